From an optimization exercise on the open Yosys and OpenROAD flow, aimed at small area; shortcuts taken in it are not production practice. RTL that was checked went through simulation tests only; none was proved equivalent to the original. The runs stand in the order in which they began. Some may have run side by side, so a run need not build on the results above it, and the first need not be the original design. Some runs may be left out. An edit can pass the tests and still lose a function that they never use. No functional check of the RTL was part of runs 1, 3 to 6 and 10. No activity file was given, so power comes from the tool's default toggle rates. No driver is modelled on the clock port, so clocking that relies on it looks cheaper here than on a real chip.

**design/flow/config.mk**
```make
export PLATFORM = sky130hd
export DESIGN_NAME = branch_target_buffer
export DESIGN_NICKNAME = branch_target_buffer
export VERILOG_FILES = /design/flow/design.v
export SDC_FILE = /design/flow/constraint.sdc
export NUM_CORES = 4
export LEC_CHECK = 0
export CAP_MARGIN = 20
export CORE_MARGIN = 2
export CORE_UTILIZATION = 40
export SLEW_MARGIN = 20
```
**design/flow/design.v**
```verilog
package branch_target_buffer_pkg;
  localparam int XLEN = 32;
  typedef enum logic [1:0] {
    PCp4_I,
    Jump_R,
    Branch_C,
    Trap_C
  } pcSrc;
  localparam logic [1:0] BTB_CTR_RESET = 2'b01;
  localparam logic [XLEN-1:0] EVEN_MASK = {{(XLEN-1){1'b1}}, 1'b0};
  typedef struct packed {
    logic            valid;
    logic [XLEN-1:0] tag;
    logic [XLEN-1:0] target;
    logic [1:0]      ctr;
  } btbEntry;
  typedef struct packed {
    logic            v;
    logic [XLEN-1:0] pc;
    logic            pred;
    logic [XLEN-1:0] tgt;
  } btbSlot;
endpackage
module branch_target_buffer_counter (
  input  logic [1:0] ctr,
  input  logic       taken,
  output logic [1:0] ctr_next
);
  always_comb begin
    ctr_next = ctr;
    unique case (1'b1)
      (taken && ctr != 2'b11):  ctr_next = ctr + 2'd1;
      (!taken && ctr != 2'b00): ctr_next = ctr - 2'd1;
      default: ;
    endcase
  end
endmodule
import branch_target_buffer_pkg::*;
module branch_target_buffer
#(
  parameter int ENTRIES = 16
) (
  input  logic            clk,
  input  logic            reset,
  input  logic [branch_target_buffer_pkg::XLEN-1:0] PC_I,
  output logic            Predict,
  output logic [branch_target_buffer_pkg::XLEN-1:0] Prediction,
  input  logic            StallI,
  input  logic            StallR,
  input  logic            FlushIR,
  input  logic            FlushRC,
  input  branch_target_buffer_pkg::pcSrc PCSrc_R,
  input  logic [branch_target_buffer_pkg::XLEN-1:0] PCpImm_R,
  input  logic            IsControl_C,
  input  logic            IsJump_C,
  input  logic            Taken_C,
  input  logic [branch_target_buffer_pkg::XLEN-1:0] Target_C,
  output logic            PredictionCorrect_R,
  output logic            PredictionCorrect_C
);
  localparam int IDX = $clog2(ENTRIES);
  logic [ENTRIES-1:0]           valid_q, valid_d;
  logic [ENTRIES-1:0][XLEN-1:0] tag_q, tag_d;
  logic [ENTRIES-1:0][XLEN-1:0] target_q, target_d;
  logic [ENTRIES-1:0][1:0]      ctr_q, ctr_d;
  logic            r_v_q, r_v_d, r_pred_q, r_pred_d;
  logic [XLEN-1:0] r_pc_q, r_pc_d, r_tgt_q, r_tgt_d;
  logic            c_v_q, c_v_d, c_pred_q, c_pred_d;
  logic [XLEN-1:0] c_pc_q, c_pc_d, c_tgt_q, c_tgt_d;
  logic [IDX-1:0]  idx_i;
  logic            hit_i;
  assign idx_i = PC_I[IDX+1:2];
  assign hit_i = valid_q[idx_i] && (tag_q[idx_i] == (PC_I >> (IDX+2)));
  assign Predict    = hit_i && ctr_q[idx_i][1];
  assign Prediction = hit_i ? (target_q[idx_i] & EVEN_MASK) : '0;
  logic [IDX-1:0] idx_c;
  logic           hit_c;
  logic           train;
  logic [1:0]     ctr_c;
  logic [1:0]     ctr_next;
  assign idx_c = c_pc_q[IDX+1:2];
  assign ctr_c = ctr_q[idx_c];
  assign hit_c = valid_q[idx_c] && (tag_q[idx_c] == (c_pc_q >> (IDX+2)));
  assign train = c_v_q && IsControl_C && !StallR;
  branch_target_buffer_counter u_ctr (
    .ctr      (ctr_c),
    .taken    (Taken_C),
    .ctr_next (ctr_next)
  );
  always_comb begin
    valid_d  = valid_q;
    tag_d    = tag_q;
    target_d = target_q;
    ctr_d    = ctr_q;
    for (int i = 0; i < ENTRIES; i++) begin
      if (train && (idx_c == IDX'(i))) begin
        if (hit_c && IsJump_C) begin
          ctr_d[i]    = 2'b11;
          target_d[i] = Target_C;
        end else if (hit_c && !IsJump_C) begin
          ctr_d[i] = ctr_next;
          if (Taken_C) target_d[i] = Target_C;
        end else if (!hit_c && Taken_C) begin
          valid_d[i]  = 1'b1;
          tag_d[i]    = c_pc_q >> (IDX+2);
          target_d[i] = Target_C;
          ctr_d[i]    = IsJump_C ? 2'b11 : 2'b10;
        end
      end
    end
  end
  always_comb begin
    r_v_d    = r_v_q;
    r_pc_d   = r_pc_q;
    r_pred_d = r_pred_q;
    r_tgt_d  = r_tgt_q;
    if (FlushIR) r_v_d = 1'b0;
    else if (!StallI) begin
      r_v_d    = 1'b1;
      r_pc_d   = PC_I;
      r_pred_d = Predict;
      r_tgt_d  = Prediction;
    end
  end
  always_comb begin
    c_v_d    = c_v_q;
    c_pc_d   = c_pc_q;
    c_pred_d = c_pred_q;
    c_tgt_d  = c_tgt_q;
    if (FlushRC) c_v_d = 1'b0;
    else if (!StallR) begin
      if (StallI && !FlushIR) c_v_d = 1'b0;
      else begin
        c_v_d    = r_v_q;
        c_pc_d   = r_pc_q;
        c_pred_d = r_pred_q;
        c_tgt_d  = r_tgt_q;
      end
    end
  end
  always_ff @(posedge clk or posedge reset) begin
    if (reset) begin
      for (int i = 0; i < ENTRIES; i++) begin
        valid_q[i]  <= 1'b0;
        tag_q[i]    <= '0;
        target_q[i] <= '0;
        ctr_q[i]    <= BTB_CTR_RESET;
      end
      r_v_q <= 1'b0; r_pc_q <= '0; r_pred_q <= 1'b0; r_tgt_q <= '0;
      c_v_q <= 1'b0; c_pc_q <= '0; c_pred_q <= 1'b0; c_tgt_q <= '0;
    end else begin
      valid_q  <= valid_d;
      tag_q    <= tag_d;
      target_q <= target_d;
      ctr_q    <= ctr_d;
      r_v_q <= r_v_d; r_pc_q <= r_pc_d; r_pred_q <= r_pred_d; r_tgt_q <= r_tgt_d;
      c_v_q <= c_v_d; c_pc_q <= c_pc_d; c_pred_q <= c_pred_d; c_tgt_q <= c_tgt_d;
    end
  end
  assign PredictionCorrect_R = r_v_q && r_pred_q && (PCSrc_R == Jump_R) &&
                               (r_tgt_q == (PCpImm_R & EVEN_MASK));
  assign PredictionCorrect_C = c_v_q && IsControl_C && (c_pred_q == Taken_C) &&
                               (!Taken_C || (c_tgt_q == (Target_C & EVEN_MASK)));
endmodule
```
**design/flow/constraint.sdc**
```tcl
create_clock -name core_clock -period 7.0 [get_ports {clk}]
set_input_delay 1.4000 -clock core_clock [delete_from_list [all_inputs] [get_ports {clk}]]
set_output_delay 1.4000 -clock core_clock [all_outputs]
set_load 0.01 [all_outputs]
```
**design/flow/run.sh**
```bash
#!/bin/bash
# synth_recipe.tcl (not shown) runs the flow's synth.tcl, then flattens the netlist and writes it again
# the make line also repeats each setting of config.mk as NAME=value (left out here)
make -C /OpenROAD-flow-scripts/flow DESIGN_CONFIG=/design/flow/config.mk WORK_HOME=/design/flow/orfs CLKGATE_MAP_FILE= SYNTH_SCRIPT=/design/flow/synth_recipe.tcl finish
```
==> out/metrics.json, run 1 <==
{
  "die": {
    "die_w_um": 370,
    "die_h_um": 370,
    "floorplan.io_pins": 142,
    "area_enclosed_by_the_die_boundary_mm2": 0.137,
    "core.rowCount": 134,
    "initial_utilization_pct": 40.2,
    "core_box_area_mm2": 0.133
  },
  "sta": {
    "fin_hold_ws_ps": 462,
    "final.min_clock_period_ps": 6800,
    "slew_headroom_pct": 27.8,
    "clock_skew_ps": 54.8,
    "tightest_pin_transition_ps": 1070,
    "max_slew_vio_count": 0,
    "timing.final.setup_violations": 0,
    "maximum_clock_rate_ghz": 0.147,
    "post_route_fraction_of_the_period_consumed_by_the_critical_path_pct": 97.1,
    "hold_viol_final": 0,
    "rsz0062_at_grt": "no"
  },
  "routing": {
    "ant_nets": 0,
    "route.detailed.drc": 0,
    "avgViaCountPerCell": 5.83,
    "total_routed_wirelength_mm": 151,
    "routed-via-count": 31500,
    "detailedRoute.firstIterationViolations": 2423,
    "dr.pass1.iters": 5,
    "wl_per_cell_um": 27.9
  },
  "synth": {
    "syn_area_mm2": 0.0536,
    "biggest_area_contributors_in_the_synthesized_netlist": "sky130_fd_sc_hd__dfrtp_1, sky130_fd_sc_hd__mux2_2, sky130_fd_sc_hd__mux4_2",
    "syn_area_per_cell_um2": 15.5,
    "synth-edff-count": 0,
    "synth_sequential_area_ratio_pct": 50.7,
    "synth.net_count": 3573,
    "synth.top_cell.area_share_pct": 50.0,
    "postSynthRegisterBits": 1086,
    "ys_async_sr_fraction_pct": 100,
    "yosys.area.top_type": "sky130_fd_sc_hd__dfrtp_1",
    "synth_cells": 3466,
    "synth_flop_cell": "sky130_fd_sc_hd__dfrtp_1",
    "ys_warn_count": 2,
    "synth_cell_type_count": 66
  },
  "flow_run": {
    "maxCapViolations": 0
  },
  "place": {
    "gp_congestion": 0.830,
    "detailedPlacementHpwl_mm": 91.3,
    "port_buf_inserts": 136
  },
  "min_path": {
    "min-delay-start": "r_pc_q[9]",
    "hold_class": "flip-flop to flip-flop",
    "hold_path_depth": 2,
    "worst_hold_path.endpoint": "c_pc_q[9]"
  },
  "power_and_ir_drop": {
    "vdd_ir_drop_max_mv": 0.223,
    "report.power.total_uw": 15500,
    "total_leakage_power_uw": 0.0284,
    "power_density_mw_per_mm2": 254
  },
  "cells_and_area": {
    "utilization_pct": 45.8,
    "layout.cells.most_common": "sky130_fd_sc_hd__dfrtp_1",
    "final_net_count": 3644,
    "synth_to_final_area_change_pct": 13.9,
    "layout_common_cells": "sky130_fd_sc_hd__dfrtp_1, sky130_fd_sc_hd__mux2_2, sky130_fd_sc_hd__mux4_2",
    "final_layout_size_suffix_gt1_share_pct": 44.9
  },
  "worst_setup_path": {
    "crit_path_max_fanout": 34,
    "critical_path.reg2reg.endpoint": "tag_q[327]",
    "setup.worst_path.start_class": "input port",
    "critPathRequiredTime_ps": 5600,
    "critical_path_start_end_classification": "input port to primary output",
    "end_kind": "primary output",
    "setup.reg_to_reg.worst_slack_ps": 1240,
    "reg2reg_depth": 13,
    "timing.rr.start": "c_pc_q[2]",
    "worstSetupStartpoint": "PC_I[4]",
    "cp_data_arrival_time_ps": 5400
  },
  "clock_network": {
    "cts.reportedPaths.clkPinSlew_ps": 60,
    "clk-insertion-delay-late_ps": 770,
    "htreeDepth": 3,
    "cts.root.buffer_cell": "sky130_fd_sc_hd__clkbuf_16",
    "cts_setup_buffers": 0,
    "cts-hold-fix-buffers": 0,
    "clock_path_buffers": 3,
    "cts.sinks": 1086,
    "cts_made_buffers": 118,
    "tritoncts": "built"
  },
  "grt": {
    "global_route.overflow_total": 0,
    "antenna_found_initial": 12,
    "grt_pass1_vias": 32600,
    "grt_pass1_wl_mm": 226,
    "track_usage_pct": 22.3,
    "grt_start_max_net_pins": 146
  },
  "status": {
    "outcome": "complete, no violations"
  }
}
==> cell families after synthesis <==
group,Yosys count,share of synthesized area [%]
other,1,0.00700
muxes,1507,39.4
and+or+nand+nor,264,2.86
AOI/OAI and AO/OA,179,2.12
DFF,1086,50.7
xor gates and xnor gates,110,1.80
buffers and inverters,319,3.03
==> cell type report <==
cell class                      instances  area, µm²
Antenna cell                            2       5.00
Fill cell                           11800      72300
Sequential cell                      1086      27200
Multi-Input combinational cell       2061      24900
Timing Repair Buffer                  257       2670
Clock buffer                          171       3450
Inverter                               13       52.6
Clock inverter                         45        554
Tap cell                             1768       2210
==> how the worst max path moves through the flow <==
stage	to	slack [ps]	depth (start not counted)
CTS	Prediction[19]	80	11
global route	Prediction[7]	50	12
detailed placement	Prediction[19]	-130	11
finish	Prediction[19]	200	11
floorplan	c_pc_q[10]	-9370	1
global placement	Prediction[7]	-130	11
==> metrics by stage <==
step	std cells	area (µm²)	setup TNS, ps	setup WS (ps)
4_1_cts	5401	61000	0	81.0
3_3_place_gp	5185	57000	-2070	-129
2_1_floorplan	3466	53600	-	-9370
3_5_place_dp	5185	57000	-1800	-131
5_1_grt	5402	61000	0	46.2
6_report	5403	61000	0	200
==> report_power, final <==
group / switching, µW / internal, µW
sequential: 480 / 6620
combinational: 1060 / 931
clock: 2660 / 3750
total: 4200 / 11300
==> Yosys cell counts (all sizes together) (3+ instances only) <==
cell and instances:
dfrtp 1070, mux2 1054, mux4 378, buf 168, clkbuf 138, a21oi 76
mux2i 75, xnor2 72, nand2 51, nor2b 45, nand2b 38, nor2 38
xor2 38, nand4 22, nor3 20, nand3 18, o21ai 18, dfstp 16
o22ai 15, a22oi 14, inv 13, nor4 13, a211oi 8, a221oi 8
a31oi 7, and2 5, a22o 4, or2 4, a221o 3, a2bb2oi 3
==> what timing repair did <==
item / 4_1_cts / 5_1_grt
resized for setup: 1 / 1
setup endpoints to repair: 31 / 1
cloned: 0 / 0
==> routing by layer <==
layer	routed length, µm	vias up	GRT usage, %
li1	-	13200	-
met1	66500	17300	31.0
met2	73300	713	36.3
met3	7110	215	3.51
met4	3880	10	5.90
met5	62	-	0
==> sequential cells by signal, indices dropped and copies added, names as in the netlist, 16 cells and up <==
name / count
c_tgt_q: 31
ctr_q: 32
valid_q: 16
c_pc_q: 30
tag_q: 416
r_tgt_q: 31
target_q: 496
r_pc_q: 30
==> critical path, stage by stage <==
cell and delay [ps]:
sky130_fd_sc_hd__buf_8 330, sky130_fd_sc_hd__buf_4 340, sky130_fd_sc_hd__mux4_2 520, sky130_fd_sc_hd__mux4_2 480
sky130_fd_sc_hd__xor2_1 200, sky130_fd_sc_hd__nor4_4 460, sky130_fd_sc_hd__buf_4 200, sky130_fd_sc_hd__nand4_1 230
sky130_fd_sc_hd__buf_12 250, sky130_fd_sc_hd__nor2b_1 280, sky130_fd_sc_hd__clkdlybuf4s50_1 590
==> run 2, diff against run 1 <==
==> design/flow/design.v (replaced) <==
package branch_target_buffer_pkg;
  localparam int XLEN = 32;
  typedef enum logic [1:0] {
    PCp4_I,
    Jump_R,
    Branch_C,
    Trap_C
  } pcSrc;
  localparam logic [1:0] BTB_CTR_RESET = 2'b01;
  localparam logic [XLEN-1:0] EVEN_MASK = {{(XLEN-1){1'b1}}, 1'b0};
  typedef struct packed {
    logic            valid;
    logic [XLEN-1:0] tag;
    logic [XLEN-1:0] target;
    logic [1:0]      ctr;
  } btbEntry;
  typedef struct packed {
    logic            v;
    logic [XLEN-1:0] pc;
    logic            pred;
    logic [XLEN-1:0] tgt;
  } btbSlot;
endpackage
module branch_target_buffer_counter (
  input  logic [1:0] ctr,
  input  logic       taken,
  output logic [1:0] ctr_next
);
  always_comb begin
    ctr_next = ctr;
    if (taken && ctr != 2'b11)       ctr_next = ctr + 2'd1;
    else if (!taken && ctr != 2'b00) ctr_next = ctr - 2'd1;
  end
endmodule
import branch_target_buffer_pkg::*;
module branch_target_buffer
#(
  parameter int ENTRIES = 16
) (
  input  logic            clk,
  input  logic            reset,
  input  logic [branch_target_buffer_pkg::XLEN-1:0] PC_I,
  output logic            Predict,
  output logic [branch_target_buffer_pkg::XLEN-1:0] Prediction,
  input  logic            StallI,
  input  logic            StallR,
  input  logic            FlushIR,
  input  logic            FlushRC,
  input  branch_target_buffer_pkg::pcSrc PCSrc_R,
  input  logic [branch_target_buffer_pkg::XLEN-1:0] PCpImm_R,
  input  logic            IsControl_C,
  input  logic            IsJump_C,
  input  logic            Taken_C,
  input  logic [branch_target_buffer_pkg::XLEN-1:0] Target_C,
  output logic            PredictionCorrect_R,
  output logic            PredictionCorrect_C
);
  localparam int IDX = $clog2(ENTRIES);
  localparam int TW  = XLEN - IDX - 2;    
  logic [ENTRIES-1:0]           valid_q;
  logic [ENTRIES-1:0][TW-1:0]   tag_q;
  logic [ENTRIES-1:0][XLEN-1:1] target_q;
  logic [ENTRIES-1:0][1:0]      ctr_q;
  logic            r_v_q, r_pred_q, r_hit_q;
  logic [XLEN-1:2] r_pc_q;
  logic [XLEN-1:1] r_tgt_q;
  logic            c_v_q, c_pred_q, c_hit_q;
  logic [XLEN-1:2] c_pc_q;
  logic [XLEN-1:1] c_tgt_q;
  logic [IDX-1:0] idx_i;
  logic           hit_i;
  assign idx_i = PC_I[IDX+1:2];
  assign hit_i = valid_q[idx_i] && (tag_q[idx_i] == PC_I[XLEN-1:IDX+2]);
  assign Predict    = hit_i && ctr_q[idx_i][1];
  assign Prediction = hit_i ? {target_q[idx_i], 1'b0} : '0;
  logic [IDX-1:0] idx_c;
  logic [1:0]     ctr_c, ctr_step, ctr_new;
  logic           train, wr, wr_ctr, alloc;
  assign idx_c  = c_pc_q[IDX+1:2];
  assign ctr_c  = ctr_q[idx_c];
  assign train  = c_v_q && IsControl_C && !StallR;
  assign wr     = train && (Taken_C || (c_hit_q && IsJump_C));
  assign wr_ctr = train && (Taken_C || c_hit_q);
  assign alloc  = train && !c_hit_q && Taken_C;
  branch_target_buffer_counter u_ctr (
    .ctr      (ctr_c),
    .taken    (Taken_C),
    .ctr_next (ctr_step)
  );
  assign ctr_new = IsJump_C ? 2'b11 : (c_hit_q ? ctr_step : 2'b10);
  logic same_ic, eq_ic, same_rc, eq_rc;
  logic hit_i_new, r_hit_new;
  assign same_ic = (PC_I[IDX+1:2] == idx_c);
  assign eq_ic   = (PC_I[XLEN-1:IDX+2] == c_pc_q[XLEN-1:IDX+2]);
  assign same_rc = (r_pc_q[IDX+1:2] == idx_c);
  assign eq_rc   = (r_pc_q[XLEN-1:IDX+2] == c_pc_q[XLEN-1:IDX+2]);
  assign hit_i_new = (alloc && same_ic) ? eq_ic : hit_i;
  assign r_hit_new = (alloc && same_rc) ? eq_rc : r_hit_q;
  always_ff @(posedge clk or posedge reset) begin
    if (reset) begin
      valid_q <= '0;
      r_v_q   <= 1'b0;
      c_v_q   <= 1'b0;
    end else begin
      for (int i = 0; i < ENTRIES; i++)
        if (wr && (idx_c == IDX'(i))) valid_q[i] <= 1'b1;
      if (FlushIR)      r_v_q <= 1'b0;
      else if (!StallI) r_v_q <= 1'b1;
      if (FlushRC)      c_v_q <= 1'b0;
      else if (!StallR) c_v_q <= (StallI && !FlushIR) ? 1'b0 : r_v_q;
    end
  end
  always_ff @(posedge clk) begin
    for (int i = 0; i < ENTRIES; i++) begin
      if (wr && (idx_c == IDX'(i))) begin
        tag_q[i]    <= c_pc_q[XLEN-1:IDX+2];
        target_q[i] <= Target_C[XLEN-1:1];
      end
      if (wr_ctr && (idx_c == IDX'(i))) ctr_q[i] <= ctr_new;
    end
    if (!StallI) begin
      r_pc_q   <= PC_I[XLEN-1:2];
      r_pred_q <= Predict;
      r_tgt_q  <= Prediction[XLEN-1:1];
      r_hit_q  <= hit_i_new;
    end else begin
      r_hit_q  <= r_hit_new;
    end
    if (!StallR) begin
      c_pc_q   <= r_pc_q;
      c_pred_q <= r_pred_q;
      c_tgt_q  <= r_tgt_q;
      c_hit_q  <= r_hit_new;
    end
  end
  assign PredictionCorrect_R = r_v_q && r_pred_q && (PCSrc_R == Jump_R) &&
                               (r_tgt_q == PCpImm_R[XLEN-1:1]);
  assign PredictionCorrect_C = c_v_q && IsControl_C && (c_pred_q == Taken_C) &&
                               (!Taken_C || (c_tgt_q == Target_C[XLEN-1:1]));
endmodule
==> out/metrics.json, run 2 <==
{
  "cells_and_area": {
    "top_regs": "target_q: 496 flops, tag_q: 416 flops, ctr_q: 32 flops",
    "synth_to_final_area_change_pct": 17.3,
    "final_net_count": {"value": 2348, "change": "-36%"},
    "largest_register_ff_count": {"value": 496, "change": "unchanged"},
    "layout.cells.most_common": "sky130_fd_sc_hd__edfxtp_1",
    "top_reg_by_flops": "target_q",
    "layout_common_cells": "sky130_fd_sc_hd__edfxtp_1, sky130_fd_sc_hd__mux4_2, sky130_fd_sc_hd__clkdlybuf4s50_1",
    "final_layout_size_suffix_gt1_share": {"value": 23.6, "unit": "%", "change": "-21 points"}
  },
  "clock_network": {
    "htreeDepth": {"value": 3, "change": "unchanged"},
    "cts.reportedPaths.clkPinSlew": {"value": 60, "unit": "ps", "change": "about the same"},
    "clock_path_buffers": {"value": 3, "change": "unchanged"},
    "cts_made_buffers": {"value": 109, "change": "-7.6%"},
    "tritoncts": "built",
    "cts.root.buffer_cell": "sky130_fd_sc_hd__clkbuf_16",
    "clk-insertion-delay-late": {"value": 690, "unit": "ps", "change": "-80 ps"},
    "cts.sinks": {"value": 1088, "change": "+0.18%"},
    "cts_setup_buffers": {"value": 0, "change": "unchanged"}
  },
  "synth": {
    "synthTopCellsByCount": "sky130_fd_sc_hd__edfxtp_1, sky130_fd_sc_hd__mux4_2, sky130_fd_sc_hd__xnor2_1",
    "syn_area_per_cell": {"value": 21.5, "unit": "µm²", "change": "+39%"},
    "ys_warn_count": {"value": 2, "change": "unchanged"},
    "ys_async_sr_fraction": {"value": 1.65, "unit": "%", "change": "-98 points"},
    "syn_area": {"value": 0.0427, "unit": "mm²", "change": "-20%"},
    "yosys.cell_count.top_type": "sky130_fd_sc_hd__edfxtp_1",
    "synth_cell_type_count": {"value": 64, "change": "-3.0%"},
    "synth_sequential_area_ratio": {"value": 76.2, "unit": "%", "change": "+25 points"},
    "postSynthRegisterBits": {"value": 1088, "change": "+0.18%"},
    "yosys.area.top_type": "sky130_fd_sc_hd__edfxtp_1",
    "synth_flop_cell": "sky130_fd_sc_hd__edfxtp_1",
    "synth_cells": {"value": 1986, "change": "-43%"},
    "synth.net_count": {"value": 2095, "change": "-41%"},
    "synth.top_cell.area_share": {"value": 75.1, "unit": "%", "change": "+25 points"},
    "biggest_area_contributors_in_the_synthesized_netlist": "sky130_fd_sc_hd__edfxtp_1, sky130_fd_sc_hd__mux4_2, sky130_fd_sc_hd__xnor2_1",
    "synth-edff-count": {"value": 1069, "change": "+1069"}
  },
  "worst_setup_path": {
    "setup.reg_to_reg.worst_slack": {"value": 3260, "unit": "ps", "change": "+2020 ps"},
    "cp_data_arrival_time": {"value": 5410, "unit": "ps", "change": "about the same"},
    "reg2reg_depth": {"value": 11, "change": "-2"},
    "timing.rr.start": "tag_q[283]",
    "end_kind": "primary output",
    "worstSetupStartpoint": "PC_I[2]",
    "critical_path.reg2reg.endpoint": "r_tgt_q[24]",
    "crit_path_max_fanout": {"value": 30, "change": "-12%"},
    "critPathRequiredTime": {"value": 5600, "unit": "ps", "change": "about the same"},
    "critical_path_start_end_classification": "input port to primary output",
    "setup.worst_path.start_class": "input port"
  },
  "power_and_ir_drop": {
    "total_leakage_power": {"value": 0.0160, "unit": "µW", "change": "-44%"},
    "internal_power_of_the_cells": {"value": 11000, "unit": "µW", "change": "-2.7%"},
    "power.net_switching": {"value": 2900, "unit": "µW", "change": "-31%"},
    "power_density": {"value": 277, "unit": "mW/mm²", "change": "+9.1%"},
    "power.share.switching": {"value": 20.9, "unit": "%", "change": "-6.2 points"},
    "comb_power_share": {"value": 5.1, "unit": "%", "change": "-7.8 points"},
    "share_seq_of_total_power": {"value": 52.6, "unit": "%", "change": "+6.8 points"},
    "report.power.total": {"value": 13900, "unit": "µW", "change": "-10%"},
    "pwr-share-clk": {"value": 42.3, "unit": "%", "change": "+1.0 points"},
    "vdd_ir_drop_max": {"value": 0.191, "unit": "mV", "change": "-15%"}
  },
  "die": {
    "core_box_area": {"value": 0.106, "unit": "mm²", "change": "-21%"},
    "core.rowCount": {"value": 119, "change": "-11%"},
    "initial_utilization": {"value": 40.5, "unit": "%", "change": "+0.26 points"},
    "area_enclosed_by_the_die_boundary": {"value": 0.109, "unit": "mm²", "change": "-20%"},
    "die_w": {"value": 331, "unit": "µm", "change": "-11%"},
    "die_h": {"value": 331, "unit": "µm", "change": "-11%"},
    "floorplan.io_pins": {"value": 142, "change": "unchanged"}
  },
  "routing": {
    "avgViaCountPerCell": {"value": 5.69, "change": "-2.4%"},
    "wl_per_cell": {"value": 29.0, "unit": "µm", "change": "+3.8%"},
    "ant_nets": {"value": 0, "change": "unchanged"},
    "dr.pass1.iters": {"value": 5, "change": "unchanged"},
    "detailedRoute.firstIterationViolations": {"value": 2264, "change": "-6.6%"},
    "routed-via-count": {"value": 21200, "change": "-33%"},
    "route.detailed.drc": {"value": 0, "change": "unchanged"},
    "total_routed_wirelength": {"value": 108, "unit": "mm", "change": "-28%"}
  },
  "grt": {
    "grt.met2_usage": {"value": 32.8, "unit": "%", "change": "-3.5 points"},
    "grt_start_max_net_pins": {"value": 105, "change": "-28%"},
    "gr_util_met1": {"value": 28.1, "unit": "%", "change": "-3.0 points"},
    "grt_pass1_wl": {"value": 155, "unit": "mm", "change": "-31%"},
    "grt_pass1_vias": {"value": 21700, "change": "-33%"},
    "grt.met3_usage": {"value": 2.68, "unit": "%", "change": "-0.84 points"},
    "antenna_found_initial": {"value": 0, "change": "-12"},
    "global_route.overflow_total": {"value": 0, "change": "unchanged"},
    "track_usage": {"value": 19.8, "unit": "%", "change": "-2.4 points"},
    "top_usage_layer": "met2"
  },
  "min_path": {
    "worst_hold_path.endpoint": "c_pc_q[13]",
    "hold_path_depth": {"value": 0, "change": "-2"},
    "hold_class": "flip-flop to flip-flop",
    "min-delay-start": "r_pc_q[13]"
  },
  "sta": {
    "post_route_fraction_of_the_period_consumed_by_the_critical_path": {"value": 97.3, "unit": "%", "change": "+0.12 points"},
    "maximum_clock_rate": {"value": 0.147, "unit": "GHz", "change": "-0.13%"},
    "hold_viol_final": {"value": 0, "change": "unchanged"},
    "max_slew_vio_count": {"value": 0, "change": "unchanged"},
    "slew_headroom": {"value": 25.3, "unit": "%", "change": "-2.5 points"},
    "tightest_pin_transition": {"value": 1120, "unit": "ps", "change": "+44.4 ps"},
    "clock_skew": {"value": 43.1, "unit": "ps", "change": "-11.6 ps"},
    "fin_hold_ws": {"value": 452, "unit": "ps", "change": "-9.20 ps"},
    "postLayoutSetupSlackWorst": {"value": 191, "unit": "ps", "change": "-8.63 ps"},
    "final.min_clock_period": {"value": 6810, "unit": "ps", "change": "+8.63 ps"},
    "rsz0062_at_grt": "no",
    "timing.final.setup_violations": {"value": 0, "change": "unchanged"},
    "totalNegativeSetupSlack": {"value": 0, "unit": "ps", "change": "unchanged"}
  },
  "flow_run": {
    "maxCapViolations": {"value": 0, "change": "unchanged"}
  },
  "status": {
    "outcome": "complete, no violations"
  },
  "place": {
    "dp_slack": {"value": 82.0, "unit": "ps", "change": "+213 ps"},
    "gp_congestion": {"value": 0.836, "change": "+0.72%"},
    "port_buf_inserts": {"value": 136, "change": "unchanged"},
    "detailedPlacementHpwl": {"value": 62.6, "unit": "mm", "change": "-31%"}
  }
}
run 2: cell count changes in the layout (fill, tap and decap cells not counted), sizes merged, moves of 64 or more:
| cell | change |
|---|---|
| edfxtp | +1069 |
| dfrtp | -1052 |
| mux2 | -1044 |
| mux4 | -127 |
| a21oi | -64 |
run 2: worst max path at each step:
stage / endpoint / cells past startpoint / slack (ps)
floorplan: Prediction[22] / 12 / 1180
global placement: Prediction[24] / 14 / 110
detailed placement: Prediction[24] / 14 / 80
CTS: Prediction[17] / 12 / 100
global route: Prediction[17] / 13 / 2
finish: Prediction[13] / 13 / 190
run 2: worst max-delay path, cell delays in order:
cell,delay (ps)
sky130_fd_sc_hd__buf_8,210
sky130_fd_sc_hd__buf_12,210
sky130_fd_sc_hd__buf_4,250
sky130_fd_sc_hd__nor2_4,110
sky130_fd_sc_hd__a22oi_1,250
sky130_fd_sc_hd__o21ai_1,150
sky130_fd_sc_hd__a32oi_1,200
sky130_fd_sc_hd__or4b_1,470
sky130_fd_sc_hd__or4b_1,530
sky130_fd_sc_hd__or4_4,550
sky130_fd_sc_hd__buf_12,210
sky130_fd_sc_hd__nor2b_1,200
sky130_fd_sc_hd__clkdlybuf4s50_1,600
run 2: power by group through the flow:
stage	clock network (µW)	registers (µW)	logic, µW
after floorplan	0	7400	410
after global placement	0	7430	702
after detailed placement	0	7440	709
after CTS	5960	7310	713
after global routing	6220	7310	751
final	5870	7310	708
run 2: stage by stage:
step | utilization, % | area, µm² | cells
floorplan | - | 42700 | 1986
global placement | 44.0 | 46500 | 3519
detailed placement | 44.0 | 46500 | 3519
CTS | 47.4 | 50100 | 3721
global route | 47.5 | 50100 | 3721
finish | 47.5 | 50100 | 3722
run 2: cell families (layout without fill, tap and decap cells):
kind of cell	after synthesis	after routing	synth area share, %
mux	326	326	15.0
fa+ha+maj	2	2	0.0586
buf+inv	100	444	1.12
flops	1088	1088	76.2
other cells	1	2	0.00878
compound gates	98	98	1.63
xor+xnor	156	156	3.20
simple gates	215	215	2.72
run 2: per-layer routing:
layer / share of wire, % / vias up
met2: 50 / 774
met5: 0 / -
met1: 42 / 11500
li1: - / 8743
met3: 6.1 / 119
met4: 1.6 / 0
run 2: cell type report:
type                       instances  area (µm²)
multi-input combinational        798        9800
tap                             1391        1740
fill                            8505       55500
clock buffer                     140        2870
clock inverter                    62         732
timing repair buffer             229        2330
antenna                            1        2.50
sequential                      1088       32600
inverter                          13        52.6
run 2: repair_timing:
item | 4_1_cts | 5_1_grt
hold buffers | 0 | 0
endpoints found under the setup margin | 0 | 18
gates resized for setup | 0 | 8
hold endpoints to repair | 0 | 0
==> run 3, diff against run 2 <==
--- a/design/flow/design.v
+++ b/design/flow/design.v
@@ -71,6 +71,20 @@
   logic           hit_i;
+  logic [ENTRIES-1:0] sel_i;
+  logic               e_v, e_c1;
+  logic [TW-1:0]      e_tag;
+  logic [XLEN-1:1]    e_tgt;
   assign idx_i = PC_I[IDX+1:2];
-  assign hit_i = valid_q[idx_i] && (tag_q[idx_i] == PC_I[XLEN-1:IDX+2]);
-  assign Predict    = hit_i && ctr_q[idx_i][1];
-  assign Prediction = hit_i ? {target_q[idx_i], 1'b0} : '0;
+  always_comb begin
+    e_v = 1'b0; e_c1 = 1'b0; e_tag = '0; e_tgt = '0;
+    for (int i = 0; i < ENTRIES; i++) begin
+      sel_i[i] = (idx_i == IDX'(i));
+      e_v   = e_v   | (sel_i[i] & valid_q[i]);
+      e_c1  = e_c1  | (sel_i[i] & ctr_q[i][1]);
+      e_tag = e_tag | ({TW{sel_i[i]}} & tag_q[i]);
+      e_tgt = e_tgt | ({(XLEN-1){sel_i[i]}} & target_q[i]);
+    end
+  end
+  assign hit_i = e_v && (e_tag == PC_I[XLEN-1:IDX+2]);
+  assign Predict    = hit_i && e_c1;
+  assign Prediction = hit_i ? {e_tgt, 1'b0} : '0;
   logic [IDX-1:0] idx_c;
==> design/flow/flow/run.sh (new file) <==
#!/bin/bash
# Standard layout with smaller port buffers and a lighter clock tree.
export BUFFER_PORTS_ARGS="-buffer_cell sky130_fd_sc_hd__buf_1"
export CTS_ARGS="-sink_clustering_enable -repair_clock_nets -dont_use_dummy_load -buf_list sky130_fd_sc_hd__clkbuf_16 -sink_clustering_size 24 -sink_clustering_max_diameter 70"
bash standard.sh > standard.log 2>&1
==> design/flow/standard.sh (new file) <==
#!/bin/bash
# synth_recipe.tcl (not shown) runs the flow's synth.tcl, then flattens the netlist and writes it again
# the make line also repeats each setting of config.mk as NAME=value (left out here)
make -C /OpenROAD-flow-scripts/flow DESIGN_CONFIG=/design/flow/config.mk WORK_HOME=/design/flow/orfs CLKGATE_MAP_FILE= SYNTH_SCRIPT=/design/flow/synth_recipe.tcl "${@:-finish}"
removed: design/flow/run.sh
==> out/metrics.json, run 3 <==
{
  "status": {
    "outcome": "complete, no violations"
  },
  "place": {
    "gp_congestion": {"value": 0.884, "change": "+5.7%"},
    "dp_slack": {"value": 460, "unit": "ps", "change": "+378 ps"},
    "detailedPlacementHpwl": {"value": 74.7, "unit": "mm", "change": "+19%"},
    "port_buf_inserts": {"value": 136, "change": "unchanged"}
  },
  "grt": {
    "global_route.overflow_total": {"value": 0, "change": "unchanged"},
    "grt_start_max_net_pins": {"value": 62, "change": "-41%"},
    "grt_pass1_vias": {"value": 23600, "change": "+8.8%"},
    "antenna_found_initial": {"value": 2, "change": "+2"},
    "track_usage": {"value": 23.0, "unit": "%", "change": "+3.1 points"},
    "grt_pass1_wl": {"value": 177, "unit": "mm", "change": "+14%"}
  },
  "clock_network": {
    "cts.sinks": {"value": 1088, "change": "unchanged"},
    "cts.reportedPaths.clkPinSlew": {"value": 90, "unit": "ps", "change": "+30 ps"},
    "htreeDepth": {"value": 2, "change": "-1"},
    "cts_setup_buffers": {"value": 0, "change": "unchanged"},
    "tritoncts": "built",
    "cts.root.buffer_cell": "sky130_fd_sc_hd__clkbuf_16",
    "clock_path_buffers": {"value": 3, "change": "unchanged"},
    "clk-insertion-delay-late": {"value": 680, "unit": "ps", "change": "about the same"},
    "cts-hold-fix-buffers": {"value": 0, "change": "unchanged"},
    "post_cts_sizing": {"value": 0, "change": "unchanged"},
    "cts_made_buffers": {"value": 54, "change": "-50%"}
  },
  "cells_and_area": {
    "register_area": {"value": 0.0326, "unit": "mm²", "change": "unchanged"},
    "largest_register_ff_count": {"value": 496, "change": "unchanged"},
    "multi_input_area": {"value": 0.00900, "unit": "mm²", "change": "-8.2%"},
    "nFillCells": {"value": 8900, "change": "+4.6%"},
    "n_antenna_cell": {"value": 0, "change": "-1"},
    "layout.cells.most_common": "sky130_fd_sc_hd__edfxtp_1",
    "top_regs": "target_q: 496 flops, tag_q: 416 flops, ctr_q: 32 flops",
    "final_net_count": {"value": 2653, "change": "+13%"},
    "synth_to_final_area_change_pct": 10.0,
    "top_reg_by_flops": "target_q",
    "final_layout_size_suffix_gt1_share": {"value": 12.0, "unit": "%", "change": "-12 points"},
    "layout_common_cells": "sky130_fd_sc_hd__edfxtp_1, sky130_fd_sc_hd__a22oi_1, sky130_fd_sc_hd__buf_1"
  },
  "routing": {
    "dr.pass1.iters": {"value": 6, "change": "+1"},
    "total_routed_wirelength": {"value": 126, "unit": "mm", "change": "+17%"},
    "wl_per_cell": {"value": 32.2, "unit": "µm", "change": "+11%"},
    "detailedRoute.firstIterationViolations": {"value": 3305, "change": "+46%"},
    "avgViaCountPerCell": {"value": 6.18, "change": "+8.7%"},
    "route.detailed.drc": {"value": 0, "change": "unchanged"},
    "ant_nets": {"value": 0, "change": "unchanged"},
    "routed-via-count": {"value": 24200, "change": "+15%"}
  },
  "worst_setup_path": {
    "reg2reg_depth": {"value": 8, "change": "-3"},
    "end_kind": "primary output",
    "critical_path_start_end_classification": "input port to primary output",
    "critPathMaxStageDelay": {"value": 490, "unit": "ps", "change": "-110 ps"},
    "crit_path_top_delay_cell": "sky130_fd_sc_hd__a2111oi_2",
    "cell_chain_critical_path": "clkbuf_4 > buf_4 > and2_0 > a32o_1 > a222oi_1 > o211ai_1 > or3_1 > a2111oi_2 > nand4_4 > buf_12 > nor3_2 > buf_1",
    "setup.worst_path.start_class": "input port",
    "crit_path_max_fanout": {"value": 33, "change": "+10%"},
    "critPathRequiredTime": {"value": 5600, "unit": "ps", "change": "about the same"},
    "cp_data_arrival_time": {"value": 5240, "unit": "ps", "change": "-170 ps"}
  },
  "synth": {
    "synth_cells": {"value": 2378, "change": "+20%"},
    "synth_flop_cell": "sky130_fd_sc_hd__edfxtp_1",
    "postSynthRegisterBits": {"value": 1088, "change": "unchanged"},
    "syn_area_per_cell": {"value": 17.7, "unit": "µm²", "change": "-18%"},
    "biggest_area_contributors_in_the_synthesized_netlist": "sky130_fd_sc_hd__edfxtp_1, sky130_fd_sc_hd__a22oi_1, sky130_fd_sc_hd__xnor2_1",
    "synthTopCellsByCount": "sky130_fd_sc_hd__edfxtp_1, sky130_fd_sc_hd__a22oi_1, sky130_fd_sc_hd__nor2_1, sky130_fd_sc_hd__xnor2_1, sky130_fd_sc_hd__clkbuf_1",
    "yosys.area.top_type": "sky130_fd_sc_hd__edfxtp_1",
    "ys_async_sr_fraction": {"value": 1.65, "unit": "%", "change": "unchanged"},
    "synth.net_count": {"value": 2487, "change": "+19%"},
    "syn_area": {"value": 0.0420, "unit": "mm²", "change": "-1.6%"},
    "synth_sequential_area_ratio": {"value": 77.5, "unit": "%", "change": "+1.3 points"},
    "synth-edff-count": {"value": 1069, "change": "unchanged"},
    "synth_cell_type_count": {"value": 74, "change": "+16%"},
    "synth.top_cell.area_share": {"value": 76.4, "unit": "%", "change": "+1.3 points"},
    "yosys.cell_count.top_type": "sky130_fd_sc_hd__edfxtp_1",
    "ys_warn_count": {"value": 2, "change": "unchanged"}
  },
  "die": {
    "core.rowCount": {"value": 118, "change": "-0.84%"},
    "floorplan.io_pins": {"value": 142, "change": "unchanged"},
    "area_enclosed_by_the_die_boundary": {"value": 0.108, "unit": "mm²", "change": "-1.6%"},
    "initial_utilization": {"value": 40.5, "unit": "%", "change": "about the same"},
    "die_h": {"value": 328, "unit": "µm", "change": "-0.81%"},
    "core_box_area": {"value": 0.104, "unit": "mm²", "change": "-1.7%"},
    "die_w": {"value": 328, "unit": "µm", "change": "-0.81%"}
  },
  "sta": {
    "slew_headroom": {"value": 29.2, "unit": "%", "change": "+3.9 points"},
    "final.min_clock_period": {"value": 6640, "unit": "ps", "change": "-172 ps"},
    "postLayoutSetupSlackWorst": {"value": 364, "unit": "ps", "change": "+172 ps"},
    "hold_viol_final": {"value": 0, "change": "unchanged"},
    "rsz0062_at_grt": "no",
    "post_route_fraction_of_the_period_consumed_by_the_critical_path": {"value": 94.8, "unit": "%", "change": "-2.5 points"},
    "clock_skew": {"value": 71.0, "unit": "ps", "change": "+27.8 ps"},
    "tightest_pin_transition": {"value": 1060, "unit": "ps", "change": "-58.1 ps"},
    "max_slew_vio_count": {"value": 0, "change": "unchanged"},
    "maximum_clock_rate": {"value": 0.151, "unit": "GHz", "change": "+2.6%"},
    "totalNegativeSetupSlack": {"value": 0, "unit": "ps", "change": "unchanged"},
    "timing.final.setup_violations": {"value": 0, "change": "unchanged"}
  },
  "min_path": {
    "hold_path_depth": {"value": 0, "change": "unchanged"},
    "hold_class": "flip-flop to flip-flop"
  },
  "flow_run": {
    "maxCapViolations": {"value": 0, "change": "unchanged"}
  },
  "power_and_ir_drop": {
    "power_density": {"value": 244, "unit": "mW/mm²", "change": "-12%"},
    "vdd_ir_drop_max": {"value": 0.200, "unit": "mV", "change": "+4.8%"},
    "total_leakage_power": {"value": 0.0142, "unit": "µW", "change": "-11%"}
  }
}
[run 3: layout make-up]
class | instances | area share, %
inverter | 12 | 0.103
sequential | 1088 | 70.5
tap | 1380 | 3.74
timing repair buffer | 243 | 3.32
clock buffer | 54 | 2.92
multi-input combinational | 1145 | 19.5
[run 3: cell families after synthesis]
family | count (synthesis) | synth area share [%]
flip-flops | 1088 | 77.5
adder cells (fa/ha/maj) | 2 | 0.0595
AND/OR/NAND/NOR | 401 | 5.56
AO/OA/AOI/OAI | 500 | 9.33
buffers and inverters | 145 | 1.70
multiplexers | 98 | 2.84
other | 1 | 0.00892
XOR/XNOR | 143 | 2.98
[run 3: power by group]
group          total [µW]  leakage, µW  internal [µW]  switching (µW)
registers            7300      0.00999           7210            92.3
logic                 671      0.00355            220             451
clock network        3290     0.000665           1370            1920
total               11300       0.0142           8800            2460
[run 3: final timing paths]
check,startpoint,to,slack [ps]
setup reg to reg,c_pc_q[2],ctr_q[13],3350
hold / removal,r_tgt_q[24],c_tgt_q[24],470
min in group asynchronous,reset,valid_q[3],900
max in group asynchronous,reset,valid_q[12],5540
hold reg to reg,r_tgt_q[24],c_tgt_q[24],470
setup / recovery,PC_I[4],Prediction[18],360
[run 3: metrics by stage]
stage / hold WS (ps) / instances / instance area (µm²) / power [µW] / util [%]
6_report: 473 / 3922 / 46200 / 11300 / 44.5
3_5_place_dp: 454 / 3868 / 44900 / 8110 / 43.2
5_1_grt: 489 / 3922 / 46200 / 11500 / 44.5
2_1_floorplan: 427 / 2378 / 42000 / 7760 / -
3_3_place_gp: 448 / 3868 / 44900 / 8100 / 43.2
4_1_cts: 476 / 3922 / 46200 / 11300 / 44.5
[run 3: routing by layer]
metal / track usage, % / up-vias / wire length [µm]
met5: 0 / - / 20
li1: - / 9972 / -
met1: 32.4 / 12700 / 50600
met2: 36.9 / 1364 / 59800
met3: 3.88 / 186 / 12500
met4: 6.24 / 4 / 3380
[run 3: critical path: cells and delay by family]
family	cells	cell delay, ps
AOI/OAI and AO/OA	4	1520
buffers and inverters	4	990
and+or+nand+nor	4	1270
==> run 4, diff against run 3 <==
==> design/flow/flow/run.sh (replaced) <==
#!/bin/bash
# Standard layout with smaller port buffers and a lighter clock tree.
export BUFFER_PORTS_ARGS="-buffer_cell sky130_fd_sc_hd__buf_1"
export CTS_ARGS="-sink_clustering_enable -repair_clock_nets -dont_use_dummy_load -buf_list sky130_fd_sc_hd__clkbuf_8 -sink_clustering_size 12 -sink_clustering_max_diameter 50"
bash standard.sh > standard.log 2>&1
==> out/metrics.json, run 4 <==
{
  "die": {
    "initial_utilization": {"value": 40.5, "unit": "%", "change": "unchanged"},
    "die_h": {"value": 328, "unit": "µm", "change": "unchanged"},
    "core.rowCount": {"value": 118, "change": "unchanged"},
    "die_w": {"value": 328, "unit": "µm", "change": "unchanged"},
    "floorplan.io_pins": {"value": 142, "change": "unchanged"},
    "area_enclosed_by_the_die_boundary": {"value": 0.108, "unit": "mm²", "change": "unchanged"},
    "core_box_area": {"value": 0.104, "unit": "mm²", "change": "unchanged"}
  },
  "clock_network": {
    "tritoncts": "built",
    "cts-hold-fix-buffers": {"value": 0, "change": "unchanged"},
    "post_cts_sizing": {"value": 0, "change": "unchanged"},
    "cts_made_buffers": {"value": 107, "change": "+98%"},
    "cts.root.buffer_cell": "sky130_fd_sc_hd__clkbuf_8",
    "clock_path_buffers": {"value": 3, "change": "unchanged"},
    "clk-insertion-delay-late": {"value": 780, "unit": "ps", "change": "+100 ps"},
    "cts_setup_buffers": {"value": 0, "change": "unchanged"},
    "cts.sinks": {"value": 1088, "change": "unchanged"},
    "cts.reportedPaths.clkPinSlew": {"value": 80, "unit": "ps", "change": "about the same"},
    "htreeDepth": {"value": 3, "change": "+1"}
  },
  "sta": {
    "clock_skew": {"value": 91.0, "unit": "ps", "change": "+20.1 ps"},
    "rsz0062_at_grt": "no",
    "final.min_clock_period": {"value": 6630, "unit": "ps", "change": "-10.7 ps"},
    "tightest_pin_transition": {"value": 1070, "unit": "ps", "change": "+13.6 ps"},
    "maximum_clock_rate": {"value": 0.151, "unit": "GHz", "change": "+0.16%"},
    "totalNegativeSetupSlack": {"value": 0, "unit": "ps", "change": "unchanged"},
    "timing.final.setup_violations": {"value": 0, "change": "unchanged"},
    "slew_headroom": {"value": 28.3, "unit": "%", "change": "-0.91 points"},
    "post_route_fraction_of_the_period_consumed_by_the_critical_path": {"value": 94.6, "unit": "%", "change": "-0.15 points"},
    "hold_viol_final": {"value": 0, "change": "unchanged"},
    "max_slew_vio_count": {"value": 0, "change": "unchanged"},
    "fin_hold_ws": {"value": 438, "unit": "ps", "change": "-34.2 ps"}
  },
  "power_and_ir_drop": {
    "power_density": {"value": 244, "unit": "mW/mm²", "change": "+0.34%"},
    "comb_power_share": {"value": 5.9, "unit": "%", "change": "about the same"},
    "power.net_switching": {"value": 2550, "unit": "µW", "change": "+3.6%"},
    "total_leakage_power": {"value": 0.0143, "unit": "µW", "change": "+0.73%"},
    "power.share.switching": {"value": 22.5, "unit": "%", "change": "+0.64 points"},
    "share_seq_of_total_power": {"value": 64.5, "unit": "%", "change": "-0.3 points"},
    "pwr-share-clk": {"value": 29.6, "unit": "%", "change": "+0.4 points"},
    "vdd_ir_drop_max": {"value": 0.137, "unit": "mV", "change": "-32%"},
    "report.power.total": {"value": 11300, "unit": "µW", "change": "+0.61%"},
    "internal_power_of_the_cells": {"value": 8790, "unit": "µW", "change": "-0.21%"}
  },
  "routing": {
    "routed-via-count": {"value": 24500, "change": "+1.2%"},
    "dr.pass1.iters": {"value": 6, "change": "unchanged"},
    "route.detailed.drc": {"value": 0, "change": "unchanged"},
    "wl_per_cell": {"value": 32.0, "unit": "µm", "change": "-0.75%"},
    "detailedRoute.firstIterationViolations": {"value": 3395, "change": "+2.7%"},
    "total_routed_wirelength": {"value": 127, "unit": "mm", "change": "+0.62%"},
    "avgViaCountPerCell": {"value": 6.17, "change": "-0.21%"},
    "ant_nets": {"value": 0, "change": "unchanged"}
  },
  "grt": {
    "grt_pass1_wl": {"value": 178, "unit": "mm", "change": "+0.72%"},
    "grt_pass1_vias": {"value": 24000, "change": "+1.7%"},
    "global_route.overflow_total": {"value": 0, "change": "unchanged"},
    "track_usage": {"value": 23.2, "unit": "%", "change": "+0.23 points"},
    "grt_start_max_net_pins": {"value": 62, "change": "unchanged"},
    "antenna_found_initial": {"value": 5, "change": "+3"}
  },
  "cells_and_area": {
    "top_regs": "target_q: 496 flops, tag_q: 416 flops, ctr_q: 32 flops",
    "largest_register_ff_count": {"value": 496, "change": "unchanged"},
    "final_layout_size_suffix_gt1_share": {"value": 13.8, "unit": "%", "change": "+1.8 points"},
    "final_net_count": {"value": 2706, "change": "+2.0%"},
    "instances_no_fill": {"value": 3976, "change": "+1.4%"},
    "synth_to_final_area_change_pct": 10.3,
    "layout.cells.most_common": "sky130_fd_sc_hd__edfxtp_1",
    "nFillCells": {"value": 8893, "change": "-0.079%"},
    "layout_common_cells": "sky130_fd_sc_hd__edfxtp_1, sky130_fd_sc_hd__a22oi_1, sky130_fd_sc_hd__buf_1",
    "top_reg_by_flops": "target_q"
  },
  "synth": {
    "dominant_combinational_cell_family_by_area_after_synthesis": "compound AO/OA/AOI/OAI gates",
    "postSynthRegisterBits": {"value": 1088, "change": "unchanged"},
    "syn_area": {"value": 0.0420, "unit": "mm²", "change": "unchanged"},
    "synth_compound_area_share": {"value": 9.33, "unit": "%", "change": "unchanged"},
    "synth_simple_gate_area_share": {"value": 5.56, "unit": "%", "change": "unchanged"},
    "synth_cells": {"value": 2378, "change": "unchanged"},
    "synthTopCellsByCount": "sky130_fd_sc_hd__edfxtp_1, sky130_fd_sc_hd__a22oi_1, sky130_fd_sc_hd__nor2_1, sky130_fd_sc_hd__xnor2_1, sky130_fd_sc_hd__clkbuf_1",
    "synth_cell_type_count": {"value": 74, "change": "unchanged"},
    "yosys.area.top_type": "sky130_fd_sc_hd__edfxtp_1",
    "synthesized_area_fraction_occupied_by_xor_and_xnor_cells": {"value": 2.98, "unit": "%", "change": "unchanged"},
    "synth-edff-count": {"value": 1069, "change": "unchanged"},
    "syn_area_per_cell": {"value": 17.7, "unit": "µm²", "change": "unchanged"},
    "biggest_area_contributors_in_the_synthesized_netlist": "sky130_fd_sc_hd__edfxtp_1, sky130_fd_sc_hd__a22oi_1, sky130_fd_sc_hd__xnor2_1",
    "synthMuxAreaShare": {"value": 2.84, "unit": "%", "change": "unchanged"},
    "synth.top_cell.area_share": {"value": 76.4, "unit": "%", "change": "unchanged"},
    "synth.net_count": {"value": 2487, "change": "unchanged"},
    "synth_sequential_area_ratio": {"value": 77.5, "unit": "%", "change": "unchanged"},
    "synth_flop_cell": "sky130_fd_sc_hd__edfxtp_1",
    "post_synth_fa_ha_maj_area_fraction": {"value": 0.0596, "unit": "%", "change": "unchanged"},
    "yosys.cell_count.top_type": "sky130_fd_sc_hd__edfxtp_1",
    "ys_warn_count": {"value": 2, "change": "unchanged"},
    "ys_async_sr_fraction": {"value": 1.65, "unit": "%", "change": "unchanged"}
  },
  "worst_setup_path": {
    "crit_path_max_fanout": {"value": 61, "change": "+85%"},
    "critPathRequiredTime": {"value": 5600, "unit": "ps", "change": "about the same"},
    "setup.worst_path.start_class": "input port",
    "end_kind": "primary output",
    "critical_path_start_end_classification": "input port to primary output",
    "cp_data_arrival_time": {"value": 5230, "unit": "ps", "change": "about the same"}
  },
  "place": {
    "numPlacedInstances": {"value": 3868, "change": "unchanged"},
    "port_buf_inserts": {"value": 136, "change": "unchanged"},
    "gp_congestion": {"value": 0.884, "change": "unchanged"},
    "detailedPlacementHpwl": {"value": 74.7, "unit": "mm", "change": "unchanged"}
  },
  "min_path": {
    "hold_class": "flip-flop to flip-flop"
  },
  "status": {
    "outcome": "complete, no violations"
  },
  "flow_run": {
    "maxCapViolations": {"value": 0, "change": "unchanged"}
  }
}
[run 4: changes by cell type in the layout (fill, tap and decap cells not counted)]
cell,delta
sky130_fd_sc_hd__clkbuf_16,-54
sky130_fd_sc_hd__clkbuf_8,+107
sky130_fd_sc_hd__diode_2,+1
[run 4: through the flow]
stage	utilization [%]	worst slack [ps]	cell area, µm²
4_1_cts	44.7	454	46300
3_3_place_gp	43.2	478	44900
6_report	44.7	375	46400
5_1_grt	44.7	261	46400
2_1_floorplan	-	1630	42000
3_5_place_dp	43.2	460	44900
[run 4: per-layer routing]
layer	share of wire [%]	wire, µm	track usage (%)
met4	2.8	3540	6.96
met5	0.037	47	0
met3	10	13100	4.26
met2	47	59900	37.1
met1	40	50500	32.4
[run 4: cell type report]
cell class / instances / area (µm²) / area share [%]
inverters: 12 / 47.5 / 0.103
multi-input cells: 1145 / 9000 / 19.4
repair buffers: 243 / 1530 / 3.31
flip-flops and latches: 1088 / 32600 / 70.3
well taps: 1380 / 1730 / 3.73
clock buffers: 107 / 1470 / 3.18
diodes: 1 / 2.50 / 0.00540
[run 4: critical path: stages]
cell and delay, ps:
sky130_fd_sc_hd__clkbuf_4 350, sky130_fd_sc_hd__buf_12 370, sky130_fd_sc_hd__inv_1 270, sky130_fd_sc_hd__nand2_1 490
sky130_fd_sc_hd__nor3_1 100, sky130_fd_sc_hd__or4_1 570, sky130_fd_sc_hd__xor2_1 190, sky130_fd_sc_hd__nor4_1 430
sky130_fd_sc_hd__nand3_2 170, sky130_fd_sc_hd__buf_12 210, sky130_fd_sc_hd__nor3_1 250, sky130_fd_sc_hd__buf_4 180
sky130_fd_sc_hd__buf_1 170
[run 4: cells by family after synthesis]
group / Yosys count
muxes: 98
buffers and inverters: 145
DFF: 1088
and+or+nand+nor: 401
other: 1
AOI/OAI and AO/OA: 500
adders and majority gates: 2
xor gates and xnor gates: 143
[run 4: final timing paths]
check                            endpoint  slack [ps]       start  depth (start not counted)
max                        Prediction[31]         370     PC_I[5]                         13
max reg2reg                     ctr_q[13]        3320   c_pc_q[2]                          8
min                            c_pc_q[18]         440  r_pc_q[18]                          0
min in group asynchronous      valid_q[3]         780       reset                          2
max in group asynchronous      valid_q[4]        5670       reset                          2
min reg2reg                    c_pc_q[18]         440  r_pc_q[18]                          0
[run 4: power by group through the flow]
stage	clock, µW	sequential, µW	combinational, µW
after floorplan	0	7400	357
after global placement	0	7450	652
after detailed placement	0	7450	661
after CTS	3390	7310	664
after global routing	3610	7310	704
final	3360	7310	672
==> run 5, diff against run 4 <==
==> design/flow/flow/run.sh (replaced) <==
#!/bin/bash
# Standard layout with smaller port buffers and a lighter clock tree.
export BUFFER_PORTS_ARGS="-buffer_cell sky130_fd_sc_hd__buf_1"
export CTS_ARGS="-sink_clustering_enable -repair_clock_nets -dont_use_dummy_load -buf_list sky130_fd_sc_hd__clkbuf_16 -sink_clustering_size 32 -sink_clustering_max_diameter 60"
bash standard.sh > standard.log 2>&1
--- a/design/flow/config.mk
+++ b/design/flow/config.mk
@@ -7,5 +7,5 @@
 export LEC_CHECK = 0
-export CAP_MARGIN = 20
+export CAP_MARGIN = 5
 export CORE_MARGIN = 2
 export CORE_UTILIZATION = 40
-export SLEW_MARGIN = 20
+export SLEW_MARGIN = 5
==> out/metrics.json, run 5 <==
{
  "cells_and_area": {
    "layout.cells.most_common": "sky130_fd_sc_hd__edfxtp_1",
    "instances_no_fill": {"value": 3929, "change": "-1.2%"},
    "largest_register_ff_count": {"value": 496, "change": "unchanged"},
    "synth_to_final_area_change_pct": 10.4,
    "top_reg_by_flops": "target_q",
    "final_net_count": {"value": 2660, "change": "-1.7%"},
    "final_layout_size_suffix_gt1_share": {"value": 12.2, "unit": "%", "change": "-1.6 points"},
    "top_regs": "target_q: 496 flops, tag_q: 416 flops, ctr_q: 32 flops",
    "layout_common_cells": "sky130_fd_sc_hd__edfxtp_1, sky130_fd_sc_hd__a22oi_1, sky130_fd_sc_hd__buf_1",
    "n_antenna_cell": {"value": 0, "change": "-1"},
    "utilization": {"value": 44.7, "unit": "%", "change": "+0.049 points"}
  },
  "clock_network": {
    "tritoncts": "built",
    "cts_setup_buffers": {"value": 0, "change": "unchanged"},
    "clk-insertion-delay-late": {"value": 720, "unit": "ps", "change": "-60 ps"},
    "cts.root.buffer_cell": "sky130_fd_sc_hd__clkbuf_16",
    "cts.sinks": {"value": 1088, "change": "unchanged"},
    "clock_path_buffers": {"value": 3, "change": "unchanged"},
    "post_cts_sizing": {"value": 0, "change": "unchanged"},
    "cts.reportedPaths.clkPinSlew": {"value": 100, "unit": "ps", "change": "+20 ps"},
    "cts_made_buffers": {"value": 61, "change": "-43%"},
    "htreeDepth": {"value": 2, "change": "-1"},
    "cts-hold-fix-buffers": {"value": 0, "change": "unchanged"}
  },
  "synth": {
    "biggest_area_contributors_in_the_synthesized_netlist": "sky130_fd_sc_hd__edfxtp_1, sky130_fd_sc_hd__a22oi_1, sky130_fd_sc_hd__xnor2_1",
    "synth_cell_type_count": {"value": 74, "change": "unchanged"},
    "syn_area_per_cell": {"value": 17.7, "unit": "µm²", "change": "unchanged"},
    "synth_cells": {"value": 2378, "change": "unchanged"},
    "synth-edff-count": {"value": 1069, "change": "unchanged"},
    "synth.top_cell.area_share": {"value": 76.4, "unit": "%", "change": "unchanged"},
    "synth_flop_cell": "sky130_fd_sc_hd__edfxtp_1",
    "yosys.cell_count.top_type": "sky130_fd_sc_hd__edfxtp_1",
    "ys_async_sr_fraction": {"value": 1.65, "unit": "%", "change": "unchanged"},
    "ys_warn_count": {"value": 2, "change": "unchanged"},
    "yosys.area.top_type": "sky130_fd_sc_hd__edfxtp_1",
    "postSynthRegisterBits": {"value": 1088, "change": "unchanged"},
    "synth.net_count": {"value": 2487, "change": "unchanged"},
    "synthTopCellsByCount": "sky130_fd_sc_hd__edfxtp_1, sky130_fd_sc_hd__a22oi_1, sky130_fd_sc_hd__nor2_1, sky130_fd_sc_hd__xnor2_1, sky130_fd_sc_hd__clkbuf_1",
    "syn_area": {"value": 0.0420, "unit": "mm²", "change": "unchanged"},
    "synth_sequential_area_ratio": {"value": 77.5, "unit": "%", "change": "unchanged"}
  },
  "routing": {
    "wl_per_cell": {"value": 32.1, "unit": "µm", "change": "+0.37%"},
    "route.detailed.drc": {"value": 0, "change": "unchanged"},
    "ant_nets": {"value": 0, "change": "unchanged"},
    "dr.pass1.iters": {"value": 6, "change": "unchanged"},
    "avgViaCountPerCell": {"value": 6.20, "change": "+0.47%"},
    "total_routed_wirelength": {"value": 126, "unit": "mm", "change": "-0.82%"},
    "detailedRoute.firstIterationViolations": {"value": 3458, "change": "+1.9%"},
    "routed-via-count": {"value": 24300, "change": "-0.71%"}
  },
  "min_path": {
    "hold_class": "flip-flop to flip-flop"
  },
  "sta": {
    "rsz0062_at_grt": "no",
    "hold_viol_final": {"value": 0, "change": "unchanged"},
    "max_slew_vio_count": {"value": 0, "change": "unchanged"},
    "tightest_pin_transition": {"value": 1280, "unit": "ps", "change": "+203 ps"},
    "final.min_clock_period": {"value": 6610, "unit": "ps", "change": "-12.3 ps"},
    "fin_hold_ws": {"value": 448, "unit": "ps", "change": "+9.93 ps"},
    "slew_headroom": {"value": 14.0, "unit": "%", "change": "-14 points"},
    "postLayoutSetupSlackWorst": {"value": 387, "unit": "ps", "change": "+12.3 ps"},
    "post_route_fraction_of_the_period_consumed_by_the_critical_path": {"value": 94.5, "unit": "%", "change": "-0.18 points"},
    "clock_skew": {"value": 108, "unit": "ps", "change": "+16.9 ps"},
    "maximum_clock_rate": {"value": 0.151, "unit": "GHz", "change": "+0.19%"},
    "timing.final.setup_violations": {"value": 0, "change": "unchanged"},
    "totalNegativeSetupSlack": {"value": 0, "unit": "ps", "change": "unchanged"}
  },
  "power_and_ir_drop": {
    "power_density": {"value": 247, "unit": "mW/mm²", "change": "+0.99%"},
    "vdd_ir_drop_max": {"value": 0.222, "unit": "mV", "change": "+62%"},
    "total_leakage_power": {"value": 0.0143, "unit": "µW", "change": "-0.12%"}
  },
  "die": {
    "die_w": {"value": 328, "unit": "µm", "change": "unchanged"},
    "area_enclosed_by_the_die_boundary": {"value": 0.108, "unit": "mm²", "change": "unchanged"},
    "initial_utilization": {"value": 40.5, "unit": "%", "change": "unchanged"},
    "core.rowCount": {"value": 118, "change": "unchanged"},
    "die_h": {"value": 328, "unit": "µm", "change": "unchanged"},
    "core_box_area": {"value": 0.104, "unit": "mm²", "change": "unchanged"},
    "floorplan.io_pins": {"value": 142, "change": "unchanged"}
  },
  "grt": {
    "grt_pass1_vias": {"value": 23600, "change": "-1.5%"},
    "antenna_found_initial": {"value": 3, "change": "-2"},
    "global_route.overflow_total": {"value": 0, "change": "unchanged"},
    "grt_pass1_wl": {"value": 177, "unit": "mm", "change": "-0.69%"},
    "track_usage": {"value": 22.9, "unit": "%", "change": "-0.25 points"},
    "grt_start_max_net_pins": {"value": 62, "change": "unchanged"}
  },
  "worst_setup_path": {
    "crit_path_max_fanout": {"value": 33, "change": "-46%"},
    "cp_data_arrival_time": {"value": 5210, "unit": "ps", "change": "-20 ps"},
    "worstSetupStartpoint": "PC_I[4]",
    "critPathRequiredTime": {"value": 5600, "unit": "ps", "change": "about the same"},
    "critical-path-top-cell-by-count": "sky130_fd_sc_hd__buf_4",
    "setup.worst_path.start_class": "input port",
    "critical_path_start_end_classification": "input port to primary output",
    "crit_path_end": "Prediction[31]",
    "crit_path_top_delay_cell": "sky130_fd_sc_hd__a2111oi_2",
    "cell_chain_critical_path": "clkbuf_4 > buf_4 > and2_0 > a32o_1 > a222oi_1 > o211ai_1 > or3_1 > a2111oi_2 > nand4_4 > buf_12 > nor3_1 > buf_4 > buf_1",
    "critical_path.reg2reg.endpoint": "ctr_q[23]",
    "critPathMaxStageDelay": {"value": 500, "unit": "ps", "change": "-70 ps"},
    "timing.rr.start": "c_pc_q[2]",
    "crit_cells": {"value": 13, "change": "unchanged"},
    "reg2reg_depth": {"value": 8, "change": "unchanged"},
    "setup.reg_to_reg.worst_slack": {"value": 3320, "unit": "ps", "change": "about the same"},
    "buf_inv_stages_crit_path": {"value": 5, "change": "-1"},
    "end_kind": "primary output",
    "critical-path-top-delay-family": "compound AO/OA/AOI/OAI gates"
  },
  "place": {
    "detailedPlacementHpwl": {"value": 74.7, "unit": "mm", "change": "about the same"},
    "gp_congestion": {"value": 0.884, "change": "unchanged"},
    "dp_slack": {"value": 460, "unit": "ps", "change": "unchanged"},
    "port_buf_inserts": {"value": 136, "change": "unchanged"},
    "numPlacedInstances": {"value": 3868, "change": "unchanged"}
  },
  "flow_run": {
    "maxCapViolations": {"value": 0, "change": "unchanged"}
  },
  "status": {
    "outcome": "complete, no violations"
  }
}
run 5: cell type report:
cell class | instances | area [µm²]
fillers | 8874 | 57400
flip-flops and latches | 1088 | 32600
clock buffers | 61 | 1530
well taps | 1380 | 1730
multi-input cells | 1145 | 9000
repair buffers | 243 | 1530
inverters | 12 | 47.5
run 5: cells by family after synthesis:
kind of cell               Yosys count  share of synthesized area, %
DFF                               1088                          77.5
other                                1                       0.00892
adders and majority gates            2                        0.0595
and+or+nand+nor                    401                          5.56
xor gates and xnor gates           143                          2.98
muxes                               98                          2.84
AOI/OAI and AO/OA                  500                          9.33
buffers and inverters              145                          1.70
run 5: worst min-delay path by stage:
stage | from | endpoint | slack [ps] | depth (start not counted)
2_1_floorplan | r_pred_q | c_pred_q | 430 | 0
3_3_place_gp | valid_q[13] | valid_q[13] | 450 | 1
3_5_place_dp | valid_q[5] | valid_q[5] | 450 | 1
4_1_cts | r_pc_q[14] | c_pc_q[14] | 450 | 0
5_1_grt | r_pc_q[21] | c_pc_q[21] | 470 | 0
6_report | r_pc_q[14] | c_pc_q[14] | 450 | 0
run 5: metal layers:
layer | vias to the layer above | GRT usage, % | wire length (µm)
li1 | 9988 | - | -
met1 | 12800 | 32.4 | 50900
met2 | 1390 | 36.8 | 59300
met3 | 194 | 3.92 | 12300
met4 | 4 | 6.25 | 3580
met5 | - | 0 | 26
run 5: where the power goes:
part	internal, µW	total, µW	switching [µW]
Combinational	220	671	451
Clock	1540	3480	1940
Sequential	7210	7300	92.3
Total	8970	11500	2490
run 5: through the flow:
step	area (µm²)	total power, µW
after floorplan	42000	7760
after global placement	44900	8100
after detailed placement	44900	8110
after CTS	46400	11500
after global routing	46400	11700
final	46400	11500
==> run 6, diff against run 5 <==
==> design/flow/flow/run.sh (replaced) <==
#!/bin/bash
# Standard layout with smaller port buffers and a lighter clock tree.
export BUFFER_PORTS_ARGS="-buffer_cell sky130_fd_sc_hd__buf_1"
export CTS_ARGS="-sink_clustering_enable -repair_clock_nets -dont_use_dummy_load -buf_list sky130_fd_sc_hd__clkbuf_16 -sink_clustering_size 24 -sink_clustering_max_diameter 70"
bash standard.sh > standard.log 2>&1
--- a/design/flow/config.mk
+++ b/design/flow/config.mk
@@ -7,5 +7,6 @@
 export LEC_CHECK = 0
-export CAP_MARGIN = 5
+export CAP_MARGIN = 20
 export CORE_MARGIN = 2
-export CORE_UTILIZATION = 40
-export SLEW_MARGIN = 5
+export CORE_UTILIZATION = 60
+export PLACE_DENSITY = 0.75
+export SLEW_MARGIN = 20
==> out/metrics.json, run 6 <==
{
  "status": {
    "outcome": "complete, no violations"
  },
  "cells_and_area": {
    "largest_register_ff_count": {"value": 496, "change": "unchanged"},
    "synth_to_final_area_change_pct": 8.66,
    "utilization": {"value": 65.5, "unit": "%", "change": "+21 points"},
    "finalInstanceArea": {"value": 0.0457, "unit": "mm²", "change": "-1.6%"},
    "multi_input_area": {"value": 0.00899, "unit": "mm²", "change": "about the same"},
    "final_layout_size_suffix_gt1_share": {"value": 12.4, "unit": "%", "change": "+0.17 points"},
    "top_reg_by_flops": "target_q",
    "register_area": {"value": 0.0326, "unit": "mm²", "change": "unchanged"},
    "layout.cells.most_common": "sky130_fd_sc_hd__edfxtp_1",
    "top_regs": "target_q: 496 flops, tag_q: 416 flops, ctr_q: 32 flops",
    "layout_common_cells": "sky130_fd_sc_hd__edfxtp_1, sky130_fd_sc_hd__a22oi_1, sky130_fd_sc_hd__buf_1",
    "final_net_count": {"value": 2665, "change": "+0.19%"},
    "nFillCells": {"value": 4709, "change": "-47%"}
  },
  "flow_run": {
    "maxCapViolations": {"value": 0, "change": "unchanged"}
  },
  "power_and_ir_drop": {
    "share_seq_of_total_power": {"value": 65.3, "unit": "%", "change": "+1.5 points"},
    "power_density": {"value": 245, "unit": "mW/mm²", "change": "-0.80%"},
    "vdd_ir_drop_max": {"value": 0.214, "unit": "mV", "change": "-3.6%"},
    "report.power.total": {"value": 11200, "unit": "µW", "change": "-2.4%"},
    "internal_power_of_the_cells": {"value": 8780, "unit": "µW", "change": "-2.1%"},
    "power.net_switching": {"value": 2400, "unit": "µW", "change": "-3.4%"},
    "power.share.switching": {"value": 21.5, "unit": "%", "change": "-0.23 points"},
    "total_leakage_power": {"value": 0.0142, "unit": "µW", "change": "-0.46%"},
    "pwr-share-clk": {"value": 28.8, "unit": "%", "change": "-1.6 points"},
    "comb_power_share": {"value": 6.0, "unit": "%", "change": "about the same"}
  },
  "die": {
    "die_h": {"value": 269, "unit": "µm", "change": "-18%"},
    "area_enclosed_by_the_die_boundary": {"value": 0.0722, "unit": "mm²", "change": "-33%"},
    "initial_utilization": {"value": 60.3, "unit": "%", "change": "+20 points"},
    "core.rowCount": {"value": 97, "change": "-18%"},
    "floorplan.io_pins": {"value": 142, "change": "unchanged"},
    "core_box_area": {"value": 0.0697, "unit": "mm²", "change": "-33%"},
    "die_w": {"value": 269, "unit": "µm", "change": "-18%"}
  },
  "routing": {
    "wl_per_cell": {"value": 33.4, "unit": "µm", "change": "+4.0%"},
    "ant_nets": {"value": 0, "change": "unchanged"},
    "route.detailed.drc": {"value": 0, "change": "unchanged"},
    "total_routed_wirelength": {"value": 117, "unit": "mm", "change": "-7.5%"},
    "dr.pass1.iters": {"value": 6, "change": "unchanged"},
    "avgViaCountPerCell": {"value": 7.08, "change": "+14%"},
    "routed-via-count": {"value": 24800, "change": "+1.7%"},
    "detailedRoute.firstIterationViolations": {"value": 4436, "change": "+28%"}
  },
  "clock_network": {
    "cts.sinks": {"value": 1088, "change": "unchanged"},
    "cts-hold-fix-buffers": {"value": 0, "change": "unchanged"},
    "clk-insertion-delay-late": {"value": 660, "unit": "ps", "change": "-60 ps"},
    "cts_setup_buffers": {"value": 0, "change": "unchanged"},
    "post_cts_sizing": {"value": 0, "change": "unchanged"},
    "clock_path_buffers": {"value": 3, "change": "unchanged"},
    "tritoncts": "built",
    "cts.reportedPaths.clkPinSlew": {"value": 90, "unit": "ps", "change": "about the same"},
    "cts_made_buffers": {"value": 53, "change": "-13%"},
    "htreeDepth": {"value": 2, "change": "unchanged"},
    "cts.root.buffer_cell": "sky130_fd_sc_hd__clkbuf_16"
  },
  "grt": {
    "grt_pass1_wl": {"value": 165, "unit": "mm", "change": "-6.5%"},
    "grt_start_max_net_pins": {"value": 65, "change": "+4.8%"},
    "track_usage": {"value": 32.3, "unit": "%", "change": "+9.4 points"},
    "grt_pass1_vias": {"value": 23700, "change": "+0.034%"},
    "antenna_found_initial": {"value": 3, "change": "unchanged"},
    "global_route.overflow_total": {"value": 0, "change": "unchanged"}
  },
  "worst_setup_path": {
    "critPathRequiredTime": {"value": 5600, "unit": "ps", "change": "about the same"},
    "setup.worst_path.start_class": "input port",
    "critical_path_start_end_classification": "input port to primary output",
    "reg2reg_depth": {"value": 8, "change": "unchanged"},
    "cp_data_arrival_time": {"value": 5360, "unit": "ps", "change": "+150 ps"},
    "end_kind": "primary output",
    "crit_path_max_fanout": {"value": 34, "change": "+3.0%"}
  },
  "synth": {
    "synth_flop_cell": "sky130_fd_sc_hd__edfxtp_1",
    "synth.top_cell.area_share": {"value": 76.4, "unit": "%", "change": "unchanged"},
    "postSynthRegisterBits": {"value": 1088, "change": "unchanged"},
    "synthTopCellsByCount": "sky130_fd_sc_hd__edfxtp_1, sky130_fd_sc_hd__a22oi_1, sky130_fd_sc_hd__nor2_1, sky130_fd_sc_hd__xnor2_1, sky130_fd_sc_hd__clkbuf_1",
    "syn_area_per_cell": {"value": 17.7, "unit": "µm²", "change": "unchanged"},
    "synth_cell_type_count": {"value": 74, "change": "unchanged"},
    "ys_warn_count": {"value": 2, "change": "unchanged"},
    "synth.net_count": {"value": 2487, "change": "unchanged"},
    "syn_area": {"value": 0.0420, "unit": "mm²", "change": "unchanged"},
    "yosys.cell_count.top_type": "sky130_fd_sc_hd__edfxtp_1",
    "yosys.area.top_type": "sky130_fd_sc_hd__edfxtp_1",
    "biggest_area_contributors_in_the_synthesized_netlist": "sky130_fd_sc_hd__edfxtp_1, sky130_fd_sc_hd__a22oi_1, sky130_fd_sc_hd__xnor2_1",
    "synth_cells": {"value": 2378, "change": "unchanged"},
    "ys_async_sr_fraction": {"value": 1.65, "unit": "%", "change": "unchanged"},
    "synth_sequential_area_ratio": {"value": 77.5, "unit": "%", "change": "unchanged"},
    "synth-edff-count": {"value": 1069, "change": "unchanged"}
  },
  "sta": {
    "clock_skew": {"value": 80.0, "unit": "ps", "change": "-28.0 ps"},
    "maximum_clock_rate": {"value": 0.148, "unit": "GHz", "change": "-2.2%"},
    "final.min_clock_period": {"value": 6760, "unit": "ps", "change": "+150 ps"},
    "max_slew_vio_count": {"value": 0, "change": "unchanged"},
    "timing.final.setup_violations": {"value": 0, "change": "unchanged"},
    "post_route_fraction_of_the_period_consumed_by_the_critical_path": {"value": 96.6, "unit": "%", "change": "+2.1 points"},
    "slew_headroom": {"value": 22.9, "unit": "%", "change": "+8.9 points"},
    "totalNegativeSetupSlack": {"value": 0, "unit": "ps", "change": "unchanged"},
    "hold_viol_final": {"value": 0, "change": "unchanged"},
    "tightest_pin_transition": {"value": 1160, "unit": "ps", "change": "-119 ps"},
    "rsz0062_at_grt": "no"
  },
  "place": {
    "gp_congestion": {"value": 0.919, "change": "+4.0%"},
    "port_buf_inserts": {"value": 136, "change": "unchanged"},
    "post_dp_cell_area": {"value": 0.0443, "unit": "mm²", "change": "-1.3%"},
    "detailedPlacementHpwl": {"value": 69.0, "unit": "mm", "change": "-7.7%"}
  },
  "min_path": {
    "hold_class": "flip-flop to flip-flop",
    "hold_path_depth": {"value": 0, "change": "unchanged"}
  }
}
[run 6: cell count changes in the layout (fill, tap and decap cells not counted), sizes merged]
cell and change:
diode +2, inv +2, buf +13, clkinv -2, clkbuf -8
[run 6: final timing paths]
check,startpoint,endpoint,slack [ps]
max in group asynchronous,reset,c_v_q,5580
worst max register to register,c_pc_q[2],ctr_q[1],3310
worst max-delay path,PC_I[5],Predict,240
min in group asynchronous,reset,valid_q[6],890
worst min-delay path,r_pc_q[29],c_pc_q[29],470
worst min register to register,r_pc_q[29],c_pc_q[29],470
[run 6: layout make-up]
class,instances,area share [%]
Inverter,12,0.0986
Tap cell,940,2.58
Clock buffer,53,2.90
Timing Repair Buffer,256,3.38
Multi-Input combinational cell,1145,19.7
Sequential cell,1088,71.3
Antenna cell,2,0.0110
[run 6: power groups by stage]
stage | logic, µW | registers, µW | clock network, µW
finish | 665 | 7300 | 3220
global route | 695 | 7310 | 3430
CTS | 649 | 7300 | 3230
detailed placement | 645 | 7450 | 0
global placement | 631 | 7440 | 0
floorplan | 357 | 7400 | 0
[run 6: kinds of logic after synthesis]
| kind of cell | after synthesis | share of synthesized area (%) |
|---|---|---|
| other | 1 | 0.00892 |
| xor gates and xnor gates | 143 | 2.98 |
| and+or+nand+nor | 401 | 5.56 |
| AOI/OAI and AO/OA | 500 | 9.33 |
| adders and majority gates | 2 | 0.0595 |
| buffers and inverters | 145 | 1.70 |
| DFF | 1088 | 77.5 |
| muxes | 98 | 2.84 |
[run 6: stage by stage]
step | std cells | hold WS [ps] | setup WS (ps)
5_1_grt | 3494 | 475 | 152
4_1_cts | 3493 | 469 | 312
2_1_floorplan | 2378 | 427 | 1630
6_report | 3496 | 465 | 236
3_5_place_dp | 3440 | 455 | 332
3_3_place_gp | 3439 | 447 | 495
[run 6: metal layers]
metal  part of all wire [%]  global-route usage [%]  routed length, µm  vias to the layer above
met5                  0.014                       0                 16                        -
met4                    3.4                    10.6               3940                        2
met3                     14                    6.96              15900                      264
met2                     46                    50.0              54200                     2029
met1                     37                    46.5              42700                    12500
li1                       -                       -                  -                    10000
[run 6: critical path, stage by stage]
cell                        delay (ps)
sky130_fd_sc_hd__clkbuf_4          350
sky130_fd_sc_hd__nor2_1            830
sky130_fd_sc_hd__nand2_1           370
sky130_fd_sc_hd__buf_4             250
sky130_fd_sc_hd__o221ai_1          160
sky130_fd_sc_hd__o21ai_0           130
sky130_fd_sc_hd__a211o_1           300
sky130_fd_sc_hd__a2111oi_2         500
sky130_fd_sc_hd__nand4_2           200
sky130_fd_sc_hd__buf_12            220
sky130_fd_sc_hd__nor3_1            240
sky130_fd_sc_hd__buf_4             150
sky130_fd_sc_hd__buf_1             150
==> run 7, diff against run 6 <==
--- a/design/flow/design.v
+++ b/design/flow/design.v
@@ -76,11 +76,21 @@
   assign idx_i = PC_I[IDX+1:2];
+  logic [3:0]          g_v, g_c1;
+  logic [3:0][TW-1:0]  g_tag;
+  logic [3:0][XLEN-1:1] g_tgt;
   always_comb begin
-    e_v = 1'b0; e_c1 = 1'b0; e_tag = '0; e_tgt = '0;
-    for (int i = 0; i < ENTRIES; i++) begin
-      sel_i[i] = (idx_i == IDX'(i));
-      e_v   = e_v   | (sel_i[i] & valid_q[i]);
-      e_c1  = e_c1  | (sel_i[i] & ctr_q[i][1]);
-      e_tag = e_tag | ({TW{sel_i[i]}} & tag_q[i]);
-      e_tgt = e_tgt | ({(XLEN-1){sel_i[i]}} & target_q[i]);
+    for (int i = 0; i < ENTRIES; i++) sel_i[i] = (idx_i == IDX'(i));
+    for (int k = 0; k < 4; k++) begin
+      g_v[k]   = ((sel_i[4*k]   & valid_q[4*k])   | (sel_i[4*k+1] & valid_q[4*k+1])) |
+                 ((sel_i[4*k+2] & valid_q[4*k+2]) | (sel_i[4*k+3] & valid_q[4*k+3]));
+      g_c1[k]  = ((sel_i[4*k]   & ctr_q[4*k][1])   | (sel_i[4*k+1] & ctr_q[4*k+1][1])) |
+                 ((sel_i[4*k+2] & ctr_q[4*k+2][1]) | (sel_i[4*k+3] & ctr_q[4*k+3][1]));
+      g_tag[k] = (({TW{sel_i[4*k]}}   & tag_q[4*k])   | ({TW{sel_i[4*k+1]}} & tag_q[4*k+1])) |
+                 (({TW{sel_i[4*k+2]}} & tag_q[4*k+2]) | ({TW{sel_i[4*k+3]}} & tag_q[4*k+3]));
+      g_tgt[k] = (({(XLEN-1){sel_i[4*k]}}   & target_q[4*k])   | ({(XLEN-1){sel_i[4*k+1]}} & target_q[4*k+1])) |
+                 (({(XLEN-1){sel_i[4*k+2]}} & target_q[4*k+2]) | ({(XLEN-1){sel_i[4*k+3]}} & target_q[4*k+3]));
     end
+    e_v   = (g_v[0]   | g_v[1])   | (g_v[2]   | g_v[3]);
+    e_c1  = (g_c1[0]  | g_c1[1])  | (g_c1[2]  | g_c1[3]);
+    e_tag = (g_tag[0] | g_tag[1]) | (g_tag[2] | g_tag[3]);
+    e_tgt = (g_tgt[0] | g_tgt[1]) | (g_tgt[2] | g_tgt[3]);
   end
==> design/flow/flow/run.sh (replaced) <==
#!/bin/bash
# Standard layout, except:
#  - synthesis maps the logic with an area-oriented ABC script (abc_area_nf.script);
#  - ports are buffered with buf_1;
#  - the clock tree uses clkbuf_16 sink clusters of up to 24 and no dummy loads.
# Each tool's output goes to the ORFS logs under orfs/logs; make's output to *.log here.
set -euo pipefail
HERE=$(pwd)
rm -rf "$HERE/scripts_mod"
cp -r "$FLOW_HOME/scripts" "$HERE/scripts_mod"
cp "$HERE/flow/abc_area_nf.script" "$HERE/scripts_mod/abc_speed.script"
export BUFFER_PORTS_ARGS="-buffer_cell sky130_fd_sc_hd__buf_1"
export CTS_ARGS="-sink_clustering_enable -repair_clock_nets -dont_use_dummy_load -buf_list sky130_fd_sc_hd__clkbuf_16 -sink_clustering_size 24 -sink_clustering_max_diameter 70"
SCRIPTS_DIR="$HERE/scripts_mod" bash standard.sh synth > synth.log 2>&1
bash standard.sh > standard.log 2>&1
==> design/flow/flow/abc_area_nf.script (new file) <==
&get -n
&st
&dch -f
&nf -a -R 1000
&put
topo
--- a/design/flow/config.mk
+++ b/design/flow/config.mk
@@ -9,4 +9,3 @@
 export CORE_MARGIN = 2
-export CORE_UTILIZATION = 60
-export PLACE_DENSITY = 0.75
+export CORE_UTILIZATION = 40
 export SLEW_MARGIN = 20
==> out/metrics.json, run 7 <==
{
  "worst_setup_path": {
    "critPathRequiredTime": {"value": 5600, "unit": "ps", "change": "about the same"},
    "reg2reg_depth": {"value": 11, "change": "+3"},
    "worstSetupStartpoint": "PC_I[2]",
    "critPathMaxStageDelay": {"value": 400, "unit": "ps", "change": "-430 ps"},
    "critical_path.reg2reg.endpoint": "ctr_q[19]",
    "cp_data_arrival_time": {"value": 5300, "unit": "ps", "change": "-60 ps"},
    "crit_cells": {"value": 19, "change": "+6"},
    "timing.rr.start": "c_pc_q[2]",
    "end_kind": "primary output",
    "critical-path-top-delay-family": "simple AND/OR/NAND/NOR gates",
    "crit_path_end": "Prediction[24]",
    "setup.worst_path.start_class": "input port",
    "crit_path_top_delay_cell": "sky130_fd_sc_hd__nor2_4",
    "cell_chain_critical_path": "buf_1 > buf_4 > nand2_2 > nor2_4 > buf_12 > a22oi_1 > nand4_1 > nor2_1 > a21oi_1 > nand4_1 > nor4_1 > nand4_1 > nor4_1 > buf_4 > clkinv_1 > buf_12 > a31oi_1 > buf_4 > buf_1",
    "buf_inv_stages_crit_path": {"value": 8, "change": "+3"},
    "setup.reg_to_reg.worst_slack": {"value": 3190, "unit": "ps", "change": "-120 ps"},
    "crit_path_max_fanout": {"value": 31, "change": "-8.8%"},
    "critical_path_start_end_classification": "input port to primary output"
  },
  "sta": {
    "max_slew_vio_count": {"value": 0, "change": "unchanged"},
    "slew_headroom": {"value": 36.6, "unit": "%", "change": "+14 points"},
    "hold_viol_final": {"value": 0, "change": "unchanged"},
    "post_route_fraction_of_the_period_consumed_by_the_critical_path": {"value": 95.8, "unit": "%", "change": "-0.85 points"},
    "totalNegativeSetupSlack": {"value": 0, "unit": "ps", "change": "unchanged"},
    "fin_hold_ws": {"value": 471, "unit": "ps", "change": "+5.67 ps"},
    "tightest_pin_transition": {"value": 950, "unit": "ps", "change": "-206 ps"},
    "timing.final.setup_violations": {"value": 0, "change": "unchanged"},
    "maximum_clock_rate": {"value": 0.149, "unit": "GHz", "change": "+0.89%"},
    "rsz0062_at_grt": "no",
    "clock_skew": {"value": 52.0, "unit": "ps", "change": "-28.0 ps"},
    "final.min_clock_period": {"value": 6700, "unit": "ps", "change": "-59.5 ps"}
  },
  "clock_network": {
    "clk-insertion-delay-late": {"value": 650, "unit": "ps", "change": "about the same"},
    "cts.sinks": {"value": 1088, "change": "unchanged"},
    "clock_path_buffers": {"value": 3, "change": "unchanged"},
    "cts_made_buffers": {"value": 54, "change": "+1.9%"},
    "tritoncts": "built",
    "cts.reportedPaths.clkPinSlew": {"value": 80, "unit": "ps", "change": "about the same"},
    "htreeDepth": {"value": 2, "change": "unchanged"},
    "cts.root.buffer_cell": "sky130_fd_sc_hd__clkbuf_16"
  },
  "routing": {
    "route.detailed.drc": {"value": 0, "change": "unchanged"},
    "ant_nets": {"value": 0, "change": "unchanged"},
    "avgViaCountPerCell": {"value": 6.20, "change": "-12%"},
    "routed-via-count": {"value": 22800, "change": "-7.9%"},
    "dr.pass1.iters": {"value": 9, "change": "+3"},
    "wl_per_cell": {"value": 31.2, "unit": "µm", "change": "-6.7%"},
    "total_routed_wirelength": {"value": 114, "unit": "mm", "change": "-1.9%"},
    "detailedRoute.firstIterationViolations": {"value": 3592, "change": "-19%"}
  },
  "die": {
    "core.rowCount": {"value": 115, "change": "+19%"},
    "die_w": {"value": 318, "unit": "µm", "change": "+18%"},
    "initial_utilization": {"value": 40.2, "unit": "%", "change": "-20 points"},
    "area_enclosed_by_the_die_boundary": {"value": 0.101, "unit": "mm²", "change": "+40%"},
    "core_box_area": {"value": 0.0981, "unit": "mm²", "change": "+41%"},
    "die_h": {"value": 318, "unit": "µm", "change": "+18%"},
    "floorplan.io_pins": {"value": 142, "change": "unchanged"}
  },
  "synth": {
    "synth_cell_type_count": {"value": 40, "change": "-46%"},
    "synth_flop_cell": "sky130_fd_sc_hd__edfxtp_1",
    "yosys.cell_count.top_type": "sky130_fd_sc_hd__edfxtp_1",
    "synth.net_count": {"value": 2177, "change": "-12%"},
    "syn_area_per_cell": {"value": 19.1, "unit": "µm²", "change": "+8.0%"},
    "ys_async_sr_fraction": {"value": 1.65, "unit": "%", "change": "unchanged"},
    "postSynthRegisterBits": {"value": 1088, "change": "unchanged"},
    "synth.top_cell.area_share": {"value": 81.3, "unit": "%", "change": "+4.9 points"},
    "syn_area": {"value": 0.0395, "unit": "mm²", "change": "-6.1%"},
    "synth_sequential_area_ratio": {"value": 82.5, "unit": "%", "change": "+5.0 points"},
    "synthTopCellsByCount": "sky130_fd_sc_hd__edfxtp_1, sky130_fd_sc_hd__a22oi_1, sky130_fd_sc_hd__a222oi_1",
    "biggest_area_contributors_in_the_synthesized_netlist": "sky130_fd_sc_hd__edfxtp_1, sky130_fd_sc_hd__a22oi_1, sky130_fd_sc_hd__a222oi_1",
    "synth_cells": {"value": 2068, "change": "-13%"},
    "ys_warn_count": {"value": 2, "change": "unchanged"},
    "synth-edff-count": {"value": 1069, "change": "unchanged"},
    "yosys.area.top_type": "sky130_fd_sc_hd__edfxtp_1"
  },
  "grt": {
    "grt_pass1_vias": {"value": 22500, "change": "-5.0%"},
    "grt.met2_usage": {"value": 35.6, "unit": "%", "change": "-14 points"},
    "antenna_found_initial": {"value": 6, "change": "+3"},
    "track_usage": {"value": 22.0, "unit": "%", "change": "-10 points"},
    "grt.met3_usage": {"value": 3.71, "unit": "%", "change": "-3.3 points"},
    "top_usage_layer": "met2",
    "grt_pass1_wl": {"value": 161, "unit": "mm", "change": "-2.7%"},
    "global_route.overflow_total": {"value": 0, "change": "unchanged"},
    "gr_util_met1": {"value": 31.0, "unit": "%", "change": "-15 points"},
    "grt_start_max_net_pins": {"value": 47, "change": "-28%"}
  },
  "place": {
    "post_dp_cell_area": {"value": 0.0428, "unit": "mm²", "change": "-3.4%"},
    "numPlacedInstances": {"value": 3600, "change": "+4.7%"},
    "detailedPlacementHpwl": {"value": 66.2, "unit": "mm", "change": "-4.0%"},
    "gp_congestion": {"value": 0.810, "change": "-12%"},
    "port_buf_inserts": {"value": 136, "change": "unchanged"}
  },
  "flow_run": {
    "maxCapViolations": {"value": 0, "change": "unchanged"}
  },
  "cells_and_area": {
    "top_regs": "target_q: 496 flops, tag_q: 416 flops, ctr_q: 32 flops",
    "instances_no_fill": {"value": 3674, "change": "+5.1%"},
    "synth_to_final_area_change_pct": 12.5,
    "nFillCells": {"value": 8366, "change": "+78%"},
    "n_antenna_cell": {"value": 0, "change": "-2"},
    "layout_common_cells": "sky130_fd_sc_hd__edfxtp_1, sky130_fd_sc_hd__a22oi_1, sky130_fd_sc_hd__buf_1",
    "largest_register_ff_count": {"value": 496, "change": "unchanged"},
    "final_net_count": {"value": 2498, "change": "-6.3%"},
    "finalInstanceArea": {"value": 0.0444, "unit": "mm²", "change": "-2.8%"},
    "top_reg_by_flops": "target_q",
    "layout.cells.most_common": "sky130_fd_sc_hd__edfxtp_1",
    "final_layout_size_suffix_gt1_share": {"value": 9.59, "unit": "%", "change": "-2.8 points"}
  },
  "power_and_ir_drop": {
    "total_leakage_power": {"value": 0.0134, "unit": "µW", "change": "-5.9%"},
    "power_density": {"value": 249, "unit": "mW/mm²", "change": "+1.9%"},
    "vdd_ir_drop_max": {"value": 0.175, "unit": "mV", "change": "-18%"}
  },
  "min_path": {
    "hold_class": "flip-flop to flip-flop"
  },
  "status": {
    "outcome": "complete, no violations"
  }
}
run 7: changes by cell type after synthesis, sizes merged, moves of 24 or more:
cell    delta
nand3     -55
xnor2     -27
a31oi     +24
a222oi    +96
mux2i     -51
a221oi    -29
buf       -58
nand4     +35
a22o      -33
mux2      -34
a22oi     +33
nor3      -28
clkbuf    -74
run 7: worst register-to-register path: cells and delay by family (launching register included):
kind,cells,cell delay (ps)
flops,1,540
simple gates,3,1410
fa+ha+maj,1,210
compound gates,6,1000
buf+inv,1,130
run 7: per-stage QoR:
step,worst slack [ps],power [µW],util [%]
final,296,11100,45.2
after global routing,17.9,11400,45.2
after CTS,40.5,11100,45.0
after detailed placement,30.0,7960,43.6
after global placement,-143,7940,43.6
after floorplan,222,7660,-
run 7: kinds of logic (layout without fill, tap and decap cells):
| logic type | after synthesis | after routing | share of synthesized area [%] |
|---|---|---|---|
| flops | 1088 | 1088 | 82.5 |
| compound gates | 516 | 516 | 10.2 |
| simple gates | 320 | 320 | 4.28 |
| xor+xnor | 120 | 120 | 2.66 |
| buf+inv | 21 | 340 | 0.209 |
| fa+ha+maj | 2 | 2 | 0.0634 |
| other cells | 1 | 1 | 0.00950 |
run 7: final cells by class:
class | instances | area (µm²) | share of cell area [%]
Clock buffer | 54 | 1350 | 3.04
Inverter | 20 | 77.6 | 0.175
Multi-Input combinational cell | 959 | 7060 | 15.9
Sequential cell | 1088 | 32600 | 73.4
Tap cell | 1287 | 1610 | 3.63
Timing Repair Buffer | 266 | 1730 | 3.89
run 7: where the power goes:
part | leakage (µW) | switching (µW) | internal [µW]
registers | 0.00999 | 84.8 | 7220
logic | 0.00272 | 351 | 168
clock network | 0.000665 | 1880 | 1370
total | 0.0134 | 2320 | 8760
run 7: how the worst min path moves through the flow:
stage | start | endpoint | depth (start not counted) | slack [ps]
after floorplan | r_pred_q | c_pred_q | 0 | 430
after global placement | r_tgt_q[1] | c_tgt_q[1] | 0 | 450
after detailed placement | r_pc_q[25] | c_pc_q[25] | 0 | 450
after CTS | r_tgt_q[5] | c_tgt_q[5] | 0 | 470
after global routing | r_tgt_q[5] | c_tgt_q[5] | 0 | 470
final | r_pc_q[25] | c_pc_q[25] | 0 | 470
run 7: routing by layer:
metal / wire length [µm] / vias to the layer above / part of all wire (%)
met5: 40 / - / 0.035
met4: 2670 / 6 / 2.3
met3: 11900 / 166 / 10
met2: 54000 / 1366 / 47
met1: 45900 / 11800 / 40
li1: - / 9437 / -
run 7: what timing repair did:
item,CTS,global route
pin swaps,1,7
setup buffers,3,16
setup endpoints to repair,1,32
hold buffers,0,0
resized for setup,0,10
==> run 8, diff against run 7 <==
==> design/flow/flow/run.sh (replaced) <==
#!/bin/bash
# Standard layout, except:
#  - synthesis maps the logic with an area-oriented ABC script (abc_area_nf.script);
#  - ports are buffered with buf_1;
#  - the clock tree uses clkbuf_16 sink clusters of up to 30 and no dummy loads.
# Each tool's output goes to the ORFS logs under orfs/logs; make's output to *.log here.
set -euo pipefail
HERE=$(pwd)
rm -rf "$HERE/scripts_mod"
cp -r "$FLOW_HOME/scripts" "$HERE/scripts_mod"
cp "$HERE/flow/abc_area_nf.script" "$HERE/scripts_mod/abc_speed.script"
export BUFFER_PORTS_ARGS="-buffer_cell sky130_fd_sc_hd__buf_1"
export CTS_ARGS="-sink_clustering_enable -repair_clock_nets -dont_use_dummy_load -buf_list sky130_fd_sc_hd__clkbuf_16 -sink_clustering_size 30 -sink_clustering_max_diameter 100"
SCRIPTS_DIR="$HERE/scripts_mod" bash standard.sh synth > synth.log 2>&1
bash standard.sh > standard.log 2>&1
==> out/metrics.json, run 8 <==
{
  "cells_and_area": {
    "final_net_count": {"value": 2483, "change": "-0.60%"},
    "top_reg_by_flops": "target_q",
    "register_area": {"value": 0.0326, "unit": "mm²", "change": "unchanged"},
    "synth_to_final_area_change_pct": 11.6,
    "multi_input_area": {"value": 0.00706, "unit": "mm²", "change": "unchanged"},
    "top_regs": "target_q: 496 flops, tag_q: 416 flops, ctr_q: 32 flops",
    "final_layout_size_suffix_gt1_share": {"value": 9.02, "unit": "%", "change": "-0.57 points"},
    "largest_register_ff_count": {"value": 496, "change": "unchanged"},
    "utilization": {"value": 44.9, "unit": "%", "change": "-0.36 points"},
    "n_antenna_cell": {"value": 0, "change": "unchanged"},
    "layout_common_cells": "sky130_fd_sc_hd__edfxtp_1, sky130_fd_sc_hd__a22oi_1, sky130_fd_sc_hd__buf_1",
    "nFillCells": {"value": 8402, "change": "+0.43%"},
    "layout.cells.most_common": "sky130_fd_sc_hd__edfxtp_1"
  },
  "worst_setup_path": {
    "crit_path_top_delay_cell": "sky130_fd_sc_hd__nor2_4",
    "cell_chain_critical_path": "buf_1 > buf_4 > nand2_2 > nor2_4 > buf_12 > a22oi_1 > nand4_1 > nor2_1 > xor2_1 > nand4_1 > nor4_1 > nand4_1 > nor4_1 > buf_4 > clkinv_1 > buf_12 > a31oi_1 > buf_4 > buf_1",
    "end_kind": "primary output",
    "critical_path_start_end_classification": "input port to primary output",
    "crit_path_max_fanout": {"value": 31, "change": "unchanged"},
    "critPathRequiredTime": {"value": 5600, "unit": "ps", "change": "about the same"},
    "setup.worst_path.start_class": "input port",
    "reg2reg_depth": {"value": 11, "change": "unchanged"},
    "worstSetupStartpoint": "PC_I[2]",
    "cp_data_arrival_time": {"value": 5400, "unit": "ps", "change": "+100 ps"},
    "setup.reg_to_reg.worst_slack": {"value": 3120, "unit": "ps", "change": "-70 ps"},
    "timing.rr.start": "c_pc_q[3]",
    "critPathMaxStageDelay": {"value": 440, "unit": "ps", "change": "+40 ps"},
    "crit_path_end": "Prediction[18]",
    "critical_path.reg2reg.endpoint": "ctr_q[3]"
  },
  "sta": {
    "tightest_pin_transition": {"value": 1020, "unit": "ps", "change": "+65.0 ps"},
    "slew_headroom": {"value": 31.7, "unit": "%", "change": "-5.0 points"},
    "post_route_fraction_of_the_period_consumed_by_the_critical_path": {"value": 97.1, "unit": "%", "change": "+1.3 points"},
    "clock_skew": {"value": 61.5, "unit": "ps", "change": "+9.57 ps"},
    "postLayoutSetupSlackWorst": {"value": 202, "unit": "ps", "change": "-93.9 ps"},
    "rsz0062_at_grt": "no",
    "timing.final.setup_violations": {"value": 0, "change": "unchanged"},
    "max_slew_vio_count": {"value": 0, "change": "unchanged"},
    "maximum_clock_rate": {"value": 0.147, "unit": "GHz", "change": "-1.4%"},
    "fin_hold_ws": {"value": 468, "unit": "ps", "change": "-3.01 ps"},
    "final.min_clock_period": {"value": 6800, "unit": "ps", "change": "+93.9 ps"},
    "hold_viol_final": {"value": 0, "change": "unchanged"}
  },
  "grt": {
    "antenna_found_initial": {"value": 5, "change": "-1"},
    "grt_pass1_vias": {"value": 22300, "change": "-0.86%"},
    "track_usage": {"value": 21.9, "unit": "%", "change": "-0.040 points"},
    "global_route.overflow_total": {"value": 0, "change": "unchanged"},
    "grt_start_max_net_pins": {"value": 47, "change": "unchanged"},
    "grt_pass1_wl": {"value": 160, "unit": "mm", "change": "-0.33%"}
  },
  "synth": {
    "yosys.cell_count.top_type": "sky130_fd_sc_hd__edfxtp_1",
    "synth.top_cell.area_share": {"value": 81.3, "unit": "%", "change": "unchanged"},
    "yosys.area.top_type": "sky130_fd_sc_hd__edfxtp_1",
    "synth-edff-count": {"value": 1069, "change": "unchanged"},
    "syn_area": {"value": 0.0395, "unit": "mm²", "change": "unchanged"},
    "ys_async_sr_fraction": {"value": 1.65, "unit": "%", "change": "unchanged"},
    "ys_warn_count": {"value": 2, "change": "unchanged"},
    "synth_flop_cell": "sky130_fd_sc_hd__edfxtp_1",
    "biggest_area_contributors_in_the_synthesized_netlist": "sky130_fd_sc_hd__edfxtp_1, sky130_fd_sc_hd__a22oi_1, sky130_fd_sc_hd__a222oi_1",
    "syn_area_per_cell": {"value": 19.1, "unit": "µm²", "change": "unchanged"},
    "postSynthRegisterBits": {"value": 1088, "change": "unchanged"},
    "synth_sequential_area_ratio": {"value": 82.5, "unit": "%", "change": "unchanged"},
    "synth_cell_type_count": {"value": 40, "change": "unchanged"},
    "synth.net_count": {"value": 2177, "change": "unchanged"},
    "synth_cells": {"value": 2068, "change": "unchanged"},
    "synthTopCellsByCount": "sky130_fd_sc_hd__edfxtp_1, sky130_fd_sc_hd__a22oi_1, sky130_fd_sc_hd__a222oi_1"
  },
  "flow_run": {
    "maxCapViolations": {"value": 0, "change": "unchanged"}
  },
  "status": {
    "outcome": "complete, no violations"
  },
  "routing": {
    "routed-via-count": {"value": 22700, "change": "-0.52%"},
    "total_routed_wirelength": {"value": 114, "unit": "mm", "change": "-0.40%"},
    "dr.pass1.iters": {"value": 10, "change": "+1"},
    "route.detailed.drc": {"value": 0, "change": "unchanged"},
    "wl_per_cell": {"value": 31.2, "unit": "µm", "change": "about the same"},
    "avgViaCountPerCell": {"value": 6.20, "change": "-0.11%"},
    "ant_nets": {"value": 0, "change": "unchanged"},
    "detailedRoute.firstIterationViolations": {"value": 3466, "change": "-3.5%"}
  },
  "power_and_ir_drop": {
    "report.power.total": {"value": 10700, "unit": "µW", "change": "-3.0%"},
    "vdd_ir_drop_max": {"value": 0.167, "unit": "mV", "change": "-4.5%"},
    "total_leakage_power": {"value": 0.0132, "unit": "µW", "change": "-1.3%"},
    "power_density": {"value": 244, "unit": "mW/mm²", "change": "-2.2%"}
  },
  "place": {
    "gp_congestion": {"value": 0.810, "change": "unchanged"},
    "detailedPlacementHpwl": {"value": 66.2, "unit": "mm", "change": "unchanged"},
    "port_buf_inserts": {"value": 136, "change": "unchanged"},
    "dp_slack": {"value": 30.0, "unit": "ps", "change": "unchanged"}
  },
  "clock_network": {
    "cts.root.buffer_cell": "sky130_fd_sc_hd__clkbuf_16",
    "cts.reportedPaths.clkPinSlew": {"value": 110, "unit": "ps", "change": "+30 ps"},
    "cts.sinks": {"value": 1088, "change": "unchanged"},
    "clk-insertion-delay-late": {"value": 650, "unit": "ps", "change": "about the same"},
    "clock_path_buffers": {"value": 3, "change": "unchanged"},
    "cts-hold-fix-buffers": {"value": 0, "change": "unchanged"},
    "htreeDepth": {"value": 2, "change": "unchanged"},
    "cts_made_buffers": {"value": 42, "change": "-22%"},
    "tritoncts": "built"
  },
  "min_path": {
    "hold_class": "flip-flop to flip-flop"
  },
  "die": {
    "core.rowCount": {"value": 115, "change": "unchanged"},
    "core_box_area": {"value": 0.0981, "unit": "mm²", "change": "unchanged"},
    "area_enclosed_by_the_die_boundary": {"value": 0.101, "unit": "mm²", "change": "unchanged"},
    "die_w": {"value": 318, "unit": "µm", "change": "unchanged"},
    "floorplan.io_pins": {"value": 142, "change": "unchanged"},
    "die_h": {"value": 318, "unit": "µm", "change": "unchanged"},
    "initial_utilization": {"value": 40.2, "unit": "%", "change": "unchanged"}
  }
}
[run 8: cell counts after synthesis]
No cell type changed its count.
[run 8: kinds of logic (layout without fill, tap and decap cells)]
group                      count (synthesis)  count (layout)  synth area share [%]
adders and majority gates                  2               2                0.0634
DFF                                     1088            1088                  82.5
AOI/OAI and AO/OA                        516             516                  10.2
xor gates and xnor gates                 120             120                  2.66
and+or+nand+nor                          320             320                  4.28
buffers and inverters                     21             325                 0.209
other                                      1               1               0.00950
[run 8: worst min path at each step]
| stage | start | to | slack (ps) | depth (start not counted) |
|---|---|---|---|---|
| global placement | r_tgt_q[1] | c_tgt_q[1] | 450 | 0 |
| floorplan | r_pred_q | c_pred_q | 430 | 0 |
| detailed placement | r_pc_q[25] | c_pc_q[25] | 450 | 0 |
| finish | r_tgt_q[30] | c_tgt_q[30] | 470 | 0 |
| global route | r_pc_q[6] | c_pc_q[6] | 490 | 0 |
| CTS | r_tgt_q[30] | c_tgt_q[30] | 470 | 0 |
[run 8: layout make-up]
type / instances / share of cell area (%)
clock buffer: 42 / 2.39
inverter: 20 / 0.176
multi-input combinational: 959 / 16.0
sequential: 1088 / 73.9
tap: 1287 / 3.66
timing repair buffer: 263 / 3.80
[run 8: repair_timing]
action,in CTS,in global routing
endpoints found under the setup margin,0,32
gates resized for setup,0,9
setup buffers,0,17
[run 8: metrics by stage]
| step | instances | setup TNS [ps] | area, µm² |
|---|---|---|---|
| floorplan | 2068 | 0 | 39600 |
| global placement | 3600 | -1720 | 42800 |
| detailed placement | 3600 | 0 | 42800 |
| CTS | 3642 | 0 | 43900 |
| global route | 3659 | 0 | 44000 |
| finish | 3659 | 0 | 44000 |
[run 8: report_power, final]
group / internal [µW] / total (µW) / switching [µW] / leakage [µW]
Sequential: 7220 / 7300 / 84.7 / 0.00999
Combinational: 166 / 517 / 351 / 0.00270
Clock: 1090 / 2920 / 1830 / 0.000518
Total: 8470 / 10700 / 2270 / 0.0132
[run 8: layer usage]
metal / vias up / track usage (%) / wire length (µm) / part of all wire (%)
li1: 9399 / - / - / -
met1: 11800 / 31.1 / 45400 / 40
met2: 1358 / 35.6 / 53600 / 47
met3: 159 / 3.57 / 12200 / 11
met4: 6 / 5.48 / 2760 / 2.4
met5: - / 0 / 38 / 0.033
[run 8: critical path: cells and delay by family]
family | cells | cell delay (ps)
buffers and inverters | 8 | 1640
AO/OA/AOI/OAI | 2 | 320
XOR/XNOR | 1 | 170
AND/OR/NAND/NOR | 8 | 1790
==> run 9, diff against run 8 <==
--- a/design/flow/flow/run.sh
+++ b/design/flow/flow/run.sh
@@ -12,2 +12,3 @@
 export BUFFER_PORTS_ARGS="-buffer_cell sky130_fd_sc_hd__buf_1"
+export RECOVER_POWER=100
 export CTS_ARGS="-sink_clustering_enable -repair_clock_nets -dont_use_dummy_load -buf_list sky130_fd_sc_hd__clkbuf_16 -sink_clustering_size 30 -sink_clustering_max_diameter 100"
==> out/metrics.json, run 9 <==
{
  "status": {
    "outcome": "complete, but fails checks",
    "checkFailReasons": "capacitance limit, slew limit"
  },
  "worst_setup_path": {
    "buf_inv_stages_crit_path": {"value": 8, "change": "unchanged"},
    "setup.worst_path.start_class": "input port",
    "crit_cells": {"value": 19, "change": "unchanged"},
    "critPathRequiredTime": {"value": 5600, "unit": "ps", "change": "about the same"},
    "critical_path_start_end_classification": "input port to primary output",
    "end_kind": "primary output",
    "cell_chain_critical_path": "clkbuf_1 > buf_4 > nand2_2 > nor2_4 > buf_12 > a22oi_1 > nand4_1 > nor2_1 > xor2_1 > nand4_1 > nor4_1 > nand4_1 > nor4_1 > buf_4 > clkinv_1 > buf_12 > a31oi_1 > buf_4 > buf_1",
    "cp_data_arrival_time": {"value": 5410, "unit": "ps", "change": "about the same"},
    "critPathMaxStageDelay": {"value": 440, "unit": "ps", "change": "about the same"},
    "crit_path_max_fanout": {"value": 31, "change": "unchanged"},
    "reg2reg_depth": {"value": 7, "change": "-4"},
    "crit_path_top_delay_cell": "sky130_fd_sc_hd__nor2_4",
    "critical-path-top-delay-family": "simple AND/OR/NAND/NOR gates"
  },
  "sta": {
    "maximum_clock_rate": {"value": 0.147, "unit": "GHz", "change": "-0.22%"},
    "timing.final.setup_violations": {"value": 0, "change": "unchanged"},
    "rsz0062_at_grt": "no",
    "slew_headroom": {"value": -156, "unit": "%", "change": "-190 points"},
    "clock_skew": {"value": 66.9, "unit": "ps", "change": "+5.34 ps"},
    "hold_viol_final": {"value": 0, "change": "unchanged"},
    "max_slew_vio_count": {"value": 763, "change": "+763"},
    "post_route_fraction_of_the_period_consumed_by_the_critical_path": {"value": 97.3, "unit": "%", "change": "+0.21 points"},
    "tightest_pin_transition": {"value": 3840, "unit": "ps", "change": "+2820 ps"},
    "totalNegativeSetupSlack": {"value": 0, "unit": "ps", "change": "unchanged"},
    "final.min_clock_period": {"value": 6810, "unit": "ps", "change": "+14.7 ps"}
  },
  "cells_and_area": {
    "instances_no_fill": {"value": 3659, "change": "unchanged"},
    "utilization": {"value": 44.7, "unit": "%", "change": "-0.22 points"},
    "largest_register_ff_count": {"value": 496, "change": "unchanged"},
    "top_reg_by_flops": "target_q",
    "nFillCells": {"value": 8443, "change": "+0.49%"},
    "n_antenna_cell": {"value": 0, "change": "unchanged"},
    "final_net_count": {"value": 2483, "change": "unchanged"},
    "layout.cells.most_common": "sky130_fd_sc_hd__edfxtp_1",
    "layout_common_cells": "sky130_fd_sc_hd__edfxtp_1, sky130_fd_sc_hd__a22oi_1, sky130_fd_sc_hd__a222oi_1",
    "final_layout_size_suffix_gt1_share": {"value": 7.08, "unit": "%", "change": "-1.9 points"},
    "top_regs": "target_q: 496 flops, tag_q: 416 flops, ctr_q: 32 flops",
    "synth_to_final_area_change_pct": 11.1
  },
  "die": {
    "area_enclosed_by_the_die_boundary": {"value": 0.101, "unit": "mm²", "change": "unchanged"},
    "core.rowCount": {"value": 115, "change": "unchanged"},
    "core_box_area": {"value": 0.0981, "unit": "mm²", "change": "unchanged"},
    "die_w": {"value": 318, "unit": "µm", "change": "unchanged"},
    "die_h": {"value": 318, "unit": "µm", "change": "unchanged"},
    "floorplan.io_pins": {"value": 142, "change": "unchanged"},
    "initial_utilization": {"value": 40.2, "unit": "%", "change": "unchanged"}
  },
  "synth": {
    "ys_async_sr_fraction": {"value": 1.65, "unit": "%", "change": "unchanged"},
    "synth.net_count": {"value": 2177, "change": "unchanged"},
    "postSynthRegisterBits": {"value": 1088, "change": "unchanged"},
    "synth_cell_type_count": {"value": 40, "change": "unchanged"},
    "synth_cells": {"value": 2068, "change": "unchanged"},
    "synth.top_cell.area_share": {"value": 81.3, "unit": "%", "change": "unchanged"},
    "yosys.cell_count.top_type": "sky130_fd_sc_hd__edfxtp_1",
    "ys_warn_count": {"value": 2, "change": "unchanged"},
    "yosys.area.top_type": "sky130_fd_sc_hd__edfxtp_1",
    "synth-edff-count": {"value": 1069, "change": "unchanged"},
    "synth_sequential_area_ratio": {"value": 82.5, "unit": "%", "change": "unchanged"},
    "syn_area_per_cell": {"value": 19.1, "unit": "µm²", "change": "unchanged"},
    "synth_flop_cell": "sky130_fd_sc_hd__edfxtp_1",
    "syn_area": {"value": 0.0395, "unit": "mm²", "change": "unchanged"},
    "synthTopCellsByCount": "sky130_fd_sc_hd__edfxtp_1, sky130_fd_sc_hd__a22oi_1, sky130_fd_sc_hd__a222oi_1",
    "biggest_area_contributors_in_the_synthesized_netlist": "sky130_fd_sc_hd__edfxtp_1, sky130_fd_sc_hd__a22oi_1, sky130_fd_sc_hd__a222oi_1"
  },
  "clock_network": {
    "cts_made_buffers": {"value": 42, "change": "unchanged"},
    "clock_path_buffers": {"value": 3, "change": "unchanged"},
    "htreeDepth": {"value": 2, "change": "unchanged"},
    "cts.reportedPaths.clkPinSlew": {"value": 110, "unit": "ps", "change": "about the same"},
    "cts.sinks": {"value": 1088, "change": "unchanged"},
    "clk-insertion-delay-late": {"value": 650, "unit": "ps", "change": "about the same"},
    "cts.root.buffer_cell": "sky130_fd_sc_hd__clkbuf_16",
    "cts-hold-fix-buffers": {"value": 0, "change": "unchanged"},
    "tritoncts": "built"
  },
  "grt": {
    "grt_pass1_vias": {"value": 22300, "change": "unchanged"},
    "track_usage": {"value": 21.9, "unit": "%", "change": "unchanged"},
    "antenna_found_initial": {"value": 5, "change": "unchanged"},
    "grt_start_max_net_pins": {"value": 47, "change": "unchanged"},
    "grt_pass1_wl": {"value": 160, "unit": "mm", "change": "unchanged"},
    "global_route.overflow_total": {"value": 0, "change": "unchanged"}
  },
  "routing": {
    "routed-via-count": {"value": 22600, "change": "-0.28%"},
    "avgViaCountPerCell": {"value": 6.18, "change": "-0.28%"},
    "total_routed_wirelength": {"value": 114, "unit": "mm", "change": "+0.11%"},
    "ant_nets": {"value": 0, "change": "unchanged"},
    "dr.pass1.iters": {"value": 8, "change": "-2"},
    "detailedRoute.firstIterationViolations": {"value": 3516, "change": "+1.4%"},
    "route.detailed.drc": {"value": 0, "change": "unchanged"},
    "wl_per_cell": {"value": 31.2, "unit": "µm", "change": "+0.11%"}
  },
  "power_and_ir_drop": {
    "internal_power_of_the_cells": {"value": 8470, "unit": "µW", "change": "about the same"},
    "report.power.total": {"value": 10700, "unit": "µW", "change": "about the same"},
    "power.net_switching": {"value": 2270, "unit": "µW", "change": "about the same"},
    "comb_power_share": {"value": 4.8, "unit": "%", "change": "about the same"},
    "power.share.switching": {"value": 21.1, "unit": "%", "change": "about the same"},
    "vdd_ir_drop_max": {"value": 0.168, "unit": "mV", "change": "+0.37%"},
    "total_leakage_power": {"value": 0.0130, "unit": "µW", "change": "-1.2%"},
    "power_density": {"value": 245, "unit": "mW/mm²", "change": "+0.49%"},
    "share_seq_of_total_power": {"value": 68.0, "unit": "%", "change": "about the same"},
    "pwr-share-clk": {"value": 27.2, "unit": "%", "change": "about the same"}
  },
  "min_path": {
    "hold_class": "flip-flop to flip-flop",
    "hold_path_depth": {"value": 0, "change": "unchanged"}
  },
  "place": {
    "gp_congestion": {"value": 0.810, "change": "unchanged"},
    "numPlacedInstances": {"value": 3600, "change": "unchanged"},
    "port_buf_inserts": {"value": 136, "change": "unchanged"},
    "detailedPlacementHpwl": {"value": 66.2, "unit": "mm", "change": "unchanged"}
  },
  "flow_run": {
    "maxCapViolations": {"value": 25, "change": "+25"}
  }
}
==> run 9: power by group through the flow <==
stage / clock network [µW] / registers, µW / logic, µW
floorplan: 0 / 7420 / 245
global placement: 0 / 7440 / 496
detailed placement: 0 / 7450 / 507
CTS: 2950 / 7300 / 509
global route: 3160 / 7320 / 551
finish: 2920 / 7310 / 513
==> run 9: layout make-up <==
| type | count | area (µm²) | share of cell area, % |
|---|---|---|---|
| clock buffers | 42 | 1050 | 2.40 |
| inverters | 20 | 77.6 | 0.177 |
| multi-input cells | 959 | 6990 | 15.9 |
| flip-flops and latches | 1088 | 32600 | 74.3 |
| well taps | 1287 | 1610 | 3.67 |
| repair buffers | 263 | 1530 | 3.49 |
==> run 9: routing by layer <==
layer	routed length (µm)	share of wire, %	global-route usage, %
met1	45500	40	31.1
met2	53700	47	35.6
met3	12200	11	3.57
met4	2690	2.4	5.48
met5	38	0.033	0
==> run 9: worst register-to-register path, delay by kind of cell, from the launching register on <==
kind | cells | cell delay, ps
compound gates | 1 | 230
simple gates | 4 | 790
flops | 1 | 370
buf+inv | 2 | 3850
==> run 9: per-stage QoR <==
stage | hold WS [ps] | area [µm²] | worst slack (ps)
global placement | 447 | 42800 | -143
CTS | 468 | 43900 | 12.9
floorplan | 427 | 39600 | 222
finish | 472 | 43800 | 187
global route | 492 | 43800 | 3.02
detailed placement | 454 | 42800 | 30.0
==> run 9: worst paths after layout <==
check / start / endpoint / slack (ps)
hold reg to reg: r_tgt_q[30] / c_tgt_q[30] / 470
max in group asynchronous: reset / valid_q[10] / 5840
setup reg to reg: c_v_q / tag_q[43] / 1310
hold / removal: r_tgt_q[30] / c_tgt_q[30] / 470
min in group asynchronous: reset / c_v_q / 780
setup / recovery: PC_I[2] / Prediction[18] / 190
==> run 9: cells by family (layout without fill, tap and decap cells) <==
logic type	count (synthesis)	count (layout)	share of synthesized area, %
other	1	1	0.00950
flip-flops	1088	1088	82.5
AND/OR/NAND/NOR	320	320	4.28
XOR/XNOR	120	120	2.66
AO/OA/AOI/OAI	516	516	10.2
adder cells (fa/ha/maj)	2	2	0.0634
buffers and inverters	21	325	0.209
==> run 9: timing repair <==
item / 4_1_cts / 5_1_grt
setup endpoints to repair: 0 / 32
resized for setup: 0 / 9
setup buffers: 0 / 17
==> run 10, diff against run 9 <==
--- a/design/flow/design.v
+++ b/design/flow/design.v
@@ -147,3 +147,3 @@
       r_pred_q <= Predict;
-      r_tgt_q  <= Prediction[XLEN-1:1];
+      r_tgt_q  <= e_tgt;    
       r_hit_q  <= hit_i_new;
--- a/design/flow/flow/run.sh
+++ b/design/flow/flow/run.sh
@@ -12,3 +12,2 @@
 export BUFFER_PORTS_ARGS="-buffer_cell sky130_fd_sc_hd__buf_1"
-export RECOVER_POWER=100
 export CTS_ARGS="-sink_clustering_enable -repair_clock_nets -dont_use_dummy_load -buf_list sky130_fd_sc_hd__clkbuf_16 -sink_clustering_size 30 -sink_clustering_max_diameter 100"
==> out/metrics.json, run 10 <==
{
  "worst_setup_path": {
    "reg2reg_depth": {"value": 11, "change": "+4"},
    "cell_chain_critical_path": "buf_1 > buf_4 > nand2_1 > nor2_4 > buf_12 > a22oi_1 > nand4_1 > nor2_1 > a22oi_1 > o21ai_0 > a2111oi_0 > nand4_1 > buf_4 > a31oi_1 > buf_4 > buf_1",
    "critical_path_start_end_classification": "input port to primary output",
    "crit_cells": {"value": 16, "change": "-3"},
    "crit_path_top_delay_cell": "sky130_fd_sc_hd__nor2_4",
    "critPathMaxStageDelay": {"value": 490, "unit": "ps", "change": "+50 ps"},
    "critical-path-top-delay-family": "buffers and inverters",
    "worstSetupStartpoint": "PC_I[4]",
    "buf_inv_stages_crit_path": {"value": 6, "change": "-2"},
    "setup.reg_to_reg.worst_slack": {"value": 3170, "unit": "ps", "change": "+1860 ps"},
    "critPathRequiredTime": {"value": 5600, "unit": "ps", "change": "about the same"},
    "setup.worst_path.start_class": "input port",
    "crit_path_end": "Predict",
    "cp_data_arrival_time": {"value": 5340, "unit": "ps", "change": "-70 ps"},
    "timing.rr.start": "c_pc_q[3]",
    "crit_path_max_fanout": {"value": 20, "change": "-35%"},
    "critical_path.reg2reg.endpoint": "ctr_q[7]",
    "end_kind": "primary output",
    "critical-path-top-cell-by-count": "sky130_fd_sc_hd__buf_4"
  },
  "power_and_ir_drop": {
    "report.power.total": {"value": 10800, "unit": "µW", "change": "+0.82%"},
    "total_leakage_power": {"value": 0.0133, "unit": "µW", "change": "+1.6%"},
    "vdd_ir_drop_max": {"value": 0.209, "unit": "mV", "change": "+25%"},
    "power_density": {"value": 246, "unit": "mW/mm²", "change": "+0.22%"}
  },
  "synth": {
    "postSynthRegisterBits": {"value": 1088, "change": "unchanged"},
    "yosys.cell_count.top_type": "sky130_fd_sc_hd__edfxtp_1",
    "synth.top_cell.area_share": {"value": 81.0, "unit": "%", "change": "-0.31 points"},
    "synth-edff-count": {"value": 1069, "change": "unchanged"},
    "synth.net_count": {"value": 2211, "change": "+1.6%"},
    "biggest_area_contributors_in_the_synthesized_netlist": "sky130_fd_sc_hd__edfxtp_1, sky130_fd_sc_hd__a22oi_1, sky130_fd_sc_hd__a222oi_1",
    "syn_area": {"value": 0.0396, "unit": "mm²", "change": "+0.38%"},
    "synth_flop_cell": "sky130_fd_sc_hd__edfxtp_1",
    "syn_area_per_cell": {"value": 18.8, "unit": "µm²", "change": "-1.2%"},
    "ys_warn_count": {"value": 2, "change": "unchanged"},
    "synth_cells": {"value": 2102, "change": "+1.6%"},
    "ys_async_sr_fraction": {"value": 1.65, "unit": "%", "change": "unchanged"},
    "synth_sequential_area_ratio": {"value": 82.2, "unit": "%", "change": "-0.32 points"},
    "yosys.area.top_type": "sky130_fd_sc_hd__edfxtp_1",
    "synth_cell_type_count": {"value": 41, "change": "+2.5%"},
    "synthTopCellsByCount": "sky130_fd_sc_hd__edfxtp_1, sky130_fd_sc_hd__a22oi_1, sky130_fd_sc_hd__a222oi_1"
  },
  "die": {
    "core_box_area": {"value": 0.0983, "unit": "mm²", "change": "+0.15%"},
    "initial_utilization": {"value": 40.3, "unit": "%", "change": "+0.095 points"},
    "area_enclosed_by_the_die_boundary": {"value": 0.102, "unit": "mm²", "change": "+0.38%"},
    "core.rowCount": {"value": 115, "change": "unchanged"},
    "floorplan.io_pins": {"value": 142, "change": "unchanged"},
    "die_w": {"value": 319, "unit": "µm", "change": "+0.19%"},
    "die_h": {"value": 319, "unit": "µm", "change": "+0.19%"}
  },
  "grt": {
    "grt_start_max_net_pins": {"value": 58, "change": "+23%"},
    "antenna_found_initial": {"value": 11, "change": "+6"},
    "track_usage": {"value": 21.7, "unit": "%", "change": "-0.22 points"},
    "global_route.overflow_total": {"value": 0, "change": "unchanged"},
    "grt_pass1_wl": {"value": 159, "unit": "mm", "change": "-0.75%"},
    "grt_pass1_vias": {"value": 22200, "change": "-0.36%"}
  },
  "sta": {
    "tightest_pin_transition": {"value": 1120, "unit": "ps", "change": "-2720 ps"},
    "totalNegativeSetupSlack": {"value": 0, "unit": "ps", "change": "unchanged"},
    "post_route_fraction_of_the_period_consumed_by_the_critical_path": {"value": 96.4, "unit": "%", "change": "-0.97 points"},
    "max_slew_vio_count": {"value": 0, "change": "-100%"},
    "maximum_clock_rate": {"value": 0.148, "unit": "GHz", "change": "+1.0%"},
    "postLayoutSetupSlackWorst": {"value": 255, "unit": "ps", "change": "+68.0 ps"},
    "clock_skew": {"value": 64.0, "unit": "ps", "change": "-2.84 ps"},
    "hold_viol_final": {"value": 0, "change": "unchanged"},
    "slew_headroom": {"value": 25.3, "unit": "%", "change": "+180 points"},
    "rsz0062_at_grt": "no",
    "timing.final.setup_violations": {"value": 0, "change": "unchanged"},
    "final.min_clock_period": {"value": 6740, "unit": "ps", "change": "-68.0 ps"},
    "fin_hold_ws": {"value": 482, "unit": "ps", "change": "+9.79 ps"}
  },
  "cells_and_area": {
    "largest_register_ff_count": {"value": 496, "change": "unchanged"},
    "instances_no_fill": {"value": 3688, "change": "+0.79%"},
    "top_reg_by_flops": "target_q",
    "top_regs": "target_q: 496 flops, tag_q: 416 flops, ctr_q: 32 flops",
    "final_net_count": {"value": 2507, "change": "+0.97%"},
    "nFillCells": {"value": 8366, "change": "-0.91%"},
    "final_layout_size_suffix_gt1_share": {"value": 8.18, "unit": "%", "change": "+1.1 points"},
    "layout.cells.most_common": "sky130_fd_sc_hd__edfxtp_1",
    "layout_common_cells": "sky130_fd_sc_hd__edfxtp_1, sky130_fd_sc_hd__a22oi_1, sky130_fd_sc_hd__buf_1",
    "synth_to_final_area_change_pct": 11.3
  },
  "clock_network": {
    "tritoncts": "built",
    "cts.sinks": {"value": 1088, "change": "unchanged"},
    "cts.reportedPaths.clkPinSlew": {"value": 110, "unit": "ps", "change": "about the same"},
    "htreeDepth": {"value": 2, "change": "unchanged"},
    "clock_path_buffers": {"value": 3, "change": "unchanged"},
    "cts.root.buffer_cell": "sky130_fd_sc_hd__clkbuf_16",
    "cts-hold-fix-buffers": {"value": 0, "change": "unchanged"},
    "clk-insertion-delay-late": {"value": 640, "unit": "ps", "change": "about the same"},
    "cts_made_buffers": {"value": 43, "change": "+2.4%"}
  },
  "routing": {
    "ant_nets": {"value": 0, "change": "unchanged"},
    "detailedRoute.firstIterationViolations": {"value": 3075, "change": "-13%"},
    "route.detailed.drc": {"value": 0, "change": "unchanged"},
    "total_routed_wirelength": {"value": 113, "unit": "mm", "change": "-1.1%"},
    "dr.pass1.iters": {"value": 8, "change": "unchanged"},
    "routed-via-count": {"value": 22400, "change": "-0.81%"},
    "avgViaCountPerCell": {"value": 6.08, "change": "-1.6%"},
    "wl_per_cell": {"value": 30.6, "unit": "µm", "change": "-1.9%"}
  },
  "place": {
    "dp_slack": {"value": -95.2, "unit": "ps", "change": "-125 ps"},
    "detailedPlacementHpwl": {"value": 65.3, "unit": "mm", "change": "-1.3%"},
    "numPlacedInstances": {"value": 3624, "change": "+0.67%"},
    "gp_congestion": {"value": 0.843, "change": "+4.1%"},
    "port_buf_inserts": {"value": 136, "change": "unchanged"}
  },
  "min_path": {
    "hold_class": "flip-flop to flip-flop"
  },
  "status": {
    "outcome": "complete, no violations"
  },
  "flow_run": {
    "maxCapViolations": {"value": 0, "change": "-100%"}
  }
}
run 10: changes by cell type after synthesis, sizes merged, moves of 5 or more:
cell,previous run,this run
a211oi,9,4
a221oi,25,8
a22o,20,3
a22oi,280,312
a31oi,26,1
nand3,5,35
nor2,69,58
nor2b,5,36
xnor2,61,78
xor2,59,43
run 10: logic make-up (layout without fill, tap and decap cells):
logic type                 count (synthesis)  after routing  synth area share [%]
and+or+nand+nor                          373            373                  5.05
other                                      1              6               0.00947
AOI/OAI and AO/OA                        496            496                  9.77
buffers and inverters                     21            315                 0.208
xor gates and xnor gates                 121            121                  2.68
DFF                                     1088           1088                  82.2
adders and majority gates                  2              2                0.0632
run 10: where the power goes:
| part | switching, µW | internal [µW] | total (µW) |
|---|---|---|---|
| clock network | 1820 | 1110 | 2930 |
| logic | 377 | 183 | 560 |
| registers | 91.2 | 7240 | 7340 |
| total | 2290 | 8540 | 10800 |
run 10: metrics by stage:
step                      area [µm²]  utilization [%]
final                          44100             44.9
after global routing           44100             44.9
after CTS                      44000             44.7
after detailed placement       42800             43.6
after global placement         42800             43.6
after floorplan                39700                -
run 10: what timing repair did:
item,CTS,global route
pin swaps,1,5
endpoints found under the setup margin,10,15
hold endpoints to repair,0,0
setup buffers,3,13
resized for setup,1,0
run 10: how the worst min path moves through the flow:
stage / start / cells past startpoint / slack (ps) / endpoint
2_1_floorplan: r_pred_q / 0 / 430 / c_pred_q
3_3_place_gp: r_tgt_q[23] / 0 / 450 / c_tgt_q[23]
3_5_place_dp: r_tgt_q[23] / 0 / 450 / c_tgt_q[23]
4_1_cts: r_tgt_q[23] / 0 / 480 / c_tgt_q[23]
5_1_grt: r_pc_q[12] / 0 / 490 / c_pc_q[12]
6_report: r_pc_q[19] / 0 / 480 / c_pc_q[19]
run 10: per-layer routing:
layer	part of all wire [%]	track usage (%)	vias to the layer above
met2	49	37.0	1158
met4	2.6	5.89	6
met5	0.034	0	-
met3	8.6	2.81	151
li1	-	-	9458
met1	40	29.4	11700
run 10: area by class of cell:
type / instances / area (µm²) / area share [%]
diodes: 5 / 12.5 / 0.0284
clock buffers: 43 / 1080 / 2.44
inverters: 20 / 77.6 / 0.176
multi-input cells: 993 / 7200 / 16.3
flip-flops and latches: 1088 / 32600 / 73.9
well taps: 1287 / 1610 / 3.65
repair buffers: 252 / 1550 / 3.50
==> run 11, diff against run 10 <==
--- a/design/flow/design.v
+++ b/design/flow/design.v
@@ -71,3 +71,3 @@
   logic           hit_i;
-  logic [ENTRIES-1:0] sel_i;
+  logic [ENTRIES-1:0] sel_i, selv_i;
   logic               e_v, e_c1;
@@ -80,3 +80,6 @@
   always_comb begin
-    for (int i = 0; i < ENTRIES; i++) sel_i[i] = (idx_i == IDX'(i));
+    for (int i = 0; i < ENTRIES; i++) begin
+      sel_i[i]  = (idx_i == IDX'(i));
+      selv_i[i] = sel_i[i] & valid_q[i];    
+    end
     for (int k = 0; k < 4; k++) begin
@@ -88,4 +91,4 @@
                  (({TW{sel_i[4*k+2]}} & tag_q[4*k+2]) | ({TW{sel_i[4*k+3]}} & tag_q[4*k+3]));
-      g_tgt[k] = (({(XLEN-1){sel_i[4*k]}}   & target_q[4*k])   | ({(XLEN-1){sel_i[4*k+1]}} & target_q[4*k+1])) |
-                 (({(XLEN-1){sel_i[4*k+2]}} & target_q[4*k+2]) | ({(XLEN-1){sel_i[4*k+3]}} & target_q[4*k+3]));
+      g_tgt[k] = (({(XLEN-1){selv_i[4*k]}}   & target_q[4*k])   | ({(XLEN-1){selv_i[4*k+1]}} & target_q[4*k+1])) |
+                 (({(XLEN-1){selv_i[4*k+2]}} & target_q[4*k+2]) | ({(XLEN-1){selv_i[4*k+3]}} & target_q[4*k+3]));
     end
==> out/metrics.json, run 11 <==
{
  "cells_and_area": {
    "nFillCells": {"value": 8312, "change": "-0.65%"},
    "final_layout_size_suffix_gt1_share": {"value": 7.44, "unit": "%", "change": "-0.74 points"},
    "top_reg_by_flops": "target_q",
    "layout.cells.most_common": "sky130_fd_sc_hd__edfxtp_1",
    "top_regs": "target_q: 496 flops, tag_q: 416 flops, ctr_q: 32 flops",
    "final_net_count": {"value": 2464, "change": "-1.7%"},
    "layout_common_cells": "sky130_fd_sc_hd__edfxtp_1, sky130_fd_sc_hd__a22oi_1, sky130_fd_sc_hd__buf_1",
    "instances_no_fill": {"value": 3642, "change": "-1.2%"},
    "register_area": {"value": 0.0326, "unit": "mm²", "change": "unchanged"},
    "synth_to_final_area_change_pct": 10.6,
    "largest_register_ff_count": {"value": 496, "change": "unchanged"},
    "multi_input_area": {"value": 0.00721, "unit": "mm²", "change": "+0.16%"}
  },
  "worst_setup_path": {
    "end_kind": "primary output",
    "cp_data_arrival_time": {"value": 5180, "unit": "ps", "change": "-160 ps"},
    "crit_path_max_fanout": {"value": 33, "change": "+65%"},
    "critical_path.reg2reg.endpoint": "ctr_q[1]",
    "critical_path_start_end_classification": "input port to primary output",
    "reg2reg_depth": {"value": 11, "change": "unchanged"},
    "critPathRequiredTime": {"value": 5600, "unit": "ps", "change": "about the same"},
    "setup.worst_path.start_class": "input port",
    "setup.reg_to_reg.worst_slack": {"value": 3120, "unit": "ps", "change": "-50 ps"},
    "timing.rr.start": "c_pc_q[3]"
  },
  "sta": {
    "post_route_fraction_of_the_period_consumed_by_the_critical_path": {"value": 93.9, "unit": "%", "change": "-2.4 points"},
    "hold_viol_final": {"value": 0, "change": "unchanged"},
    "totalNegativeSetupSlack": {"value": 0, "unit": "ps", "change": "unchanged"},
    "clock_skew": {"value": 48.6, "unit": "ps", "change": "-15.4 ps"},
    "timing.final.setup_violations": {"value": 0, "change": "unchanged"},
    "rsz0062_at_grt": "no",
    "max_slew_vio_count": {"value": 0, "change": "unchanged"},
    "final.min_clock_period": {"value": 6580, "unit": "ps", "change": "-168 ps"},
    "slew_headroom": {"value": 32.7, "unit": "%", "change": "+7.4 points"},
    "postLayoutSetupSlackWorst": {"value": 424, "unit": "ps", "change": "+168 ps"},
    "tightest_pin_transition": {"value": 1010, "unit": "ps", "change": "-112 ps"},
    "maximum_clock_rate": {"value": 0.152, "unit": "GHz", "change": "+2.6%"}
  },
  "synth": {
    "synth_compound_area_share": {"value": 9.38, "unit": "%", "change": "-0.40 points"},
    "syn_area_per_cell": {"value": 19.0, "unit": "µm²", "change": "+0.82%"},
    "synth.top_cell.area_share": {"value": 81.0, "unit": "%", "change": "about the same"},
    "synthMuxAreaShare": {"value": 0, "unit": "%", "change": "unchanged"},
    "synth_cells": {"value": 2085, "change": "-0.81%"},
    "synth_cell_type_count": {"value": 37, "change": "-9.8%"},
    "ys_warn_count": {"value": 2, "change": "unchanged"},
    "synthTopCellsByCount": "sky130_fd_sc_hd__edfxtp_1, sky130_fd_sc_hd__a22oi_1, sky130_fd_sc_hd__a222oi_1",
    "dominant_combinational_cell_family_by_area_after_synthesis": "compound AO/OA/AOI/OAI gates",
    "synth_simple_gate_area_share": {"value": 5.40, "unit": "%", "change": "+0.35 points"},
    "synth_sequential_area_ratio": {"value": 82.2, "unit": "%", "change": "about the same"},
    "synthesized_area_fraction_occupied_by_xor_and_xnor_cells": {"value": 2.79, "unit": "%", "change": "+0.11 points"},
    "syn_area": {"value": 0.0396, "unit": "mm²", "change": "about the same"},
    "yosys.area.top_type": "sky130_fd_sc_hd__edfxtp_1",
    "synth-edff-count": {"value": 1069, "change": "unchanged"},
    "synth_flop_cell": "sky130_fd_sc_hd__edfxtp_1",
    "yosys.cell_count.top_type": "sky130_fd_sc_hd__edfxtp_1",
    "post_synth_fa_ha_maj_area_fraction": {"value": 0.0632, "unit": "%", "change": "about the same"},
    "biggest_area_contributors_in_the_synthesized_netlist": "sky130_fd_sc_hd__edfxtp_1, sky130_fd_sc_hd__a22oi_1, sky130_fd_sc_hd__a222oi_1",
    "postSynthRegisterBits": {"value": 1088, "change": "unchanged"},
    "ys_async_sr_fraction": {"value": 1.65, "unit": "%", "change": "unchanged"},
    "synth.net_count": {"value": 2194, "change": "-0.77%"}
  },
  "power_and_ir_drop": {
    "total_leakage_power": {"value": 0.0130, "unit": "µW", "change": "-1.6%"},
    "vdd_ir_drop_max": {"value": 0.171, "unit": "mV", "change": "-18%"},
    "comb_power_share": {"value": 4.1, "unit": "%", "change": "-1.1 points"},
    "power.net_switching": {"value": 2170, "unit": "µW", "change": "-5.3%"},
    "internal_power_of_the_cells": {"value": 8460, "unit": "µW", "change": "-0.95%"},
    "pwr-share-clk": {"value": 27.0, "unit": "%", "change": "about the same"},
    "share_seq_of_total_power": {"value": 68.9, "unit": "%", "change": "+1.2 points"},
    "power.share.switching": {"value": 20.4, "unit": "%", "change": "-0.74 points"},
    "report.power.total": {"value": 10600, "unit": "µW", "change": "-1.9%"},
    "power_density": {"value": 242, "unit": "mW/mm²", "change": "-1.3%"}
  },
  "die": {
    "floorplan.io_pins": {"value": 142, "change": "unchanged"},
    "initial_utilization": {"value": 40.3, "unit": "%", "change": "about the same"},
    "die_h": {"value": 319, "unit": "µm", "change": "about the same"},
    "area_enclosed_by_the_die_boundary": {"value": 0.102, "unit": "mm²", "change": "about the same"},
    "core.rowCount": {"value": 115, "change": "unchanged"},
    "core_box_area": {"value": 0.0983, "unit": "mm²", "change": "unchanged"},
    "die_w": {"value": 319, "unit": "µm", "change": "about the same"}
  },
  "routing": {
    "detailedRoute.firstIterationViolations": {"value": 3234, "change": "+5.2%"},
    "wl_per_cell": {"value": 30.2, "unit": "µm", "change": "-1.5%"},
    "route.detailed.drc": {"value": 0, "change": "unchanged"},
    "avgViaCountPerCell": {"value": 6.11, "change": "+0.45%"},
    "routed-via-count": {"value": 22200, "change": "-0.81%"},
    "ant_nets": {"value": 0, "change": "unchanged"},
    "dr.pass1.iters": {"value": 10, "change": "+2"},
    "total_routed_wirelength": {"value": 110, "unit": "mm", "change": "-2.7%"}
  },
  "grt": {
    "antenna_found_initial": {"value": 6, "change": "-5"},
    "grt_pass1_wl": {"value": 155, "unit": "mm", "change": "-2.5%"},
    "grt_start_max_net_pins": {"value": 66, "change": "+14%"},
    "track_usage": {"value": 21.1, "unit": "%", "change": "-0.64 points"},
    "global_route.overflow_total": {"value": 0, "change": "unchanged"},
    "grt_pass1_vias": {"value": 21500, "change": "-3.0%"}
  },
  "clock_network": {
    "htreeDepth": {"value": 2, "change": "unchanged"},
    "cts.root.buffer_cell": "sky130_fd_sc_hd__clkbuf_16",
    "cts_made_buffers": {"value": 42, "change": "-2.3%"},
    "clk-insertion-delay-late": {"value": 620, "unit": "ps", "change": "-20 ps"},
    "clock_path_buffers": {"value": 3, "change": "unchanged"},
    "cts.reportedPaths.clkPinSlew": {"value": 110, "unit": "ps", "change": "about the same"},
    "cts-hold-fix-buffers": {"value": 0, "change": "unchanged"},
    "tritoncts": "built",
    "cts.sinks": {"value": 1088, "change": "unchanged"}
  },
  "min_path": {
    "hold_path_depth": {"value": 0, "change": "unchanged"},
    "hold_class": "flip-flop to flip-flop",
    "worst_hold_path.endpoint": "c_pred_q",
    "min-delay-start": "r_pred_q"
  },
  "place": {
    "gp_congestion": {"value": 0.827, "change": "-2.0%"},
    "dp_slack": {"value": 114, "unit": "ps", "change": "+209 ps"},
    "detailedPlacementHpwl": {"value": 60.8, "unit": "mm", "change": "-7.0%"},
    "port_buf_inserts": {"value": 136, "change": "unchanged"},
    "numPlacedInstances": {"value": 3596, "change": "-0.77%"}
  },
  "flow_run": {
    "maxCapViolations": {"value": 0, "change": "unchanged"}
  },
  "status": {
    "outcome": "complete, no violations"
  }
}
## run 11: cell count changes after synthesis, sizes merged, moves of 23 or more
cell,change
nor2b,-31
a22o,+23
and2,+47
a22oi,-55
## run 11: routing by layer
metal / GRT usage (%) / up-vias / routed length, µm
met2: 33.6 / 1138 / 51800
met1: 30.7 / 11600 / 45200
li1: - / 9358 / -
met5: 0 / - / 51
met3: 2.87 / 148 / 10100
met4: 5.22 / 8 / 2630
## run 11: area by class of cell
type	count	area share (%)
diodes	2	0.0114
clock buffers	42	2.40
inverters	14	0.126
multi-input cells	982	16.5
flip-flops and latches	1088	74.3
well taps	1287	3.67
repair buffers	227	3.03
## run 11: per-stage QoR
stage                     area [µm²]  util, %  hold slack (ps)
after floorplan                39700        -              427
final                          43800     44.6              476
after global routing           43800     44.6              491
after detailed placement       42700     43.5              450
after global placement         42700     43.5              443
after CTS                      43800     44.6              476
## run 11: cell families (layout without fill, tap and decap cells)
group / count (synthesis) / after routing
AOI/OAI and AO/OA: 462 / 462
xor gates and xnor gates: 126 / 126
adders and majority gates: 2 / 2
buffers and inverters: 15 / 283
DFF: 1088 / 1088
other: 1 / 3
and+or+nand+nor: 391 / 391
## run 11: what timing repair did
item,in CTS,in global routing
gates resized for setup,0,3
setup buffers,0,2
endpoints found under the hold margin,0,0
endpoints found under the setup margin,0,1
## run 11: power groups by stage
stage                     logic (µW)  clock network, µW  registers (µW)
after floorplan                  213                  0            7430
after global placement           426                  0            7460
after detailed placement         435                  0            7470
after CTS                        437               2920            7320
after global routing             471               3130            7330
final                            440               2870            7320
## run 11: how the worst max path moves through the flow
stage	startpoint	to	slack (ps)	cells past startpoint
after global routing	PC_I[5]	Predict	160	15
after global placement	PC_I[3]	Predict	190	15
final	PC_I[5]	Predict	420	16
after floorplan	PC_I[2]	Predict	200	11
after detailed placement	PC_I[3]	Predict	110	15
after CTS	PC_I[3]	Predict	100	15
## run 11: worst max-delay path, cell delays in order
cell	delay (ps)
sky130_fd_sc_hd__buf_1	290
sky130_fd_sc_hd__buf_4	240
sky130_fd_sc_hd__nand2b_1	280
sky130_fd_sc_hd__nor2_2	90
sky130_fd_sc_hd__buf_12	200
sky130_fd_sc_hd__a22oi_1	210
sky130_fd_sc_hd__nand4_1	150
sky130_fd_sc_hd__nor2_1	220
sky130_fd_sc_hd__xnor2_1	180
sky130_fd_sc_hd__nor4_2	340
sky130_fd_sc_hd__nand3_1	200
sky130_fd_sc_hd__nor4_4	410
sky130_fd_sc_hd__buf_12	260
sky130_fd_sc_hd__clkinv_1	90
sky130_fd_sc_hd__a31oi_1	380
sky130_fd_sc_hd__buf_1	200

## what the ideal ports hide
In the flow no input, the clock included, has a driving cell. The finished layouts below were timed again as built, in two steps. Step 1, drivers: a clkbuf_16 drives clk and a buf_2 each remaining input, both assumed. Step 2 also shifts input and output timing later by t, the mid clock arrival at the registers, as if the neighbouring blocks saw the same clock. Three values: no drivers, after step 1, after step 2; two values: the first two.
run	t, ns	setup WS [ns]	hold slack, ns	worst setup path after step 2
run 1	0.818	0.200 / 0.148 / 0.148	0.462 / 0.462 / 0.462	input to output
run 2	0.739	0.191 / 0.131 / 0.131	0.452 / 0.452 / 0.452	input to output
run 3	0.707	0.364 / 0.324 / 0.324	0.473 / 0.473 / 0.473	input to output
run 4	0.796	0.375 / 0.323 / 0.323	0.438 / 0.438 / 0.438	input to output
run 5	0.727	0.387 / 0.344 / 0.344	0.448 / 0.448 / 0.448	input to output
run 6	0.685	0.236 / 0.208 / 0.208	0.465 / 0.465 / 0.465	input to output
run 7	0.681	0.296 / 0.264 / 0.264	0.471 / 0.471 / 0.471	input to output
run 8	0.682	0.202 / 0.170 / 0.170	0.468 / 0.468 / 0.468	input to output
run 9	0.685	0.187 / 0.154 / 0.010	0.472 / 0.472 / 0.472	input to register
run 10	0.673	0.255 / 0.119 / 0.119	0.482 / 0.482 / 0.482	input to output
run 11	0.662	0.424 / 0.326 / 0.326	0.476 / 0.476 / 0.476	input to output
For run 9, which loses most, drivers alone change the setup slack by -0.033 ns; drivers and shift together by -0.177 ns.
